This is an optimization exercise on Yosys and OpenROAD, whose aim is a short achievable clock period and few clock cycles, not a production implementation. In this exercise RTL edits were held to simulation tests only and were not proved equivalent to the original. The runs stand in the order in which they began. Some may have run side by side, so a run need not build on the results above it, and the first need not be the original design. Not every run is shown, and edits may drop behaviour that the tests do not exercise.

[flow/config.mk]
export PLATFORM = sky130hd
export DESIGN_NAME = sm83_core
export DESIGN_NICKNAME = sm83_core
export VERILOG_FILES = /design/flow/design.v
export SDC_FILE = /design/flow/constraint.sdc
export NUM_CORES = 4
export LEC_CHECK = 0
export CAP_MARGIN = 20
export CORE_MARGIN = 2
export CORE_UTILIZATION = 30
export PLACE_DENSITY = 0.5
export SETUP_SLACK_MARGIN = 1.0
export SLEW_MARGIN = 20
[flow/constraint.sdc]
create_clock -name core_clock -period 10.0 [get_ports {clk}]
set_input_delay 2.0000 -clock core_clock [delete_from_list [all_inputs] [get_ports {clk}]]
set_output_delay 2.0000 -clock core_clock [all_outputs]
set_load 0.01 [all_outputs]
[flow/design.v]
`default_nettype none
package sm83_pkg;
    typedef logic [7:0]  byte_t;
    typedef logic [15:0] addr_t;
    typedef logic [2:0]  step_t;     
    typedef enum logic [3:0] {
        NONE = 4'd0,
        Z    = 4'd1,
        W    = 4'd2,
        B    = 4'd3,
        C    = 4'd4,
        D    = 4'd5,
        E    = 4'd6,
        H    = 4'd7,
        L    = 4'd8,
        PCH  = 4'd9,
        PCL  = 4'd10,
        A    = 4'd11,
        MEM  = 4'd15
    } reg8_t;
    typedef enum logic [1:0] {
        WZ,
        HL,
        PC
    } reg16_t;
    typedef struct packed {
        logic z;
        logic n;
        logic h;
        logic c;
    } flags_t;
    typedef enum logic [1:0] {
        COND_NZ,
        COND_Z,
        COND_NC,
        COND_C
    } cond_t;
    typedef enum logic [2:0] {
        ALU_ADD,
        ALU_ADC,
        ALU_SUB,
        ALU_SBC,
        ALU_AND,
        ALU_XOR,
        ALU_OR,
        ALU_CP
    } alu_op_t;
    typedef enum logic {ACC_A, ACC_DB} acc_sel_t;
    typedef enum logic {ARG_DB, ARG_ONE} arg_sel_t;
    typedef enum logic {WB_DB, WB_ALU} wb_sel_t;
    typedef struct packed {
        reg16_t   s_ab;          
        reg8_t    s_db;          
        reg8_t    t_db;          
        wb_sel_t  wb_sel;
        acc_sel_t acc_sel;
        arg_sel_t arg_sel;
        alu_op_t  alu_op;
        logic     wr_pc;         
        logic     load_pc_wz;    
    } ctrl_t;
    localparam addr_t HRAM_BASE  = 16'hff80;
    localparam int    HRAM_DEPTH = 128;
    localparam byte_t OP_NOP = 8'b0000_0000;
endpackage
`default_nettype wire
`default_nettype none
module sm83_alu (
    input  sm83_pkg::alu_op_t op,
    input  sm83_pkg::byte_t   acc,
    input  sm83_pkg::byte_t   arg,
    input  logic              c_in,
    output sm83_pkg::byte_t   res,
    output sm83_pkg::flags_t  f_out
);
    sm83_pkg::byte_t added;    
    sm83_pkg::byte_t sum;
    logic  carry;
    logic  half;
    logic  c_out;
    logic  sub;
    assign sub = (op == sm83_pkg::ALU_SUB) || (op == sm83_pkg::ALU_SBC) || (op == sm83_pkg::ALU_CP);
    always_comb begin
        added = sub ? ~arg : arg;
        case (op)
            sm83_pkg::ALU_ADC, sm83_pkg::ALU_SBC: carry = c_in;
            sm83_pkg::ALU_SUB, sm83_pkg::ALU_CP:  carry = 1'b1;     
            default:          carry = 1'b0;
        endcase
    end
    assign {half, sum[3:0]}  = {1'b0, acc[3:0]} + {1'b0, added[3:0]} + {4'd0, carry};
    assign {c_out, sum[7:4]} = {1'b0, acc[7:4]} + {1'b0, added[7:4]} + {4'd0, half};
    always_comb begin
        case (op)
            sm83_pkg::ALU_AND: res = acc & arg;
            sm83_pkg::ALU_XOR: res = acc ^ arg;
            sm83_pkg::ALU_OR:  res = acc | arg;
            default: res = sum;      
        endcase
        f_out.z = (res == 8'h00);
        if (op == sm83_pkg::ALU_AND || op == sm83_pkg::ALU_XOR || op == sm83_pkg::ALU_OR) begin
            f_out.n = 1'b0;
            f_out.h = 1'b0;
            f_out.c = 1'b0;
        end else begin
            f_out.n = sub;
            f_out.h = half;
            f_out.c = c_out;     
        end
    end
endmodule
`default_nettype wire
`default_nettype none
module sm83_sequencer (
    input  logic             clk,
    input  logic             rst,
    input  logic             ce,
    input  sm83_pkg::byte_t  d_in,
    input  logic             done,
    input  logic             is_cond,
    input  sm83_pkg::cond_t  cond,
    input  sm83_pkg::step_t  next_step,
    input  sm83_pkg::flags_t flags,
    output sm83_pkg::byte_t  ir,
    output sm83_pkg::step_t  step
);
    logic taken;     
    always_comb begin
        case (cond)
            sm83_pkg::COND_NZ: taken = !flags.z;
            sm83_pkg::COND_Z:  taken = flags.z;
            sm83_pkg::COND_NC: taken = !flags.c;
            default: taken = flags.c;
        endcase
    end
    always_ff @(posedge clk) begin
        if (!rst) begin
            ir   <= sm83_pkg::OP_NOP;      
            step <= '0;
        end else if (ce) begin
            if (done) begin
                ir   <= d_in;
                step <= '0;
            end else if (is_cond && !taken) begin
                step <= next_step;   
            end else begin
                step <= step + 3'd1;
            end
        end
    end
endmodule
`default_nettype wire
`default_nettype none
module sm83_decoder (
    input  sm83_pkg::byte_t ir,
    input  sm83_pkg::step_t step,
    output logic            done,
    output logic            is_cond,
    output sm83_pkg::cond_t cond,
    output sm83_pkg::step_t next_step,
    output sm83_pkg::ctrl_t ctrl
);
    sm83_pkg::reg8_t r_dst;    
    sm83_pkg::reg8_t r_src;    
    logic  fetch;    
    function automatic sm83_pkg::reg8_t r8_decode(input logic [2:0] field);
        case (field)
            3'd0: r8_decode = sm83_pkg::B;
            3'd1: r8_decode = sm83_pkg::C;
            3'd2: r8_decode = sm83_pkg::D;
            3'd3: r8_decode = sm83_pkg::E;
            3'd4: r8_decode = sm83_pkg::H;
            3'd5: r8_decode = sm83_pkg::L;
            3'd7: r8_decode = sm83_pkg::A;
            default: r8_decode = sm83_pkg::NONE;    
        endcase
    endfunction
    assign r_dst = r8_decode(ir[5:3]);
    assign r_src = r8_decode(ir[2:0]);
    assign cond  = sm83_pkg::cond_t'(ir[4:3]);
    always_comb begin
        fetch           = 1'b0;
        is_cond         = 1'b0;
        next_step       = '0;
        ctrl.s_ab       = sm83_pkg::PC;
        ctrl.s_db       = sm83_pkg::NONE;
        ctrl.t_db       = sm83_pkg::NONE;
        ctrl.wb_sel     = sm83_pkg::WB_DB;
        ctrl.acc_sel    = sm83_pkg::ACC_A;
        ctrl.arg_sel    = sm83_pkg::ARG_DB;
        ctrl.alu_op     = sm83_pkg::alu_op_t'(ir[5:3]);
        ctrl.wr_pc      = 1'b0;
        ctrl.load_pc_wz = 1'b0;
        casez ({ir, step})
            {8'b0000_0000, 3'd0}: fetch = 1'b1;
            {8'b00??_?110, 3'd0}, {8'b11??_?110, 3'd0}, {8'b1100_0011, 3'd0},
            {8'b110?_?010, 3'd0}, {8'b1111_1010, 3'd0}, {8'b1110_1010, 3'd0}: begin
                ctrl.wr_pc = 1'b1;
                ctrl.s_db  = sm83_pkg::MEM;
                ctrl.t_db  = sm83_pkg::Z;
            end
            {8'b1100_0011, 3'd1}, {8'b1111_1010, 3'd1}, {8'b1110_1010, 3'd1}: begin
                ctrl.wr_pc = 1'b1;
                ctrl.s_db  = sm83_pkg::MEM;
                ctrl.t_db  = sm83_pkg::W;
            end
            {8'b00??_?110, 3'd1}: begin
                fetch     = 1'b1;
                ctrl.s_db = sm83_pkg::Z;
                ctrl.t_db = r_dst;
            end
            {8'b11??_?110, 3'd1}: begin
                fetch       = 1'b1;
                ctrl.s_db   = sm83_pkg::Z;
                ctrl.t_db   = sm83_pkg::A;
                ctrl.wb_sel = sm83_pkg::WB_ALU;
            end
            {8'b00??_?10?, 3'd0}: begin   
                fetch        = 1'b1;
                ctrl.s_db    = r_dst;
                ctrl.t_db    = r_dst;
                ctrl.wb_sel  = sm83_pkg::WB_ALU;
                ctrl.acc_sel = sm83_pkg::ACC_DB;
                ctrl.arg_sel = sm83_pkg::ARG_ONE;
                ctrl.alu_op  = ir[0] ? sm83_pkg::ALU_SUB : sm83_pkg::ALU_ADD;
            end
            {8'b01??_????, 3'd0}: begin
                fetch     = 1'b1;
                ctrl.s_db = r_src;
                ctrl.t_db = r_dst;
            end
            {8'b10??_????, 3'd0}: begin
                fetch       = 1'b1;
                ctrl.s_db   = r_src;
                ctrl.t_db   = sm83_pkg::A;
                ctrl.wb_sel = sm83_pkg::WB_ALU;
            end
            {8'b110?_?010, 3'd1}: begin   
                ctrl.wr_pc = 1'b1;
                ctrl.s_db  = sm83_pkg::MEM;
                ctrl.t_db  = sm83_pkg::W;
                is_cond    = 1'b1;
                next_step  = 3'd3;
            end
            {8'b1100_0011, 3'd2}, {8'b110?_?010, 3'd2}: ctrl.load_pc_wz = 1'b1;
            {8'b1111_1010, 3'd2}: begin    
                ctrl.s_ab = sm83_pkg::WZ;
                ctrl.s_db = sm83_pkg::MEM;
                ctrl.t_db = sm83_pkg::A;
            end
            {8'b1110_1010, 3'd2}: begin    
                ctrl.s_ab = sm83_pkg::WZ;
                ctrl.s_db = sm83_pkg::A;
                ctrl.t_db = sm83_pkg::MEM;
            end
            {8'b1100_0011, 3'd3}, {8'b110?_?010, 3'd3},
            {8'b1111_1010, 3'd3}, {8'b1110_1010, 3'd3}: fetch = 1'b1;
            default: fetch = 1'b1;       
        endcase
        done = fetch;
        if (fetch) begin
            ctrl.wr_pc = 1'b1;
        end
    end
endmodule
`default_nettype wire
`default_nettype none
module sm83_datapath (
    input  logic              clk,
    input  logic              rst,
    input  logic              ce,
    input  sm83_pkg::ctrl_t   ctrl,
    input  sm83_pkg::alu_op_t alu_op,
    input  sm83_pkg::byte_t   rd_data,
    output sm83_pkg::addr_t   addr,
    output sm83_pkg::byte_t   wr_data,
    output logic              write,
    output sm83_pkg::flags_t  flags
);
    sm83_pkg::byte_t  rf [sm83_pkg::Z:sm83_pkg::A];    
    sm83_pkg::addr_t  ab;
    sm83_pkg::addr_t  pc_inc;
    sm83_pkg::byte_t  db;
    sm83_pkg::byte_t  acc;
    sm83_pkg::byte_t  arg;
    sm83_pkg::byte_t  alu_res;
    sm83_pkg::byte_t  r_wb;
    sm83_pkg::flags_t alu_flags;
    logic   rf_we;
    always_comb begin
        case (ctrl.s_ab)
            sm83_pkg::WZ:      ab = {rf[sm83_pkg::W], rf[sm83_pkg::Z]};
            default: ab = {rf[sm83_pkg::PCH], rf[sm83_pkg::PCL]};
        endcase
        case (ctrl.s_db)
            sm83_pkg::NONE:    db = 8'h00;
            sm83_pkg::MEM:     db = rd_data;
            default: db = rf[ctrl.s_db];
        endcase
    end
    assign addr    = rst ? ab : 16'h0000;   
    assign write   = rst && (ctrl.t_db == sm83_pkg::MEM);
    assign wr_data = db;
    assign pc_inc  = ab + 16'd1;
    assign acc = (ctrl.acc_sel == sm83_pkg::ACC_DB) ? db : rf[sm83_pkg::A];
    assign arg = (ctrl.arg_sel == sm83_pkg::ARG_ONE) ? 8'd1 : db;
    sm83_alu alu (
        .op   (alu_op),
        .acc  (acc),
        .arg  (arg),
        .c_in (flags.c),
        .res  (alu_res),
        .f_out(alu_flags)
    );
    assign r_wb  = (ctrl.wb_sel == sm83_pkg::WB_ALU) ? alu_res : db;
    assign rf_we = (ctrl.t_db != sm83_pkg::NONE) && (ctrl.t_db != sm83_pkg::MEM)
                   && !(ctrl.wb_sel == sm83_pkg::WB_ALU && ctrl.alu_op == sm83_pkg::ALU_CP);
    always_ff @(posedge clk) begin
        if (!rst) begin
            for (int i = sm83_pkg::Z; i <= sm83_pkg::A; i++) begin
                rf[i] <= 8'h00;
            end
            flags <= '0;
        end else if (ce) begin
            if (rf_we) begin
                rf[ctrl.t_db] <= r_wb;
            end
            if (ctrl.wr_pc) begin
                {rf[sm83_pkg::PCH], rf[sm83_pkg::PCL]} <= pc_inc;
            end else if (ctrl.load_pc_wz) begin
                {rf[sm83_pkg::PCH], rf[sm83_pkg::PCL]} <= {rf[sm83_pkg::W], rf[sm83_pkg::Z]};   
            end
            if (ctrl.wb_sel == sm83_pkg::WB_ALU) begin
                flags <= alu_flags;      
            end
        end
    end
endmodule
`default_nettype wire
`default_nettype none
module sm83_mem_map (
    input  logic            clk,
    input  logic            ce,
    input  sm83_pkg::addr_t addr,
    input  logic            write,
    input  sm83_pkg::byte_t wr_data,
    input  sm83_pkg::byte_t d_in_ext,
    output sm83_pkg::byte_t rd_data
);
    sm83_pkg::byte_t                           hram [sm83_pkg::HRAM_DEPTH];
    logic                            in_hram;
    logic [$clog2(sm83_pkg::HRAM_DEPTH)-1:0]   hram_idx;
    assign in_hram  = (addr >= sm83_pkg::HRAM_BASE);
    assign hram_idx = addr[$clog2(sm83_pkg::HRAM_DEPTH)-1:0];
    assign rd_data = in_hram ? hram[hram_idx] : d_in_ext;
    always_ff @(posedge clk) begin
        if (ce && write && in_hram) begin
            hram[hram_idx] <= wr_data;
        end
    end
endmodule
`default_nettype wire
`default_nettype none
module sm83_core (
    input  logic            clk,
    input  logic            rst,
    input  logic            ce,
    output sm83_pkg::addr_t addr,
    input  sm83_pkg::byte_t d_in_ext,
    output sm83_pkg::byte_t d_out,
    output logic            write
);
    sm83_pkg::byte_t  ir;
    sm83_pkg::byte_t  rd_data;     
    sm83_pkg::step_t  step;
    sm83_pkg::step_t  next_step;
    logic   done;
    logic   is_cond;
    sm83_pkg::cond_t  cond;
    sm83_pkg::flags_t flags;
    sm83_pkg::ctrl_t  ctrl_bus;
    sm83_sequencer seq (
        .clk      (clk),
        .rst      (rst),
        .ce       (ce),
        .d_in     (rd_data),
        .done     (done),
        .is_cond  (is_cond),
        .cond     (cond),
        .next_step(next_step),
        .flags    (flags),
        .ir       (ir),
        .step     (step)
    );
    sm83_decoder dec (
        .ir       (ir),
        .step     (step),
        .done     (done),
        .is_cond  (is_cond),
        .cond     (cond),
        .next_step(next_step),
        .ctrl     (ctrl_bus)
    );
    sm83_datapath dp (
        .clk    (clk),
        .rst    (rst),
        .ce     (ce),
        .ctrl   (ctrl_bus),
        .alu_op (ctrl_bus.alu_op),
        .rd_data(rd_data),
        .addr   (addr),
        .wr_data(d_out),
        .write  (write),
        .flags  (flags)
    );
    sm83_mem_map mem_map (
        .clk     (clk),
        .ce      (ce),
        .addr    (addr),
        .write   (write),
        .wr_data (d_out),
        .d_in_ext(d_in_ext),
        .rd_data (rd_data)
    );
endmodule
`default_nettype wire
[flow/run.sh]
#!/bin/bash
# synth_recipe.tcl (not shown) runs the flow's synth.tcl, then flattens the netlist and writes it again
# the make line also repeats each setting of config.mk as NAME=value (left out here)
make -C /OpenROAD-flow-scripts/flow DESIGN_CONFIG=/design/flow/config.mk WORK_HOME=/design/flow/orfs CLKGATE_MAP_FILE= SYNTH_SCRIPT=/design/flow/synth_recipe.tcl finish
==> results.sh, run 1 <==
export IMPL_synthTopCellsByCount="sky130_fd_sc_hd__edfxtp_1 (1151), sky130_fd_sc_hd__nor2_1 (366), sky130_fd_sc_hd__nand2_1 (324)"
export IMPL_synth_seq_cells=1164
export IMPL_period_share_pct=90.8
export IMPL_finalWirelength_um=246000
export IMPL_row_count=152
export IMPL_synth_fa_ha_area_share_pct=1.02
export IMPL_global_route_overflow_total=0
export IMPL_minimum_clock_period_ns=9.08
export IMPL_netlist_area_um2=52000
export IMPL_gpl_final_weighted_congestion=1.04
export IMPL_postCtsHoldBufs=0
export IMPL_drt_pass1_iter_count=8
export IMPL_area_leader_netlist="sky130_fd_sc_hd__edfxtp_1"
export IMPL_max_slew_margin_rel_pct=16.3
export IMPL_netlist_area_leader_share_pct=66.4
export IMPL_critPathSlowestCell="sky130_fd_sc_hd__a211oi_1"
export IMPL_rsz0062_at_grt="no"
export IMPL_post_synth_mux_area_share_pct=3.76
export IMPL_vertical_die_dimension_um=420
export IMPL_cts_buffers=133
export IMPL_clock_sink_count=1164
export IMPL_holdCritPathClass="reg -> reg"
export IMPL_maxCapViolations=0
export IMPL_synth_edff_count=1151
export IMPL_postLayoutCellArea_um2=61000
export IMPL_worstPathArrival_ns=7.08
export IMPL_place_detailed_instances=6290
export IMPL_max_freq_ghz=0.110
export IMPL_grt_antenna_before_repair=22
export IMPL_syn_to_layout_area_delta_pct=17.3
export IMPL_synthMostInstantiatedCell="sky130_fd_sc_hd__edfxtp_1"
export IMPL_count_of_cells_along_the_worst_register_to_register_path=30
export IMPL_finClkSkew_ns=0.0768
export IMPL_grt_start_max_net_pins=132
export IMPL_remaining_drc_errors=0
export IMPL_setup_viol_count_final=0
export IMPL_synth_compound_gate_area_share_pct=14.2
export IMPL_clkSlewWorstSetupHoldPaths_ns=0.06
export IMPL_synth_xor_xnor_area_share_pct=0.471
export IMPL_critical_path_cell_chain="buf_4 > buf_4 > nor4bb_4 > o31ai_2 > buf_4 > nand2_2 > buf_4 > buf_4 > a22o_1 > a211oi_1 > a21oi_1 > o41ai_1 > o32a_2 > o22ai_4 > clkdlybuf4s50_1"
export IMPL_clock_root_buffer="sky130_fd_sc_hd__clkbuf_16"
export IMPL_vias_per_instance=6.17
export IMPL_wl_per_cell_um=37.5
export IMPL_synth_top_flop_cell="sky130_fd_sc_hd__edfxtp_1"
export IMPL_worstSetupPathDepth=15
export IMPL_main_combinational_cell_family_by_area_after_synthesis="compound AO/OA/AOI/OAI gates"
export IMPL_synth_avg_cell_area_um2=13.2
export IMPL_initialDrtViolationCount=6402
export IMPL_worstSetupPathType="in -> out"
export IMPL_grt_pass1_vias=37600
export IMPL_yosysUniqueCellTypes=102
export IMPL_fin_nets=4183
export IMPL_timing_max_transition_violations_final=0
export IMPL_ys_top_cells_by_area="sky130_fd_sc_hd__edfxtp_1 (66%), sky130_fd_sc_hd__mux2i_1 (2.8%), sky130_fd_sc_hd__nor2_1 (2.6%)"
export IMPL_syn_inst=3943
export IMPL_htree_levels=4
export IMPL_floorplan_io_pins=36
export IMPL_critical_path_most_common_cell="sky130_fd_sc_hd__buf_4"
export IMPL_initial_utilization_pct=30.3
export IMPL_die_area_um2=177000
export IMPL_final_layout_size_suffix_gt1_share_pct=14.8
export IMPL_worst_path_max_fanout=37
export IMPL_whs_path_depth=2
export IMPL_cts_tree="built"
export IMPL_setup_tns_final_ns=0
export IMPL_slowest_delay_ns=0.60
export IMPL_grt_pass1_wl_um=330000
export IMPL_tightest_slew_ns=1.25
export IMPL_family_with_the_most_delay_on_the_worst_path="compound AO/OA/AOI/OAI gates"
export IMPL_timing_hold_violations_final=0
export IMPL_worstSetupStartpointType="input port"
export IMPL_portBuffers=35
export IMPL_track_usage_pct=27.3
export IMPL_seq_area_frac_synth_pct=66.9
export IMPL_drt_antenna_violating_nets=0
export IMPL_critPathRequiredTime_ns=8.00
export IMPL_clock_tree_buffer_depth=3
export IMPL_fp_dieW_um=420
export IMPL_run_status="no timing/DRC/antenna violations"
export IMPL_fin_cells=6551
export IMPL_postSynth_asyncResetShare_pct=0
export IMPL_end_kind="output pin"
export IMPL_floorplan_core_area_um2=172000
export IMPL_clock_latency_ns=0.82
export IMPL_yosysWarnings=5
export IMPL_synth_simple_gate_area_share_pct=10.6
export IMPL_vias=40400
export IMPL_post_dp_cell_area_um2=56500
export IMPL_cp_num_buf_inv=6
export IMPL_place_detailed_hpwl_um=163000
-- cells in the final DEF (no fill, tap or decap), drive strengths merged, types with 28 or more instances in the layout --
cell,instances
nor3,88
clkdlybuf4s50,31
clkinv,52
a221oi,40
nor2,368
inv,64
a21oi,145
mux2,42
mux2i,148
a22oi,68
o22ai,131
clkbuf,166
o211ai,34
nand2,328
o21ai,125
a211oi,68
conb,31
a222oi,55
buf,286
nor4,38
and3,52
o221ai,32
ha,36
o31ai,28
a31oi,54
nand3,90
edfxtp,1151
-- final timing paths --
check,from,to,slack (ns)
setup reg to reg,seq.ir[3]$_SDFFE_PN0P_,dp.rf[10][7]$_DFFE_PP_,1.45
setup / recovery,rst,d_out[7],0.92
hold reg to reg,dp.flags[0]$_SDFFE_PN0P_,dp.flags[0]$_SDFFE_PN0P_,0.50
hold / removal,dp.flags[0]$_SDFFE_PN0P_,dp.flags[0]$_SDFFE_PN0P_,0.50
-- logic make-up after synthesis --
| family | after synthesis |
|---|---|
| flip-flops | 1164 |
| AND/OR/NAND/NOR | 1149 |
| AO/OA/AOI/OAI | 1017 |
| buffers and inverters | 354 |
| multiplexers | 190 |
| adder cells (fa/ha/maj) | 40 |
| XOR/XNOR | 28 |
| other | 1 |
-- state kept, by name, summed over array words and instances, names as in the netlist --
register / flops
mem_map.hram: 1024
dp.rf: 127
seq.ir: 8
seq.step: 3
dp.flags: 2
-- per-layer routing --
layer  global-route usage, %  wire (um)  part of all wire, %
met5                       0        126                0.051
met4                    13.9      15500                  6.3
met3                    9.33      31600                   13
met2                    40.1     104000                   42
met1                    35.5      94000                   38
-- metrics by stage --
stage	setup slack, ns	hold WS [ns]	util, %
floorplan	1.54	0.443	-
global placement	0.114	0.471	32.8
detailed placement	0.0546	0.479	32.8
CTS	0.918	0.495	35.4
global route	1.04	0.530	35.5
finish	0.924	0.498	35.5
-- worst min-delay path: cells and delay by family, from the launching register on --
kind / cells / cell delay [ns]
AO/OA/AOI/OAI: 1 / 0.06
flip-flops: 1 / 0.33
AND/OR/NAND/NOR: 1 / 0.07
-- timing repair --
action                     4_1_cts  5_1_grt
gates resized for setup          7       21
setup buffers                   11        6
pin swaps                        3        2
gates cloned                     0        0
setup endpoints to repair       56       66
-- cell type report --
cell class,instances,area (um2)
inverters,60,244
repair buffers,318,2620
clock inverters,71,801
fillers,16800,111000
well taps,2310,2890
diodes,8,20.0
multi-input cells,2455,16100
clock buffers,165,3470
flip-flops and latches,1164,34800
Testbench counts, summed over its fixed seeds: cycles 83,478.
Power of run 1 is not shown: the default activity estimate is doubtful for this run.
==> inputs of run 2 (changes only) <==
==> flow/design.v (replaced) <==
`default_nettype none
package sm83_pkg;
    typedef logic [7:0]  byte_t;
    typedef logic [15:0] addr_t;
    localparam addr_t HRAM_BASE  = 16'hff80;
    localparam int    HRAM_DEPTH = 128;
endpackage
`default_nettype wire
`default_nettype none
module sm83_core (
    input  logic            clk,
    input  logic            rst,
    input  logic            ce,
    output sm83_pkg::addr_t addr,
    input  sm83_pkg::byte_t d_in_ext,
    output sm83_pkg::byte_t d_out,
    output logic            write
);
    localparam int IW = 6;               
    localparam int NC = 1 << IW;         
    localparam int TW = 16 - IW;         
    logic [7:0]  rA, rB, rC, rD, rE, rH, rL;
    logic        fz, fc;
    logic [15:0] pc, pc1, pc2;           
    logic [15:0] addr_q;                 
    logic        bus_data_q;             
    logic        write_q;                
    logic [15:0] nf;                     
    logic        ld_q;                   
    logic        ld_hram_q;              
    logic [6:0]  ld_idx_q;
    logic [7:0]  hram  [0:127];
    logic [NC-1:0] cvalid;
    logic [TW-1:0] ctag  [0:NC-1];
    logic [7:0]    cdata [0:NC-1];
    logic        in_hram;
    logic [7:0]  rd_bus;
    assign in_hram = &addr_q[15:7];
    assign rd_bus  = in_hram ? hram[addr_q[6:0]] : d_in_ext;
    assign addr  = addr_q;
    assign d_out = rA;
    assign write = write_q & rst;
    logic [7:0]  op, b1, b2;
    logic        h0, h1, h2;
    assign op = cdata[pc[IW-1:0]];
    assign b1 = cdata[pc1[IW-1:0]];
    assign b2 = cdata[pc2[IW-1:0]];
    assign h0 = cvalid[pc[IW-1:0]]  && (ctag[pc[IW-1:0]]  == pc[15:IW]);
    assign h1 = cvalid[pc1[IW-1:0]] && (ctag[pc1[IW-1:0]] == pc1[15:IW]);
    assign h2 = cvalid[pc2[IW-1:0]] && (ctag[pc2[IW-1:0]] == pc2[15:IW]);
    logic is_ldrn, is_incdec, is_ldrr, is_alur, is_alun, is_jp, is_jpcc, is_ld, is_st;
    logic len2, len3;
    logic reads_a;
    assign is_ldrn   = (op[7:6] == 2'b00) && (op[2:0] == 3'b110);
    assign is_incdec = (op[7:6] == 2'b00) && (op[2:1] == 2'b10);
    assign is_ldrr   = (op[7:6] == 2'b01);
    assign is_alur   = (op[7:6] == 2'b10);
    assign is_alun   = (op[7:6] == 2'b11) && (op[2:0] == 3'b110);
    assign is_jp     = (op == 8'hc3);
    assign is_jpcc   = (op[7:5] == 3'b110) && (op[2:0] == 3'b010);
    assign is_ld     = (op == 8'hfa);
    assign is_st     = (op == 8'hea);
    assign len2 = is_ldrn || is_alun;
    assign len3 = is_jp || is_jpcc || is_ld || is_st;
    assign reads_a = is_alur || is_alun || (is_incdec && op[5:3] == 3'd7)
                     || (is_ldrr && op[2:0] == 3'd7);
    function automatic logic [7:0] rget(input logic [2:0] f,
                                        input logic [7:0] a, input logic [7:0] b,
                                        input logic [7:0] c, input logic [7:0] d,
                                        input logic [7:0] e, input logic [7:0] h,
                                        input logic [7:0] l);
        case (f)
            3'd0: rget = b;
            3'd1: rget = c;
            3'd2: rget = d;
            3'd3: rget = e;
            3'd4: rget = h;
            3'd5: rget = l;
            3'd7: rget = a;
            default: rget = 8'h00;
        endcase
    endfunction
    logic [7:0] src, dst;
    assign src = rget(op[2:0], rA, rB, rC, rD, rE, rH, rL);
    assign dst = rget(op[5:3], rA, rB, rC, rD, rE, rH, rL);
    logic [2:0] aop;
    logic [7:0] ax, ay, ayy, res;
    logic       sub, ci, logic_op;
    logic [8:0] sum;
    logic       nz, nc;
    assign aop      = is_incdec ? (op[0] ? 3'd2 : 3'd0) : op[5:3];
    assign ax       = is_incdec ? dst : rA;
    assign ay       = is_incdec ? 8'd1 : (op[6] ? b1 : src);
    assign sub      = (aop == 3'd2) || (aop == 3'd3) || (aop == 3'd7);
    assign ci       = (aop == 3'd1 || aop == 3'd3) ? fc : sub;
    assign ayy      = sub ? ~ay : ay;
    assign sum      = {1'b0, ax} + {1'b0, ayy} + {8'd0, ci};
    assign logic_op = (aop == 3'd4) || (aop == 3'd5) || (aop == 3'd6);
    always_comb begin
        case (aop)
            3'd4:    res = ax & ay;
            3'd5:    res = ax ^ ay;
            3'd6:    res = ax | ay;
            default: res = sum[7:0];
        endcase
    end
    assign nz = (res == 8'h00);
    assign nc = logic_op ? 1'b0 : sum[8];
    logic avail, blocked, issue, taken;
    logic eq0, eq1, eq2;
    logic [15:0] tgt;
    assign eq0 = (addr_q == pc);
    assign eq1 = (addr_q == pc1);
    assign eq2 = (addr_q == pc2);
    assign avail   = h0 && (!(len2 || len3) || h1) && (!len3 || h2);
    assign blocked = (write_q && (eq0 || eq1 || eq2)) || (ld_q && reads_a);
    assign issue   = avail && !blocked;
    always_comb begin
        case (op[4:3])
            2'd0:    taken = !fz;
            2'd1:    taken = fz;
            2'd2:    taken = !fc;
            default: taken = fc;
        endcase
        taken = is_jp || (is_jpcc && taken);
    end
    assign tgt = {b2, b1};
    logic [15:0] pc_n, pc1_n, pc2_n;
    logic [15:0] pc3, pc4, pc5;
    assign pc3 = pc + 16'd3;
    assign pc4 = pc + 16'd4;
    assign pc5 = pc + 16'd5;
    always_comb begin
        if (taken) begin
            pc_n  = tgt;
            pc1_n = tgt + 16'd1;
            pc2_n = tgt + 16'd2;
        end else if (len3) begin
            pc_n  = pc3;
            pc1_n = pc4;
            pc2_n = pc5;
        end else if (len2) begin
            pc_n  = pc2;
            pc1_n = pc3;
            pc2_n = pc4;
        end else begin
            pc_n  = pc1;
            pc1_n = pc2;
            pc2_n = pc3;
        end
    end
    logic        fetching;
    logic        being_fetched;
    logic [15:0] miss_a;
    logic [15:0] nf_n;
    logic        data_ext;        
    assign fetching = !bus_data_q;
    always_comb begin
        if (!h0) begin
            miss_a        = pc;
            being_fetched = eq0;
        end else if (!h1) begin
            miss_a        = pc1;
            being_fetched = eq1;
        end else begin
            miss_a        = pc2;
            being_fetched = eq2;
        end
        being_fetched = being_fetched && fetching;
        if (!avail && !being_fetched) nf_n = miss_a;
        else if (fetching)            nf_n = addr_q + 16'd1;
        else                          nf_n = nf;
    end
    assign data_ext = issue && (is_st || (is_ld && !(&b2 && b1[7])));
    logic store_hit;
    assign store_hit = cvalid[addr_q[IW-1:0]] && (ctag[addr_q[IW-1:0]] == addr_q[15:IW]);
    always_ff @(posedge clk) begin
        if (!rst) begin
            cvalid <= '0;
        end else if (ce) begin
            if (fetching) begin
                cvalid[addr_q[IW-1:0]] <= 1'b1;
                ctag[addr_q[IW-1:0]]   <= addr_q[15:IW];
                cdata[addr_q[IW-1:0]]  <= rd_bus;
            end else if (write_q && store_hit) begin
                cdata[addr_q[IW-1:0]]  <= rA;
            end
        end
    end
    always_ff @(posedge clk) begin
        if (rst && ce && write_q && in_hram) begin
            hram[addr_q[6:0]] <= rA;
        end
    end
    logic [7:0] ld_data;
    assign ld_data = ld_hram_q ? hram[ld_idx_q] : d_in_ext;
    logic       wr_r;            
    logic [7:0] wr_val;
    logic       wr_a_alu;        
    logic       wr_flags;
    assign wr_r     = issue && (is_ldrn || is_incdec || is_ldrr);
    assign wr_a_alu = issue && (is_alur || is_alun) && (op[5:3] != 3'd7);
    assign wr_flags = issue && (is_alur || is_alun || is_incdec);
    always_comb begin
        if (is_ldrn)      wr_val = b1;
        else if (is_ldrr) wr_val = src;
        else              wr_val = res;
    end
    always_ff @(posedge clk) begin
        if (!rst) begin
            rA <= 8'h00; rB <= 8'h00; rC <= 8'h00; rD <= 8'h00;
            rE <= 8'h00; rH <= 8'h00; rL <= 8'h00;
            fz <= 1'b0;  fc <= 1'b0;
        end else if (ce) begin
            if (wr_r && op[5:3] == 3'd0) rB <= wr_val;
            if (wr_r && op[5:3] == 3'd1) rC <= wr_val;
            if (wr_r && op[5:3] == 3'd2) rD <= wr_val;
            if (wr_r && op[5:3] == 3'd3) rE <= wr_val;
            if (wr_r && op[5:3] == 3'd4) rH <= wr_val;
            if (wr_r && op[5:3] == 3'd5) rL <= wr_val;
            if (wr_r && op[5:3] == 3'd7) rA <= wr_val;
            else if (wr_a_alu)           rA <= res;
            else if (ld_q)               rA <= ld_data;
            if (wr_flags) begin
                fz <= nz;
                fc <= nc;
            end
        end
    end
    always_ff @(posedge clk) begin
        if (!rst) begin
            pc         <= 16'h0000;
            pc1        <= 16'h0001;
            pc2        <= 16'h0002;
            addr_q     <= 16'h0000;
            bus_data_q <= 1'b0;
            write_q    <= 1'b0;
            nf         <= 16'h0001;
            ld_q       <= 1'b0;
            ld_hram_q  <= 1'b0;
            ld_idx_q   <= 7'd0;
        end else if (ce) begin
            if (issue) begin
                pc  <= pc_n;
                pc1 <= pc1_n;
                pc2 <= pc2_n;
            end
            nf         <= nf_n;
            addr_q     <= data_ext ? tgt : nf_n;
            bus_data_q <= data_ext;
            write_q    <= issue && is_st;
            ld_q       <= issue && is_ld;
            ld_hram_q  <= &b2 && b1[7];
            ld_idx_q   <= b1[6:0];
        end
    end
endmodule
`default_nettype wire
--- a/flow/config.mk
+++ b/flow/config.mk
@@ -5,9 +5,10 @@
 export SDC_FILE = /design/flow/constraint.sdc
 export NUM_CORES = 4
 export LEC_CHECK = 0
+export ABC_CLOCK_PERIOD_IN_PS = 4000
 export CAP_MARGIN = 20
 export CORE_MARGIN = 2
 export CORE_UTILIZATION = 30
 export PLACE_DENSITY = 0.5
-export SETUP_SLACK_MARGIN = 1.0
+export SETUP_SLACK_MARGIN = 5
 export SLEW_MARGIN = 20
==> run 2 against run 1 <==
  * First-iteration DRC count up 120%
  * Critical path depth up 10
  * Sequential share of layout area down 13 points
==> results.sh, run 2 <==
export IMPL_run_status="no timing/DRC/antenna violations"
export IMPL_area_leader_netlist="sky130_fd_sc_hd__edfxtp_1"
export IMPL_row_count=244
export IMPL_postSynth_asyncResetShare_pct=0
export IMPL_period_share_pct=58.3
export IMPL_final_layout_size_suffix_gt1_share_pct=41.5
export IMPL_cts_tree="built"
export IMPL_remaining_drc_errors=0
export IMPL_holdCritPathClass="reg -> reg"
export IMPL_netlist_area_leader_share_pct=49.1
export IMPL_tightest_slew_ns=1.26
export IMPL_timing_hold_worst_start="rB[7]$_SDFFE_PN0P_"
export IMPL_htree_levels=5
export IMPL_synth_avg_cell_area_um2=16.7
export IMPL_minimum_clock_period_ns=5.83
export IMPL_track_usage_pct=24.3
export IMPL_netlist_area_um2=133000
export IMPL_grt_pass1_wl_um=759000
export IMPL_worstSetupStartpointType="flip-flop"
export IMPL_timing_hold_violations_final=0
export IMPL_setup_viol_count_final=0
export IMPL_seq_area_frac_synth_pct=52.8
export IMPL_vias=90800
export IMPL_critPathSlowestCell="sky130_fd_sc_hd__or4_1"
export IMPL_drt_antenna_violating_nets=0
export IMPL_vias_per_instance=6.30
export IMPL_grt_pass1_vias=86800
export IMPL_end_kind="flip-flop"
export IMPL_max_slew_margin_rel_pct=15.3
export IMPL_fin_nets=8297
export IMPL_most_common_cell_after_layout_fill_and_taps_aside="sky130_fd_sc_hd__edfxtp_1"
export IMPL_critPathRequiredTime_ns=10.89
export IMPL_cts_buffers=291
export IMPL_worst_path_max_fanout=8
export IMPL_vertical_die_dimension_um=670
export IMPL_yosysWarnings=1
export IMPL_yosysUniqueCellTypes=93
export IMPL_clock_root_buffer="sky130_fd_sc_hd__clkbuf_16"
export IMPL_synth_edff_count=2176
export IMPL_initialDrtViolationCount=14300
export IMPL_synthMostInstantiatedCell="sky130_fd_sc_hd__edfxtp_1"
export IMPL_initial_utilization_pct=30.1
export IMPL_drt_pass1_iter_count=6
export IMPL_fin_util_pct=35.9
export IMPL_floorplan_io_pins=36
export IMPL_synth_top_flop_cell="sky130_fd_sc_hd__edfxtp_1"
export IMPL_clock_sink_count=2421
export IMPL_maxCapViolations=0
export IMPL_wl_per_cell_um=39.5
export IMPL_synth_seq_cells=2421
export IMPL_critical_path_most_common_cell="sky130_fd_sc_hd__buf_12"
export IMPL_highest_layer="met5"
export IMPL_syn_to_layout_area_delta_pct=19.2
export IMPL_timing_max_transition_violations_final=0
export IMPL_portBuffers=35
export IMPL_clock_latency_ns=0.97
export IMPL_max_freq_ghz=0.171
export IMPL_finalWirelength_um=568000
export IMPL_wl_met1_um=216000
export IMPL_die_area_um2=449000
export IMPL_met2RoutedLength_um=253000
export IMPL_clkSlewWorstSetupHoldPaths_ns=0.06
export IMPL_finClkSkew_ns=0.106
export IMPL_grt_antenna_before_repair=22
export IMPL_slowest_delay_ns=0.54
export IMPL_synthTopCellsByCount="sky130_fd_sc_hd__edfxtp_1 (2176), sky130_fd_sc_hd__mux4_2 (1833), sky130_fd_sc_hd__nor2_1 (652)"
export IMPL_place_detailed_hpwl_um=357000
export IMPL_rsz0062_at_grt="yes"
export IMPL_syn_inst=7948
export IMPL_floorplan_core_area_um2=441000
export IMPL_global_route_overflow_total=0
export IMPL_worstSetupPathType="reg -> reg"
export IMPL_setup_tns_final_ns=0
export IMPL_worstPathArrival_ns=6.72
export IMPL_worst_r2r_setup_slack_ns=4.17
export IMPL_largest_register_ff_count=1024
export IMPL_clock_tree_buffer_depth=4
export IMPL_fp_dieW_um=670
export IMPL_gpl_final_weighted_congestion=0.938
export IMPL_met3_length_um=65200
export IMPL_commonest_cells_after_routing_fill_and_taps_aside="sky130_fd_sc_hd__edfxtp_1 (2176), sky130_fd_sc_hd__mux4_2 (1833), sky130_fd_sc_hd__nor2_1 (497)"
export IMPL_grt_start_max_net_pins=107
export IMPL_ys_top_cells_by_area="sky130_fd_sc_hd__edfxtp_1 (49%), sky130_fd_sc_hd__mux4_2 (31%), sky130_fd_sc_hd__dfxtp_1 (3.7%)"
## run 2: changes by cell type in the layout (fill, tap and decap cells not counted), moves of 78 or more
| cell | before | now |
|---|---|---|
| sky130_fd_sc_hd__nor2_4 | 6 | 87 |
| sky130_fd_sc_hd__dfxtp_1 | 13 | 199 |
| sky130_fd_sc_hd__buf_4 | 272 | 421 |
| sky130_fd_sc_hd__mux4_2 | 0 | 1833 |
| sky130_fd_sc_hd__clkbuf_16 | 134 | 320 |
| sky130_fd_sc_hd__xnor2_1 | 18 | 110 |
| sky130_fd_sc_hd__mux2i_1 | 145 | 278 |
| sky130_fd_sc_hd__a22oi_1 | 68 | 146 |
| sky130_fd_sc_hd__edfxtp_1 | 1151 | 2176 |
| sky130_fd_sc_hd__nor2_1 | 346 | 497 |
| sky130_fd_sc_hd__buf_12 | 12 | 100 |
## run 2: worst paths after layout
check	end	cells past startpoint
max reg2reg	fz$_SDFFE_PN0P_	25
min reg2reg	rB[7]$_SDFFE_PN0P_	2
min	rB[7]$_SDFFE_PN0P_	2
max	fz$_SDFFE_PN0P_	25
## run 2: kinds of logic (layout without fill, tap and decap cells)
logic type / Yosys count / count (layout) / share of synthesized area (%)
flip-flops: 2421 / 2421 / 52.8
multiplexers: 2178 / 2178 / 33.7
AND/OR/NAND/NOR: 1454 / 1456 / 4.90
AO/OA/AOI/OAI: 917 / 917 / 4.68
buffers and inverters: 776 / 1306 / 2.49
XOR/XNOR: 166 / 166 / 1.09
adder cells (fa/ha/maj): 36 / 36 / 0.350
other: 0 / 16 / 0
## run 2: what timing repair did
| action | CTS | global route |
|---|---|---|
| hold buffers | 0 | 0 |
| cloned | 34 | 23 |
| setup endpoints to repair | 1197 | 1029 |
| pin swaps | 84 | 101 |
| setup buffers | 186 | 98 |
| resized for setup | 386 | 345 |
## run 2: area by class of cell
| cell class | count | area (um2) |
|---|---|---|
| inverters | 60 | 262 |
| well taps | 5904 | 7390 |
| clock buffers | 366 | 7770 |
| clock inverters | 157 | 1590 |
| diodes | 16 | 40.0 |
| multi-input cells | 4753 | 62400 |
| fillers | 41300 | 283000 |
| repair buffers | 723 | 8780 |
| flip-flops and latches | 2421 | 70400 |
## run 2: per-layer routing
metal	global-route usage, %	vias to the layer above
met5	0	-
met3	6.22	1328
met1	32.5	48700
met4	11.9	10
li1	-	34300
met2	36.8	6514
## run 2: through the flow
stage / hold slack (ns) / worst slack, ns / cell area (um2) / cells
2_1_floorplan: 0.443 / 4.21 / 134000 / 7948
6_report: 0.490 / 4.17 / 159000 / 14400
3_5_place_dp: 0.466 / 1.77 / 141000 / 13500
5_1_grt: 0.505 / 4.08 / 159000 / 14400
4_1_cts: 0.481 / 4.27 / 156000 / 14300
3_3_place_gp: 0.466 / 1.30 / 141000 / 13500
## run 2: worst max-delay path, delay by kind of cell, from the launching register on
family	cells	cell delay [ns]
AND/OR/NAND/NOR	3	0.99
adder cells (fa/ha/maj)	1	0.36
flip-flops	1	0.42
multiplexers	2	0.83
buffers and inverters	7	0.99
AO/OA/AOI/OAI	11	2.05
XOR/XNOR	1	0.09
Testbench counts for the RTL of run 2, summed over its fixed seeds: cycles 60,295.
Power of run 2 is not shown: the default activity estimate is doubtful for this run.
==> inputs of run 3 (changes only) <==
==> flow/design.v (replaced) <==
`default_nettype none
package sm83_pkg;
    typedef logic [7:0]  byte_t;
    typedef logic [15:0] addr_t;
    localparam addr_t HRAM_BASE  = 16'hff80;
    localparam int    HRAM_DEPTH = 128;
endpackage
`default_nettype wire
`default_nettype none
module sm83_core (
    input  logic            clk,
    input  logic            rst,
    input  logic            ce,
    output sm83_pkg::addr_t addr,
    input  sm83_pkg::byte_t d_in_ext,
    output sm83_pkg::byte_t d_out,
    output logic            write
);
    logic [7:0]  rA, rB, rC, rD, rE, rH, rL;
    logic        fz, fc;
    logic [15:0] pc;                     
    logic        ir_v;                   
    logic [7:0]  ir_op, ir_b1, ir_b2;
    logic [15:0] addr_q;                 
    logic        bus_data_q;             
    logic        write_q;                
    logic [15:0] nf;                     
    logic        ld_q;                   
    logic        ld_hram_q;              
    logic [6:0]  ld_idx_q;
    logic [7:0]  hram  [0:127];
    logic [7:0]  cdata [0:63];           
    logic [63:0] cvalid;
    logic [9:0]  ctag  [0:7];            
    logic        in_hram;
    logic        fetching;
    logic [7:0]  rd_bus;
    logic [7:0]  bus_byte;               
    assign in_hram  = &addr_q[15:7];
    assign fetching = !bus_data_q;
    assign rd_bus   = in_hram ? hram[addr_q[6:0]] : d_in_ext;
    assign bus_byte = write_q ? rA : rd_bus;
    assign addr  = addr_q;
    assign d_out = rA;
    assign write = write_q & rst;
    logic is_ldrn, is_incdec, is_ldrr, is_alur, is_alun, is_jp, is_jpcc, is_ld, is_st;
    logic len2, len3, reads_a;
    assign is_ldrn   = (ir_op[7:6] == 2'b00) && (ir_op[2:0] == 3'b110);
    assign is_incdec = (ir_op[7:6] == 2'b00) && (ir_op[2:1] == 2'b10);
    assign is_ldrr   = (ir_op[7:6] == 2'b01);
    assign is_alur   = (ir_op[7:6] == 2'b10);
    assign is_alun   = (ir_op[7:6] == 2'b11) && (ir_op[2:0] == 3'b110);
    assign is_jp     = (ir_op == 8'hc3);
    assign is_jpcc   = (ir_op[7:5] == 3'b110) && (ir_op[2:0] == 3'b010);
    assign is_ld     = (ir_op == 8'hfa);
    assign is_st     = (ir_op == 8'hea);
    assign len2 = is_ldrn || is_alun;
    assign len3 = is_jp || is_jpcc || is_ld || is_st;
    assign reads_a = is_alur || is_alun || (is_incdec && ir_op[5:3] == 3'd7)
                     || (is_ldrr && ir_op[2:0] == 3'd7);
    function automatic logic [7:0] rget(input logic [2:0] f,
                                        input logic [7:0] a, input logic [7:0] b,
                                        input logic [7:0] c, input logic [7:0] d,
                                        input logic [7:0] e, input logic [7:0] h,
                                        input logic [7:0] l);
        case (f)
            3'd0: rget = b;
            3'd1: rget = c;
            3'd2: rget = d;
            3'd3: rget = e;
            3'd4: rget = h;
            3'd5: rget = l;
            3'd7: rget = a;
            default: rget = 8'h00;
        endcase
    endfunction
    logic [7:0] src, dst;
    assign src = rget(ir_op[2:0], rA, rB, rC, rD, rE, rH, rL);
    assign dst = rget(ir_op[5:3], rA, rB, rC, rD, rE, rH, rL);
    logic [2:0] aop;
    logic [7:0] ax, ay, ayy, res;
    logic       sub, ci, logic_op;
    logic [7:0] sum;
    logic       co;
    logic       nz, nc;
    assign aop      = is_incdec ? (ir_op[0] ? 3'd2 : 3'd0) : ir_op[5:3];
    assign ax       = is_incdec ? dst : rA;
    assign ay       = is_incdec ? 8'd1 : (ir_op[6] ? ir_b1 : src);
    assign sub      = (aop == 3'd2) || (aop == 3'd3) || (aop == 3'd7);
    assign ci       = (aop == 3'd1 || aop == 3'd3) ? fc : sub;
    assign ayy      = sub ? ~ay : ay;
    assign logic_op = (aop == 3'd4) || (aop == 3'd5) || (aop == 3'd6);
    logic [7:0] g0, p0, g1, p1, g2, p2, g3;
    logic [8:0] cy;
    always_comb begin
        g0 = ax & ayy;
        p0 = ax ^ ayy;
        g0[0] = g0[0] | (p0[0] & ci);
        for (int i = 0; i < 8; i++) begin
            g1[i] = (i >= 1) ? (g0[i] | (p0[i] & g0[i-1])) : g0[i];
            p1[i] = (i >= 1) ? (p0[i] & p0[i-1]) : p0[i];
        end
        for (int i = 0; i < 8; i++) begin
            g2[i] = (i >= 2) ? (g1[i] | (p1[i] & g1[i-2])) : g1[i];
            p2[i] = (i >= 2) ? (p1[i] & p1[i-2]) : p1[i];
        end
        for (int i = 0; i < 8; i++) begin
            g3[i] = (i >= 4) ? (g2[i] | (p2[i] & g2[i-4])) : g2[i];
        end
        cy[0] = ci;
        for (int i = 1; i < 9; i++) cy[i] = g3[i-1];
        for (int i = 0; i < 8; i++) sum[i] = p0[i] ^ cy[i];
        co = cy[8];
    end
    always_comb begin
        case (aop)
            3'd4:    res = ax & ay;
            3'd5:    res = ax ^ ay;
            3'd6:    res = ax | ay;
            default: res = sum;
        endcase
    end
    assign nz = (res == 8'h00);
    assign nc = logic_op ? 1'b0 : co;
    logic        blocked, issue, taken;
    logic [15:0] tgt;
    logic        tgt_hram;
    assign blocked  = ld_q && reads_a;        
    assign issue    = ir_v && !blocked;
    assign tgt      = {ir_b2, ir_b1};
    assign tgt_hram = &ir_b2 && ir_b1[7];
    always_comb begin
        case (ir_op[4:3])
            2'd0:    taken = !fz;
            2'd1:    taken = fz;
            2'd2:    taken = !fc;
            default: taken = fc;
        endcase
        taken = is_jp || (is_jpcc && taken);
    end
    logic data_ext;                       
    assign data_ext = issue && (is_st || (is_ld && !tgt_hram));
    logic [15:0] sa [0:5];
    logic [15:0] ta [0:2];
    logic [7:0]  sb [0:5];
    logic [7:0]  tb [0:2];
    logic [5:0]  sv;
    logic [2:0]  tv;
    always_comb begin
        for (int j = 0; j < 6; j++) begin
            sa[j] = pc + 16'(j);
            if (addr_q == sa[j]) begin
                sb[j] = bus_byte;
                sv[j] = 1'b1;
            end else begin
                sb[j] = cdata[sa[j][5:0]];
                sv[j] = cvalid[sa[j][5:0]] && (ctag[sa[j][5:3]] == sa[j][15:6]);
            end
        end
        for (int j = 0; j < 3; j++) begin
            ta[j] = tgt + 16'(j);
            if (addr_q == ta[j]) begin
                tb[j] = bus_byte;
                tv[j] = 1'b1;
            end else begin
                tb[j] = cdata[ta[j][5:0]];
                tv[j] = cvalid[ta[j][5:0]] && (ctag[ta[j][5:3]] == ta[j][15:6]);
            end
        end
    end
    logic [7:0]  n_op, n_b1, n_b2;
    logic [2:0]  n_hv;
    logic [15:0] n_pc;
    logic        lookup;
    always_comb begin
        lookup = !ir_v || issue;
        if (!ir_v) begin
            n_pc = sa[0];
            {n_op, n_b1, n_b2} = {sb[0], sb[1], sb[2]};
            n_hv = {sv[2], sv[1], sv[0]};
        end else if (taken) begin
            n_pc = ta[0];
            {n_op, n_b1, n_b2} = {tb[0], tb[1], tb[2]};
            n_hv = {tv[2], tv[1], tv[0]};
        end else if (len3) begin
            n_pc = sa[3];
            {n_op, n_b1, n_b2} = {sb[3], sb[4], sb[5]};
            n_hv = {sv[5], sv[4], sv[3]};
        end else if (len2) begin
            n_pc = sa[2];
            {n_op, n_b1, n_b2} = {sb[2], sb[3], sb[4]};
            n_hv = {sv[4], sv[3], sv[2]};
        end else begin
            n_pc = sa[1];
            {n_op, n_b1, n_b2} = {sb[1], sb[2], sb[3]};
            n_hv = {sv[3], sv[2], sv[1]};
        end
    end
    logic n_len2, n_len3, n_miss, n_hazard;
    assign n_len2 = ((n_op[7:6] == 2'b00) || (n_op[7:6] == 2'b11)) && (n_op[2:0] == 3'b110);
    assign n_len3 = (n_op == 8'hc3) || ((n_op[7:5] == 3'b110) && (n_op[2:0] == 3'b010))
                    || (n_op == 8'hfa) || (n_op == 8'hea);
    assign n_miss = !n_hv[0] || ((n_len2 || n_len3) && !n_hv[1]) || (n_len3 && !n_hv[2]);
    assign n_hazard = issue && is_st && (tgt == sa[3] || tgt == sa[4] || tgt == sa[5]);
    logic [15:0] miss_a;
    logic [15:0] nf_n;
    always_comb begin
        if (!n_hv[0])      miss_a = n_pc;
        else if (!n_hv[1]) miss_a = n_pc + 16'd1;
        else               miss_a = n_pc + 16'd2;
        if (lookup && n_miss) nf_n = miss_a;
        else if (fetching)    nf_n = addr_q + 16'd1;
        else                  nf_n = nf;
    end
    logic tag_hit_q;                      
    assign tag_hit_q = (ctag[addr_q[5:3]] == addr_q[15:6]);
    always_ff @(posedge clk) begin
        if (!rst) begin
            cvalid <= '0;
        end else if (ce) begin
            if (fetching) begin
                cdata[addr_q[5:0]] <= rd_bus;
                if (tag_hit_q) begin
                    cvalid[addr_q[5:0]] <= 1'b1;
                end else begin
                    ctag[addr_q[5:3]] <= addr_q[15:6];
                    for (int k = 0; k < 8; k++) begin
                        cvalid[{addr_q[5:3], 3'(k)}] <= (3'(k) == addr_q[2:0]);
                    end
                end
            end else if (write_q && tag_hit_q) begin
                cdata[addr_q[5:0]]  <= rA;
                cvalid[addr_q[5:0]] <= 1'b1;
            end
        end
    end
    always_ff @(posedge clk) begin
        if (rst && ce && write_q && in_hram) begin
            hram[addr_q[6:0]] <= rA;
        end
    end
    logic [7:0] ld_data;
    assign ld_data = ld_hram_q ? hram[ld_idx_q] : d_in_ext;
    logic       wr_r;            
    logic [7:0] wr_val;
    logic       wr_a_alu;        
    logic       wr_flags;
    assign wr_r     = issue && (is_ldrn || is_incdec || is_ldrr);
    assign wr_a_alu = issue && (is_alur || is_alun) && (ir_op[5:3] != 3'd7);
    assign wr_flags = issue && (is_alur || is_alun || is_incdec);
    always_comb begin
        if (is_ldrn)      wr_val = ir_b1;
        else if (is_ldrr) wr_val = src;
        else              wr_val = res;
    end
    always_ff @(posedge clk) begin
        if (!rst) begin
            rA <= 8'h00; rB <= 8'h00; rC <= 8'h00; rD <= 8'h00;
            rE <= 8'h00; rH <= 8'h00; rL <= 8'h00;
            fz <= 1'b0;  fc <= 1'b0;
        end else if (ce) begin
            if (wr_r && ir_op[5:3] == 3'd0) rB <= wr_val;
            if (wr_r && ir_op[5:3] == 3'd1) rC <= wr_val;
            if (wr_r && ir_op[5:3] == 3'd2) rD <= wr_val;
            if (wr_r && ir_op[5:3] == 3'd3) rE <= wr_val;
            if (wr_r && ir_op[5:3] == 3'd4) rH <= wr_val;
            if (wr_r && ir_op[5:3] == 3'd5) rL <= wr_val;
            if (wr_r && ir_op[5:3] == 3'd7) rA <= wr_val;
            else if (wr_a_alu)              rA <= res;
            else if (ld_q)                  rA <= ld_data;
            if (wr_flags) begin
                fz <= nz;
                fc <= nc;
            end
        end
    end
    always_ff @(posedge clk) begin
        if (!rst) begin
            pc         <= 16'h0000;
            ir_v       <= 1'b0;
            ir_op      <= 8'h00;
            ir_b1      <= 8'h00;
            ir_b2      <= 8'h00;
            addr_q     <= 16'h0000;
            bus_data_q <= 1'b0;
            write_q    <= 1'b0;
            nf         <= 16'h0001;
            ld_q       <= 1'b0;
            ld_hram_q  <= 1'b0;
            ld_idx_q   <= 7'd0;
        end else if (ce) begin
            if (lookup) begin
                pc    <= n_pc;
                ir_v  <= !n_miss && !n_hazard;
                ir_op <= n_op;
                ir_b1 <= n_b1;
                ir_b2 <= n_b2;
            end
            nf         <= nf_n;
            addr_q     <= data_ext ? tgt : nf_n;
            bus_data_q <= data_ext;
            write_q    <= issue && is_st;
            ld_q       <= issue && is_ld;
            ld_hram_q  <= tgt_hram;
            ld_idx_q   <= ir_b1[6:0];
        end
    end
endmodule
`default_nettype wire
==> run 3 against run 2 <==
  * Still clean
  * Non-clock buffer count shrank 49
  * Clock skew shrank 0.031 ns
  * Die area decreased by 0.33%
  * Via count rose by 14%
  * Register-to-register slack gained 0.07 ns
  * Count of clock-buffer cells in the layout is 104 lower
  * Sequential cell count decreased by 573
  * Global-route usage up 4.0 points
  * First-iteration DRC count grew 21%
  * Synthesized cell count is 15% higher
  * Largest cell class is now multi-input gates
==> results.sh, run 3 <==
export IMPL_run_status="no timing/DRC/antenna violations"
export IMPL_synth_seq_cells=1848
export IMPL_ys_top_cells_by_area="sky130_fd_sc_hd__edfxtp_1 (37%), sky130_fd_sc_hd__mux4_2 (36%), sky130_fd_sc_hd__dfxtp_1 (3.5%)"
export IMPL_holdCritPathClass="reg -> reg"
export IMPL_row_count=244
export IMPL_finalWirelength_um=649000
export IMPL_maxCapViolations=0
export IMPL_wl_per_cell_um=42.7
export IMPL_critical_path_cell_chain="buf_4 > xnor2_1 > nand4_1 > nor3_2 > and2_1 > nor2_1 > nand3_1 > o21ai_0 > a211o_1 > or2_4 > ha_4 > nor2b_4 > and3_4 > o41a_1 > o21a_4 > buf_6 > buf_12 > mux2i_2 > o311ai_1"
export IMPL_timing_hold_worst_start="nf[14]$_SDFFE_PN0P_"
export IMPL_cts_buffers=217
export IMPL_floorplan_core_area_um2=441000
export IMPL_synthTopCellsByCount="sky130_fd_sc_hd__mux4_2 (2115), sky130_fd_sc_hd__edfxtp_1 (1616), sky130_fd_sc_hd__nor2_1 (603)"
export IMPL_gpl_final_weighted_congestion=1.01
export IMPL_die_area_um2=447000
export IMPL_synth_top_flop_cell="sky130_fd_sc_hd__edfxtp_1"
export IMPL_setup_viol_count_final=0
export IMPL_clock_tree_buffer_depth=4
export IMPL_global_route_overflow_total=0
export IMPL_seq_area_frac_synth_pct=40.1
export IMPL_slowest_delay_ns=0.77
export IMPL_critPathSlowestCell="sky130_fd_sc_hd__dfxtp_2"
export IMPL_initial_utilization_pct=30.1
export IMPL_critPathRequiredTime_ns=10.81
export IMPL_grt_pass1_vias=98900
export IMPL_htree_levels=4
export IMPL_yosysWarnings=5
export IMPL_clkSlewWorstSetupHoldPaths_ns=0.06
export IMPL_syn_to_layout_area_delta_pct=14.9
export IMPL_worst_path_max_fanout=15
export IMPL_worstPathArrival_ns=6.57
export IMPL_fp_dieW_um=669
export IMPL_syn_inst=9147
export IMPL_portBuffers=35
export IMPL_timing_max_transition_violations_final=0
export IMPL_place_detailed_hpwl_um=428000
export IMPL_clock_root_buffer="sky130_fd_sc_hd__clkbuf_16"
export IMPL_synthMostInstantiatedCell="sky130_fd_sc_hd__mux4_2"
export IMPL_area_leader_netlist="sky130_fd_sc_hd__edfxtp_1"
export IMPL_vertical_die_dimension_um=669
export IMPL_commonest_cells_after_routing_fill_and_taps_aside="sky130_fd_sc_hd__mux4_2 (2115), sky130_fd_sc_hd__edfxtp_1 (1616), sky130_fd_sc_hd__nand2_1 (520)"
export IMPL_remaining_drc_errors=0
export IMPL_synth_avg_cell_area_um2=14.5
export IMPL_drt_antenna_violating_nets=0
export IMPL_floorplan_io_pins=36
export IMPL_postSynth_asyncResetShare_pct=0
export IMPL_setup_worst_path_start="addr_q[6]$_SDFFE_PN0P_"
export IMPL_tightest_slew_ns=1.36
export IMPL_grt_antenna_before_repair=50
export IMPL_grt_pass1_wl_um=876000
export IMPL_max_slew_margin_rel_pct=8.93
export IMPL_finClkSkew_ns=0.0747
export IMPL_largest_register_ff_count=1024
export IMPL_setup_tns_final_ns=0
export IMPL_yosysUniqueCellTypes=119
export IMPL_drt_pass1_iter_count=9
export IMPL_clock_sink_count=1848
export IMPL_final_layout_size_suffix_gt1_share_pct=39.0
export IMPL_clock_latency_ns=0.97
export IMPL_timing_hold_violations_final=0
export IMPL_synth_edff_count=1616
export IMPL_filler_cell_count=42200
export IMPL_netlist_area_um2=133000
export IMPL_worstSetupStartpointType="flip-flop"
export IMPL_end_kind="flip-flop"
export IMPL_worstSetupPathType="reg -> reg"
export IMPL_most_common_cell_after_layout_fill_and_taps_aside="sky130_fd_sc_hd__mux4_2"
export IMPL_vias=104000
export IMPL_vias_per_instance=6.84
export IMPL_period_share_pct=57.6
export IMPL_minimum_clock_period_ns=5.76
export IMPL_fin_nets=9148
export IMPL_worst_r2r_startpoint="addr_q[6]$_SDFFE_PN0P_"
export IMPL_track_usage_pct=28.2
export IMPL_cts_tree="built"
export IMPL_max_freq_ghz=0.174
export IMPL_worst_r2r_setup_slack_ns=4.24
export IMPL_initialDrtViolationCount=17300
export IMPL_grt_start_max_net_pins=135
export IMPL_rsz0062_at_grt="yes"
export IMPL_netlist_area_leader_share_pct=36.6
run 3: cell count changes in the layout (fill, tap and decap cells not counted), moves of 94 or more:
| cell | previous run | this run |
|---|---|---|
| sky130_fd_sc_hd__a21oi_1 | 164 | 268 |
| sky130_fd_sc_hd__mux4_2 | 1833 | 2115 |
| sky130_fd_sc_hd__nand2_1 | 332 | 520 |
| sky130_fd_sc_hd__nand3_1 | 91 | 201 |
| sky130_fd_sc_hd__xnor2_1 | 110 | 210 |
| sky130_fd_sc_hd__mux2i_1 | 278 | 419 |
| sky130_fd_sc_hd__edfxtp_1 | 2176 | 1616 |
| sky130_fd_sc_hd__o21ai_0 | 79 | 201 |
| sky130_fd_sc_hd__clkbuf_16 | 320 | 223 |
| sky130_fd_sc_hd__nor3_1 | 49 | 143 |
run 3: kinds of logic (layout without fill, tap and decap cells):
kind of cell             after synthesis  count (layout)  synth area share [%]
other                                  0              30                     0
AO/OA/AOI/OAI                       1269            1269                  6.48
AND/OR/NAND/NOR                     1964            1965                  6.94
flip-flops                          1848            1848                  40.1
multiplexers                        2632            2632                  39.9
XOR/XNOR                             353             353                  2.45
adder cells (fa/ha/maj)               55              55                 0.529
buffers and inverters               1026            1139                  3.59
run 3: cell type report:
class | instances | area [um2] | area share, %
flip-flops and latches | 1848 | 53300 | 35.0
repair buffers | 674 | 7160 | 4.70
inverters | 68 | 282 | 0.185
multi-input cells | 6274 | 77000 | 50.6
clock buffers | 262 | 5730 | 3.76
diodes | 30 | 75.1 | 0.0493
well taps | 5904 | 7390 | 4.85
clock inverters | 135 | 1330 | 0.874
run 3: routing by layer:
metal  up-vias  routed length, um  track usage [%]
li1      38400                  -                -
met1     54200             230000             35.3
met2      9172             278000             41.2
met3      2126              86800             10.0
met4        50              54300             18.6
met5         -                387                0
run 3: through the flow:
stage	cells	setup WS, ns	util [%]	area, um2	hold WS (ns)
after global placement	14500	1.71	31.7	140000	0.443
after detailed placement	14500	2.24	31.8	140000	0.458
final	15200	4.24	34.5	152000	0.461
after floorplan	9147	4.02	-	133000	0.431
after CTS	15100	4.37	34.2	151000	0.466
after global routing	15200	4.33	34.5	152000	0.489
run 3: final timing paths:
kind / endpoint / depth (start not counted)
min: nf[14]$_SDFFE_PN0P_ / 2
max: addr_q[12]$_SDFFE_PN0P_ / 19
max reg2reg: addr_q[12]$_SDFFE_PN0P_ / 19
min reg2reg: nf[14]$_SDFFE_PN0P_ / 2
run 3: what timing repair did:
action / 4_1_cts / 5_1_grt
hold buffers: 0 / 0
setup buffers: 139 / 60
gates resized for setup: 394 / 165
endpoints found under the hold margin: 0 / 0
gates cloned: 16 / 4
pin swaps: 51 / 24
setup endpoints to repair: 2232 / 1074
run 3: critical path, delay by kind of cell, from the launching register on:
kind	cells	cell delay [ns]
flip-flops	1	0.77
AO/OA/AOI/OAI	5	1.22
buffers and inverters	3	0.70
AND/OR/NAND/NOR	8	2.33
multiplexers	1	0.15
adder cells (fa/ha/maj)	1	0.17
XOR/XNOR	1	0.27
Testbench counts for the RTL of run 3, summed over its fixed seeds: cycles 59,819.
Power of run 3 is not shown: the default activity estimate is doubtful for this run.
==> inputs of run 4 (changes only) <==
--- a/flow/design.v
+++ b/flow/design.v
@@ -18,7 +18,7 @@
 );
     logic [7:0]  rA, rB, rC, rD, rE, rH, rL;
     logic        fz, fc;
-    logic [15:0] pc;                     
+    logic [5:0][15:0] pcs;               
     logic        ir_v;                   
     logic [7:0]  ir_op, ir_b1, ir_b2;
     logic [15:0] addr_q;                 
@@ -146,9 +146,12 @@
     logic [7:0]  tb [0:2];
     logic [5:0]  sv;
     logic [2:0]  tv;
+    logic [15:0] ta1, ta2;
+    assign ta1 = tgt + 16'd1;
+    assign ta2 = tgt + 16'd2;
     always_comb begin
         for (int j = 0; j < 6; j++) begin
-            sa[j] = pc + 16'(j);
+            sa[j] = pcs[j];
             if (addr_q == sa[j]) begin
                 sb[j] = bus_byte;
                 sv[j] = 1'b1;
@@ -158,7 +161,7 @@
             end
         end
         for (int j = 0; j < 3; j++) begin
-            ta[j] = tgt + 16'(j);
+            ta[j] = (j == 0) ? tgt : ((j == 1) ? ta1 : ta2);
             if (addr_q == ta[j]) begin
                 tb[j] = bus_byte;
                 tv[j] = 1'b1;
@@ -170,28 +173,38 @@
     end
     logic [7:0]  n_op, n_b1, n_b2;
     logic [2:0]  n_hv;
-    logic [15:0] n_pc;
+    logic [15:0] n_pc, n_a1, n_a2;
     logic        lookup;
     always_comb begin
         lookup = !ir_v || issue;
         if (!ir_v) begin
             n_pc = sa[0];
+            n_a1 = sa[1];
+            n_a2 = sa[2];
             {n_op, n_b1, n_b2} = {sb[0], sb[1], sb[2]};
             n_hv = {sv[2], sv[1], sv[0]};
         end else if (taken) begin
             n_pc = ta[0];
+            n_a1 = ta[1];
+            n_a2 = ta[2];
             {n_op, n_b1, n_b2} = {tb[0], tb[1], tb[2]};
             n_hv = {tv[2], tv[1], tv[0]};
         end else if (len3) begin
             n_pc = sa[3];
+            n_a1 = sa[4];
+            n_a2 = sa[5];
             {n_op, n_b1, n_b2} = {sb[3], sb[4], sb[5]};
             n_hv = {sv[5], sv[4], sv[3]};
         end else if (len2) begin
             n_pc = sa[2];
+            n_a1 = sa[3];
+            n_a2 = sa[4];
             {n_op, n_b1, n_b2} = {sb[2], sb[3], sb[4]};
             n_hv = {sv[4], sv[3], sv[2]};
         end else begin
             n_pc = sa[1];
+            n_a1 = sa[2];
+            n_a2 = sa[3];
             {n_op, n_b1, n_b2} = {sb[1], sb[2], sb[3]};
             n_hv = {sv[3], sv[2], sv[1]};
         end
@@ -202,15 +215,32 @@
                     || (n_op == 8'hfa) || (n_op == 8'hea);
     assign n_miss = !n_hv[0] || ((n_len2 || n_len3) && !n_hv[1]) || (n_len3 && !n_hv[2]);
     assign n_hazard = issue && is_st && (tgt == sa[3] || tgt == sa[4] || tgt == sa[5]);
+    logic [5:0][15:0] pcs_n;
+    logic [15:0] pc6, pc7, pc8, ta3, ta4, ta5;
+    assign pc6 = pcs[5] + 16'd1;
+    assign pc7 = pcs[5] + 16'd2;
+    assign pc8 = pcs[5] + 16'd3;
+    assign ta3 = tgt + 16'd3;
+    assign ta4 = tgt + 16'd4;
+    assign ta5 = tgt + 16'd5;
+    always_comb begin
+        if (!ir_v)       pcs_n = pcs;
+        else if (taken)  pcs_n = {ta5, ta4, ta3, ta2, ta1, tgt};
+        else if (len3)   pcs_n = {pc8, pc7, pc6, pcs[5], pcs[4], pcs[3]};
+        else if (len2)   pcs_n = {pc7, pc6, pcs[5], pcs[4], pcs[3], pcs[2]};
+        else             pcs_n = {pc6, pcs[5], pcs[4], pcs[3], pcs[2], pcs[1]};
+    end
     logic [15:0] miss_a;
-    logic [15:0] nf_n;
+    logic [15:0] nf_n, seq_a, addr_n;
+    logic        redirect;
     always_comb begin
         if (!n_hv[0])      miss_a = n_pc;
-        else if (!n_hv[1]) miss_a = n_pc + 16'd1;
-        else               miss_a = n_pc + 16'd2;
-        if (lookup && n_miss) nf_n = miss_a;
-        else if (fetching)    nf_n = addr_q + 16'd1;
-        else                  nf_n = nf;
+        else if (!n_hv[1]) miss_a = n_a1;
+        else               miss_a = n_a2;
+        seq_a  = fetching ? addr_q + 16'd1 : nf;
+        redirect = lookup && n_miss;
+        nf_n   = redirect ? miss_a : seq_a;
+        addr_n = (redirect && !data_ext) ? miss_a : (data_ext ? tgt : seq_a);
     end
     logic tag_hit_q;                      
     assign tag_hit_q = (ctag[addr_q[5:3]] == addr_q[15:6]);
@@ -276,7 +306,7 @@
     end
     always_ff @(posedge clk) begin
         if (!rst) begin
-            pc         <= 16'h0000;
+            for (int j = 0; j < 6; j++) pcs[j] <= 16'(j);
             ir_v       <= 1'b0;
             ir_op      <= 8'h00;
             ir_b1      <= 8'h00;
@@ -290,14 +320,14 @@
             ld_idx_q   <= 7'd0;
         end else if (ce) begin
             if (lookup) begin
-                pc    <= n_pc;
+                pcs   <= pcs_n;
                 ir_v  <= !n_miss && !n_hazard;
                 ir_op <= n_op;
                 ir_b1 <= n_b1;
                 ir_b2 <= n_b2;
             end
             nf         <= nf_n;
-            addr_q     <= data_ext ? tgt : nf_n;
+            addr_q     <= addr_n;
             bus_data_q <= data_ext;
             write_q    <= issue && is_st;
             ld_q       <= issue && is_ld;
==> run 4 against run 3 <==
  * Global-route usage grew 0.80 points
  * Via count up 10%
  * Final cell count is 8.1% higher
  * Synthesized area is 6.5% higher
  * Count of clock-buffer cells in the layout rose by 8
  * Design area rose by 5.8%
  * Routed wire length up 11%
  * Setup slack improved by 0.32 ns
  * Synthesized cell count up 11%
  * Register-to-register slack improved by 0.32 ns
  * Utilization decreased by 0.12 points
  * Highest routed layer unchanged
==> results.sh, run 4 <==
export IMPL_synthTopCellsByCount="sky130_fd_sc_hd__mux4_2 (2053), sky130_fd_sc_hd__edfxtp_1 (1616), sky130_fd_sc_hd__mux2i_1 (741)"
export IMPL_period_share_pct=54.3
export IMPL_wl_per_cell_um=43.7
export IMPL_grt_pass1_vias=108000
export IMPL_drt_pass1_iter_count=14
export IMPL_critPathRequiredTime_ns=10.84
export IMPL_count_of_cells_along_the_worst_register_to_register_path=17
export IMPL_run_status="no timing/DRC/antenna violations"
export IMPL_synth_top_flop_cell="sky130_fd_sc_hd__edfxtp_1"
export IMPL_portBuffers=35
export IMPL_finClkSkew_ns=0.134
export IMPL_fin_nets=10000
export IMPL_max_freq_ghz=0.184
export IMPL_postSynth_asyncResetShare_pct=0
export IMPL_grt_start_max_net_pins=145
export IMPL_maxCapViolations=0
export IMPL_postCtsHoldBufs=0
export IMPL_htree_levels=4
export IMPL_rsz0062_at_grt="yes"
export IMPL_synthMostInstantiatedCell="sky130_fd_sc_hd__mux4_2"
export IMPL_initial_utilization_pct=30.2
export IMPL_vias=115000
export IMPL_worstPathArrival_ns=6.28
export IMPL_commonest_cells_after_routing_fill_and_taps_aside="sky130_fd_sc_hd__mux4_2 (2056), sky130_fd_sc_hd__edfxtp_1 (1616), sky130_fd_sc_hd__mux2i_1 (726)"
export IMPL_yosysUniqueCellTypes=115
export IMPL_holdCritPathClass="reg -> reg"
export IMPL_whs_path_depth=2
export IMPL_gpl_final_weighted_congestion=1.00
export IMPL_largest_register_ff_count=1024
export IMPL_cts_tree="built"
export IMPL_area_leader_netlist="sky130_fd_sc_hd__edfxtp_1"
export IMPL_syn_inst=10200
export IMPL_timing_max_transition_violations_final=0
export IMPL_place_detailed_hpwl_um=465000
export IMPL_track_usage_pct=29.0
export IMPL_cts_buffers=228
export IMPL_tightest_slew_ns=1.43
export IMPL_clock_root_buffer="sky130_fd_sc_hd__clkbuf_16"
export IMPL_clkSlewWorstSetupHoldPaths_ns=0.07
export IMPL_vertical_die_dimension_um=690
export IMPL_max_slew_margin_rel_pct=4.08
export IMPL_floorplan_core_area_um2=468000
export IMPL_setup_viol_count_final=0
export IMPL_worstSetupPathType="reg -> reg"
export IMPL_die_area_um2=476000
export IMPL_synth_edff_count=1616
export IMPL_finalWirelength_um=718000
export IMPL_row_count=251
export IMPL_global_route_overflow_total=0
export IMPL_seq_area_frac_synth_pct=39.2
export IMPL_drt_antenna_violating_nets=0
export IMPL_worst_path_max_fanout=13
export IMPL_setup_tns_final_ns=0
export IMPL_netlist_area_um2=141000
export IMPL_netlist_area_leader_share_pct=34.4
export IMPL_remaining_drc_errors=0
export IMPL_synth_avg_cell_area_um2=13.8
export IMPL_end_kind="flip-flop"
export IMPL_minimum_clock_period_ns=5.43
export IMPL_syn_to_layout_area_delta_pct=14.1
export IMPL_hold_path_endpoint="ld_q$_SDFFE_PN0P_"
export IMPL_initialDrtViolationCount=19400
export IMPL_clock_latency_ns=1.03
export IMPL_ys_top_cells_by_area="sky130_fd_sc_hd__edfxtp_1 (34%), sky130_fd_sc_hd__mux4_2 (33%), sky130_fd_sc_hd__mux2i_1 (5.3%)"
export IMPL_worst_r2r_setup_slack_ns=4.57
export IMPL_worstSetupStartpointType="flip-flop"
export IMPL_most_common_cell_after_layout_fill_and_taps_aside="sky130_fd_sc_hd__mux4_2"
export IMPL_yosysWarnings=5
export IMPL_clock_tree_buffer_depth=4
export IMPL_final_layout_size_suffix_gt1_share_pct=34.8
export IMPL_fp_dieW_um=690
export IMPL_grt_pass1_wl_um=967000
export IMPL_vias_per_instance=6.98
export IMPL_floorplan_io_pins=36
export IMPL_synth_seq_cells=1958
export IMPL_clock_sink_count=1958
export IMPL_grt_antenna_before_repair=66
export IMPL_timing_hold_worst_start="ld_q$_SDFFE_PN0P_"
export IMPL_timing_hold_violations_final=0
[run 4: kinds of logic (layout without fill, tap and decap cells)]
| group | Yosys count | count (layout) | synth area share (%) |
|---|---|---|---|
| other cells | 0 | 48 | 0 |
| flops | 1958 | 1958 | 39.2 |
| compound gates | 1631 | 1631 | 7.85 |
| xor+xnor | 383 | 383 | 2.38 |
| fa+ha+maj | 53 | 53 | 0.480 |
| buf+inv | 1193 | 1171 | 3.87 |
| simple gates | 2080 | 2081 | 6.82 |
| mux | 2900 | 2900 | 39.4 |
[run 4: stage by stage]
stage / setup WS [ns] / std cells / instance area [um2] / hold slack (ns) / utilization, %
after global placement: 2.57 / 15700 / 148000 / 0.468 / 31.7
final: 4.57 / 16400 / 161000 / 0.484 / 34.4
after CTS: 4.97 / 16300 / 160000 / 0.484 / 34.2
after detailed placement: 2.60 / 15700 / 148000 / 0.476 / 31.7
after global routing: 4.71 / 16400 / 161000 / 0.503 / 34.4
after floorplan: 4.12 / 10200 / 141000 / 0.438 / -
[run 4: how the worst max path moves through the flow]
stage | end | slack (ns) | cells past startpoint
after floorplan | cdata[0][5]$_DFFE_PP_ | 4.12 | 14
after global placement | flip-flop | 2.57 | 13
after detailed placement | flip-flop | 2.60 | 15
after CTS | addr_q[2]$_SDFFE_PN0P_ | 4.97 | 18
after global routing | flip-flop | 4.71 | 21
final | flip-flop | 4.57 | 17
[run 4: cell type report]
type                    instances  area [um2]
inverters                      77         318
well taps                    6198        7750
flip-flops and latches       1958       55600
multi-input cells            7048       82100
clock buffers                 270        6080
diodes                         48         120
clock inverters               155        1790
fillers                     44800      307000
repair buffers                669        7290
[run 4: per-layer routing]
metal	wire [um]	up-vias	GRT usage, %
met2	296000	10600	40.9
met4	59100	68	18.5
met3	106000	2463	11.9
met5	1500	-	1.45
met1	256000	59400	36.6
li1	-	42100	-
[run 4: worst max-delay path: stages, from the launching register on]
cell                        delay (ns)
sky130_fd_sc_hd__dfxtp_4          0.41
sky130_fd_sc_hd__buf_12           0.14
sky130_fd_sc_hd__bufbuf_16        0.37
sky130_fd_sc_hd__mux4_2           0.55
sky130_fd_sc_hd__a22oi_1          0.71
sky130_fd_sc_hd__nand4_1          0.67
sky130_fd_sc_hd__a32oi_1          0.39
sky130_fd_sc_hd__and4_1           0.30
sky130_fd_sc_hd__o21ai_2          0.08
sky130_fd_sc_hd__a22oi_2          0.24
sky130_fd_sc_hd__nand3b_1         0.17
sky130_fd_sc_hd__o211ai_2         0.15
sky130_fd_sc_hd__a32oi_4          0.30
sky130_fd_sc_hd__buf_12           0.19
sky130_fd_sc_hd__buf_6            0.13
sky130_fd_sc_hd__buf_6            0.12
sky130_fd_sc_hd__mux2i_4          0.23
sky130_fd_sc_hd__o21ai_2          0.10
[run 4: what timing repair did]
| item | CTS | global route |
|---|---|---|
| cloned | 17 | 1 |
| setup buffers | 153 | 34 |
| gates resized for setup | 347 | 70 |
| setup endpoints to repair | 1231 | 608 |
| pin swaps | 53 | 23 |
Testbench counts for the RTL of run 4, summed over its fixed seeds: cycles 59,819.
Power of run 4 is not shown: the default activity estimate is doubtful for this run.
==> inputs of run 5 (changes only) <==
==> flow/design.v (replaced) <==
`default_nettype none
package sm83_pkg;
    typedef logic [7:0]  byte_t;
    typedef logic [15:0] addr_t;
    localparam addr_t HRAM_BASE  = 16'hff80;
    localparam int    HRAM_DEPTH = 128;
endpackage
`default_nettype wire
`default_nettype none
module sm83_core (
    input  logic            clk,
    input  logic            rst,
    input  logic            ce,
    output sm83_pkg::addr_t addr,
    input  sm83_pkg::byte_t d_in_ext,
    output sm83_pkg::byte_t d_out,
    output logic            write
);
    typedef struct packed {
        logic [7:0] src;         
        logic [7:0] dst;         
        logic       ldrn;
        logic       incdec;
        logic       ldrr;
        logic       alu;         
        logic       imm;         
        logic       jp;
        logic       jpcc;
        logic       ld;
        logic       st;
        logic       len2;
        logic       len3;
        logic       reads_a;
        logic       sub;         
        logic       use_c;       
        logic       lg_and;
        logic       lg_xor;
        logic       lg_or;
        logic       wr_a;        
    } dec_t;
    function automatic dec_t decode(input logic [7:0] o);
        dec_t d;
        logic [2:0] aop;
        d.src     = 8'b1 << o[2:0];
        d.dst     = 8'b1 << o[5:3];
        d.ldrn    = (o[7:6] == 2'b00) && (o[2:0] == 3'b110);
        d.incdec  = (o[7:6] == 2'b00) && (o[2:1] == 2'b10);
        d.ldrr    = (o[7:6] == 2'b01);
        d.alu     = (o[7:6] == 2'b10) || ((o[7:6] == 2'b11) && (o[2:0] == 3'b110));
        d.imm     = (o[7:6] == 2'b11) && (o[2:0] == 3'b110);
        d.jp      = (o == 8'hc3);
        d.jpcc    = (o[7:5] == 3'b110) && (o[2:0] == 3'b010);
        d.ld      = (o == 8'hfa);
        d.st      = (o == 8'hea);
        d.len2    = d.ldrn || d.imm;
        d.len3    = d.jp || d.jpcc || d.ld || d.st;
        d.reads_a = d.alu || (d.incdec && o[5:3] == 3'd7) || (d.ldrr && o[2:0] == 3'd7);
        aop       = d.incdec ? (o[0] ? 3'd2 : 3'd0) : o[5:3];
        d.sub     = (aop == 3'd2) || (aop == 3'd3) || (aop == 3'd7);
        d.use_c   = (aop == 3'd1) || (aop == 3'd3);
        d.lg_and  = d.alu && (aop == 3'd4);
        d.lg_xor  = d.alu && (aop == 3'd5);
        d.lg_or   = d.alu && (aop == 3'd6);
        d.wr_a    = d.alu && (aop != 3'd7);
        decode = d;
    endfunction
    logic [7:0]  rA, rB, rC, rD, rE, rH, rL;
    logic        fz, fc;
    logic [5:0][15:0] pcs;               
    logic [2:0]  ir_hv;                  
    logic        ir_hz;                  
    logic [7:0]  ir_op, ir_b1, ir_b2;
    dec_t        ir_d;
    logic [15:0] addr_q;                 
    logic        bus_data_q;             
    logic        write_q;                
    logic [15:0] nf;                     
    logic        ld_q;                   
    logic        ld_hram_q;              
    logic [6:0]  ld_idx_q;
    logic [7:0]  hram  [0:127];
    logic [7:0]  cdata [0:63];           
    logic [63:0] cvalid;
    logic [9:0]  ctag  [0:7];            
    logic        in_hram;
    logic        fetching;
    logic [7:0]  rd_bus;
    logic [7:0]  bus_byte;               
    assign in_hram  = &addr_q[15:7];
    assign fetching = !bus_data_q;
    assign rd_bus   = in_hram ? hram[addr_q[6:0]] : d_in_ext;
    assign bus_byte = write_q ? rA : rd_bus;
    assign addr  = addr_q;
    assign d_out = rA;
    assign write = write_q & rst;
    logic ir_v;                           
    assign ir_v = ir_hv[0] && (!(ir_d.len2 || ir_d.len3) || ir_hv[1])
                  && (!ir_d.len3 || ir_hv[2]) && !ir_hz;
    logic [7:0] src, dst;
    always_comb begin
        src = ({8{ir_d.src[0]}} & rB) | ({8{ir_d.src[1]}} & rC) | ({8{ir_d.src[2]}} & rD)
            | ({8{ir_d.src[3]}} & rE) | ({8{ir_d.src[4]}} & rH) | ({8{ir_d.src[5]}} & rL)
            | ({8{ir_d.src[7]}} & rA);
        dst = ({8{ir_d.dst[0]}} & rB) | ({8{ir_d.dst[1]}} & rC) | ({8{ir_d.dst[2]}} & rD)
            | ({8{ir_d.dst[3]}} & rE) | ({8{ir_d.dst[4]}} & rH) | ({8{ir_d.dst[5]}} & rL)
            | ({8{ir_d.dst[7]}} & rA);
    end
    logic [7:0] ax, ay, ayy, res, lres;
    logic       ci;
    logic [7:0] sum;
    logic       co;
    logic       zsum, nz, nc;
    logic       lg;
    assign ax  = ir_d.incdec ? dst : rA;
    assign ay  = ir_d.incdec ? 8'd1 : (ir_d.imm ? ir_b1 : src);
    assign ayy = ir_d.sub ? ~ay : ay;
    assign ci  = ir_d.use_c ? fc : ir_d.sub;
    assign lg  = ir_d.lg_and || ir_d.lg_xor || ir_d.lg_or;
    logic [7:0] g0, p0, g1, p1, g2, p2, g3, o0;
    logic [8:0] cy;
    always_comb begin
        g0 = ax & ayy;
        p0 = ax ^ ayy;
        o0 = ax | ayy;
        g0[0] = g0[0] | (p0[0] & ci);
        for (int i = 0; i < 8; i++) begin
            g1[i] = (i >= 1) ? (g0[i] | (p0[i] & g0[i-1])) : g0[i];
            p1[i] = (i >= 1) ? (p0[i] & p0[i-1]) : p0[i];
        end
        for (int i = 0; i < 8; i++) begin
            g2[i] = (i >= 2) ? (g1[i] | (p1[i] & g1[i-2])) : g1[i];
            p2[i] = (i >= 2) ? (p1[i] & p1[i-2]) : p1[i];
        end
        for (int i = 0; i < 8; i++) begin
            g3[i] = (i >= 4) ? (g2[i] | (p2[i] & g2[i-4])) : g2[i];
        end
        cy[0] = ci;
        for (int i = 1; i < 9; i++) cy[i] = g3[i-1];
        for (int i = 0; i < 8; i++) sum[i] = p0[i] ^ cy[i];
        co = cy[8];
        zsum = (p0[0] == ci);
        for (int i = 1; i < 8; i++) zsum = zsum && (p0[i] == o0[i-1]);
    end
    assign lres = ({8{ir_d.lg_and}} & (ax & ay)) | ({8{ir_d.lg_xor}} & (ax ^ ay))
                | ({8{ir_d.lg_or}} & (ax | ay));
    assign res  = lg ? lres : sum;
    assign nz   = lg ? (lres == 8'h00) : zsum;
    assign nc   = lg ? 1'b0 : co;
    logic        blocked, issue, taken;
    logic [15:0] tgt;
    logic        tgt_hram;
    assign blocked  = ld_q && ir_d.reads_a;   
    assign issue    = ir_v && !blocked;
    assign tgt      = {ir_b2, ir_b1};
    assign tgt_hram = &ir_b2 && ir_b1[7];
    always_comb begin
        case (ir_op[4:3])
            2'd0:    taken = !fz;
            2'd1:    taken = fz;
            2'd2:    taken = !fc;
            default: taken = fc;
        endcase
        taken = ir_d.jp || (ir_d.jpcc && taken);
    end
    logic data_ext;                       
    assign data_ext = issue && (ir_d.st || (ir_d.ld && !tgt_hram));
    logic [15:0] ta1, ta2;
    logic [15:0] sa [0:5];
    logic [15:0] ta [0:2];
    logic [7:0]  sb [0:5];
    logic [7:0]  tb [0:2];
    logic [5:0]  sv;
    logic [2:0]  tv;
    assign ta1 = tgt + 16'd1;
    assign ta2 = tgt + 16'd2;
    always_comb begin
        for (int j = 0; j < 6; j++) begin
            sa[j] = pcs[j];
            if (addr_q == sa[j]) begin
                sb[j] = bus_byte;
                sv[j] = 1'b1;
            end else begin
                sb[j] = cdata[sa[j][5:0]];
                sv[j] = cvalid[sa[j][5:0]] && (ctag[sa[j][5:3]] == sa[j][15:6]);
            end
        end
        for (int j = 0; j < 3; j++) begin
            ta[j] = (j == 0) ? tgt : ((j == 1) ? ta1 : ta2);
            if (addr_q == ta[j]) begin
                tb[j] = bus_byte;
                tv[j] = 1'b1;
            end else begin
                tb[j] = cdata[ta[j][5:0]];
                tv[j] = cvalid[ta[j][5:0]] && (ctag[ta[j][5:3]] == ta[j][15:6]);
            end
        end
    end
    logic        lookup;
    logic [7:0]  n_op, n_b1, n_b2;
    logic [2:0]  n_hv;
    assign lookup = !ir_v || issue;
    always_comb begin
        if (!ir_v) begin
            {n_op, n_b1, n_b2} = {sb[0], sb[1], sb[2]};
            n_hv = {sv[2], sv[1], sv[0]};
        end else if (taken) begin
            {n_op, n_b1, n_b2} = {tb[0], tb[1], tb[2]};
            n_hv = {tv[2], tv[1], tv[0]};
        end else if (ir_d.len3) begin
            {n_op, n_b1, n_b2} = {sb[3], sb[4], sb[5]};
            n_hv = {sv[5], sv[4], sv[3]};
        end else if (ir_d.len2) begin
            {n_op, n_b1, n_b2} = {sb[2], sb[3], sb[4]};
            n_hv = {sv[4], sv[3], sv[2]};
        end else begin
            {n_op, n_b1, n_b2} = {sb[1], sb[2], sb[3]};
            n_hv = {sv[3], sv[2], sv[1]};
        end
    end
    logic n_hazard;
    assign n_hazard = issue && ir_d.st && (tgt == sa[3] || tgt == sa[4] || tgt == sa[5]);
    logic [5:0][15:0] pcs_n;
    logic [15:0] pc6, pc7, pc8, ta3, ta4, ta5;
    assign pc6 = pcs[5] + 16'd1;
    assign pc7 = pcs[5] + 16'd2;
    assign pc8 = pcs[5] + 16'd3;
    assign ta3 = tgt + 16'd3;
    assign ta4 = tgt + 16'd4;
    assign ta5 = tgt + 16'd5;
    always_comb begin
        if (!ir_v)          pcs_n = pcs;
        else if (taken)     pcs_n = {ta5, ta4, ta3, ta2, ta1, tgt};
        else if (ir_d.len3) pcs_n = {pc8, pc7, pc6, pcs[5], pcs[4], pcs[3]};
        else if (ir_d.len2) pcs_n = {pc7, pc6, pcs[5], pcs[4], pcs[3], pcs[2]};
        else                pcs_n = {pc6, pcs[5], pcs[4], pcs[3], pcs[2], pcs[1]};
    end
    logic [15:0] miss_a, seq_a, nf_n, addr_n;
    logic        miss_now, redirect;
    always_comb begin
        if (!ir_hv[0]) begin
            miss_a   = sa[0];
            miss_now = (addr_q == sa[0]);
        end else if (!ir_hv[1]) begin
            miss_a   = sa[1];
            miss_now = (addr_q == sa[1]);
        end else begin
            miss_a   = sa[2];
            miss_now = (addr_q == sa[2]);
        end
        redirect = !ir_v && !ir_hz && !miss_now;
        seq_a    = fetching ? addr_q + 16'd1 : nf;
        nf_n     = redirect ? miss_a : seq_a;
        addr_n   = data_ext ? tgt : nf_n;
    end
    logic tag_hit_q;                      
    assign tag_hit_q = (ctag[addr_q[5:3]] == addr_q[15:6]);
    always_ff @(posedge clk) begin
        if (!rst) begin
            cvalid <= '0;
        end else if (ce) begin
            if (fetching) begin
                cdata[addr_q[5:0]] <= rd_bus;
                if (tag_hit_q) begin
                    cvalid[addr_q[5:0]] <= 1'b1;
                end else begin
                    ctag[addr_q[5:3]] <= addr_q[15:6];
                    for (int k = 0; k < 8; k++) begin
                        cvalid[{addr_q[5:3], 3'(k)}] <= (3'(k) == addr_q[2:0]);
                    end
                end
            end else if (write_q && tag_hit_q) begin
                cdata[addr_q[5:0]]  <= rA;
                cvalid[addr_q[5:0]] <= 1'b1;
            end
        end
    end
    always_ff @(posedge clk) begin
        if (rst && ce && write_q && in_hram) begin
            hram[addr_q[6:0]] <= rA;
        end
    end
    logic [7:0] ld_data;
    assign ld_data = ld_hram_q ? hram[ld_idx_q] : d_in_ext;
    logic       wr_r;            
    logic [7:0] wr_val;
    logic       wr_a_alu;        
    logic       wr_flags;
    assign wr_r     = issue && (ir_d.ldrn || ir_d.incdec || ir_d.ldrr);
    assign wr_a_alu = issue && ir_d.wr_a;
    assign wr_flags = issue && (ir_d.alu || ir_d.incdec);
    always_comb begin
        if (ir_d.ldrn)      wr_val = ir_b1;
        else if (ir_d.ldrr) wr_val = src;
        else                wr_val = res;
    end
    always_ff @(posedge clk) begin
        if (!rst) begin
            rA <= 8'h00; rB <= 8'h00; rC <= 8'h00; rD <= 8'h00;
            rE <= 8'h00; rH <= 8'h00; rL <= 8'h00;
            fz <= 1'b0;  fc <= 1'b0;
        end else if (ce) begin
            if (wr_r && ir_d.dst[0]) rB <= wr_val;
            if (wr_r && ir_d.dst[1]) rC <= wr_val;
            if (wr_r && ir_d.dst[2]) rD <= wr_val;
            if (wr_r && ir_d.dst[3]) rE <= wr_val;
            if (wr_r && ir_d.dst[4]) rH <= wr_val;
            if (wr_r && ir_d.dst[5]) rL <= wr_val;
            if (wr_r && ir_d.dst[7]) rA <= wr_val;
            else if (wr_a_alu)       rA <= res;
            else if (ld_q)           rA <= ld_data;
            if (wr_flags) begin
                fz <= nz;
                fc <= nc;
            end
        end
    end
    always_ff @(posedge clk) begin
        if (!rst) begin
            for (int j = 0; j < 6; j++) pcs[j] <= 16'(j);
            ir_hv      <= 3'b000;
            ir_hz      <= 1'b0;
            ir_op      <= 8'h00;
            ir_d       <= decode(8'h00);
            ir_b1      <= 8'h00;
            ir_b2      <= 8'h00;
            addr_q     <= 16'h0000;
            bus_data_q <= 1'b0;
            write_q    <= 1'b0;
            nf         <= 16'h0001;
            ld_q       <= 1'b0;
            ld_hram_q  <= 1'b0;
            ld_idx_q   <= 7'd0;
        end else if (ce) begin
            if (lookup) begin
                pcs   <= pcs_n;
                ir_hv <= n_hv;
                ir_hz <= n_hazard;
                ir_op <= n_op;
                ir_d  <= decode(n_op);
                ir_b1 <= n_b1;
                ir_b2 <= n_b2;
            end
            nf         <= nf_n;
            addr_q     <= addr_n;
            bus_data_q <= data_ext;
            write_q    <= issue && ir_d.st;
            ld_q       <= issue && ir_d.ld;
            ld_hram_q  <= tgt_hram;
            ld_idx_q   <= ir_b1[6:0];
        end
    end
endmodule
`default_nettype wire
==> run 5 against run 4 <==
  * Critical path depth decreased by 5
  * Design area decreased by 1.9%
  * Non-clock buffer count decreased by 109
  * Via count decreased by 4.6%
  * Register-to-register slack improved by 0.40 ns
  * Clock skew decreased by 0.045 ns
  * Worst hold slack got worse by 0.0018 ns
  * Global-route usage decreased by 0.87 points
  * Count of clock-buffer cells in the layout unchanged
  * Synthesized cell count decreased by 3.7%
  * Largest cell class unchanged
  * Still clean on timing, DRC and antenna
==> results.sh, run 5 <==
export IMPL_yosysWarnings=5
export IMPL_commonest_cells_after_routing_fill_and_taps_aside="sky130_fd_sc_hd__mux4_2 (2214), sky130_fd_sc_hd__edfxtp_1 (1616), sky130_fd_sc_hd__nor2_1 (645)"
export IMPL_fp_dieW_um=689
export IMPL_seq_area_frac_synth_pct=39.8
export IMPL_final_layout_size_suffix_gt1_share_pct=35.2
export IMPL_run_status="no timing/DRC/antenna violations"
export IMPL_setup_tns_final_ns=0
export IMPL_vias_per_instance=6.86
export IMPL_grt_start_max_net_pins=126
export IMPL_grt_pass1_wl_um=926000
export IMPL_grt_pass1_vias=104000
export IMPL_portBuffers=35
export IMPL_grt_antenna_before_repair=31
export IMPL_met1_usage_pct=35.7
export IMPL_die_area_um2=474000
export IMPL_hold_worst_slack_ns=0.482
export IMPL_remaining_drc_errors=0
export IMPL_area_leader_netlist="sky130_fd_sc_hd__mux4_2"
export IMPL_floorplan_io_pins=36
export IMPL_worstSetupPathType="in -> reg"
export IMPL_worstSetupStartpointType="input port"
export IMPL_global_route_overflow_total=0
export IMPL_fin_cells=15900
export IMPL_clock_tree_buffer_depth=4
export IMPL_syn_inst=9821
export IMPL_initialDrtViolationCount=20000
export IMPL_synth_seq_cells=1987
export IMPL_synth_avg_cell_area_um2=14.3
export IMPL_yosysUniqueCellTypes=101
export IMPL_wl_per_cell_um=43.3
export IMPL_fin_nets=9592
export IMPL_htree_levels=4
export IMPL_holdCritPathClass="reg -> reg"
export IMPL_worstPathArrival_ns=5.96
export IMPL_clock_latency_ns=1.01
export IMPL_cts_buffers=227
export IMPL_family_with_the_most_delay_on_the_worst_path="compound AO/OA/AOI/OAI gates"
export IMPL_most_congested_layer_reported_by_global_routing="met2"
export IMPL_finalWirelength_um=690000
export IMPL_gr_util_met2_pct=40.3
export IMPL_maxCapViolations=0
export IMPL_cp_num_buf_inv=2
export IMPL_max_freq_ghz=0.198
export IMPL_cts_tree="built"
export IMPL_minimum_clock_period_ns=5.05
export IMPL_critical_path_cell_chain="clkdlybuf4s50_1 > a31oi_1 > o21ai_0 > nand2_1 > o31ai_1 > o21ai_1 > o221ai_1 > a31o_2 > nand4_1 > buf_4 > o41ai_1 > and2_1"
export IMPL_worst_path_max_fanout=5
export IMPL_end_kind="flip-flop"
export IMPL_floorplan_core_area_um2=467000
export IMPL_timing_hold_violations_final=0
export IMPL_clock_root_buffer="sky130_fd_sc_hd__clkbuf_16"
export IMPL_setup_viol_count_final=0
export IMPL_finClkSkew_ns=0.0884
export IMPL_row_count=251
export IMPL_place_detailed_hpwl_um=450000
export IMPL_drt_pass1_iter_count=9
export IMPL_syn_to_layout_area_delta_pct=12.4
export IMPL_synth_edff_count=1616
export IMPL_synth_top_flop_cell="sky130_fd_sc_hd__edfxtp_1"
export IMPL_ys_top_cells_by_area="sky130_fd_sc_hd__mux4_2 (35%), sky130_fd_sc_hd__edfxtp_1 (35%), sky130_fd_sc_hd__dfxtp_1 (5.3%)"
export IMPL_place_detailed_instances=15400
export IMPL_vertical_die_dimension_um=689
export IMPL_critPathRequiredTime_ns=10.91
export IMPL_critPathSlowestCell="sky130_fd_sc_hd__clkdlybuf4s50_1"
export IMPL_timing_max_transition_violations_final=0
export IMPL_period_share_pct=50.5
export IMPL_synthMostInstantiatedCell="sky130_fd_sc_hd__mux4_2"
export IMPL_max_slew_margin_rel_pct=14.1
export IMPL_largest_register_ff_count=1024
export IMPL_postSynth_asyncResetShare_pct=0
export IMPL_netlist_area_um2=141000
export IMPL_rsz0062_at_grt="no"
export IMPL_initial_utilization_pct=30.1
export IMPL_slowest_delay_ns=0.94
export IMPL_clock_sink_count=1987
export IMPL_synthTopCellsByCount="sky130_fd_sc_hd__mux4_2 (2214), sky130_fd_sc_hd__edfxtp_1 (1616), sky130_fd_sc_hd__nor2_1 (684)"
export IMPL_fin_util_pct=33.8
export IMPL_track_usage_pct=28.2
export IMPL_netlist_area_leader_share_pct=35.5
export IMPL_tightest_slew_ns=1.28
export IMPL_groute_layer_met3_usage_pct=11.1
export IMPL_vias=109000
export IMPL_gpl_final_weighted_congestion=0.979
export IMPL_drt_antenna_violating_nets=0
export IMPL_most_common_cell_after_layout_fill_and_taps_aside="sky130_fd_sc_hd__mux4_2"
export IMPL_clkSlewWorstSetupHoldPaths_ns=0.06
export IMPL_filler_cell_count=44500
[run 5: cell count changes in the layout (fill, tap and decap cells not counted), moves of 33 or more]
| cell | change |
|---|---|
| sky130_fd_sc_hd__mux4_2 | +158 |
| sky130_fd_sc_hd__mux2i_1 | -138 |
| sky130_fd_sc_hd__nand2_1 | -99 |
| sky130_fd_sc_hd__nor2_1 | +49 |
| sky130_fd_sc_hd__buf_12 | -44 |
| sky130_fd_sc_hd__o22ai_1 | -43 |
| sky130_fd_sc_hd__dfxtp_1 | +41 |
| sky130_fd_sc_hd__nand3_1 | -36 |
| sky130_fd_sc_hd__mux4_1 | -33 |
[run 5: cell type report]
type,instances,area [um2],area share [%]
antenna,34,85.1,0.0538
clock buffer,270,6070,3.84
clock inverter,151,1870,1.18
inverter,82,323,0.204
multi-input combinational,6664,80400,50.9
sequential,1987,56200,35.5
tap,6198,7750,4.91
timing repair buffer,560,5410,3.42
[run 5: cells by family (layout without fill, tap and decap cells)]
| group | count (synthesis) | in the layout | synth area share (%) |
|---|---|---|---|
| other cells | 0 | 34 | 0 |
| simple gates | 1838 | 1839 | 5.98 |
| fa+ha+maj | 59 | 59 | 0.536 |
| xor+xnor | 407 | 407 | 2.54 |
| buf+inv | 1171 | 1063 | 3.72 |
| mux | 2866 | 2866 | 40.3 |
| compound gates | 1493 | 1493 | 7.13 |
| flops | 1987 | 1987 | 39.8 |
[run 5: worst paths after layout]
kind / startpoint / endpoint / slack [ns] / depth (start not counted)
setup / recovery: d_in_ext[1] / ir_d[9]$_SDFFE_PN0P_ / 4.95 / 12
hold / removal: rB[0]$_SDFFE_PN0P_ / rB[0]$_SDFFE_PN0P_ / 0.48 / 2
hold reg to reg: rB[0]$_SDFFE_PN0P_ / rB[0]$_SDFFE_PN0P_ / 0.48 / 2
setup reg to reg: flip-flop / ir_d[28]$_SDFFE_PN0P_ / 4.97 / 13
[run 5: through the flow]
stage	cell area, um2	setup slack [ns]
global placement	148000	3.76
detailed placement	148000	3.87
floorplan	141000	4.27
finish	158000	4.95
CTS	157000	5.00
global route	158000	5.00
[run 5: worst register-to-register path, delay by kind of cell (launching register included)]
family / cells / cell delay, ns
AO/OA/AOI/OAI: 6 / 2.21
buffers and inverters: 2 / 0.82
flip-flops: 1 / 0.68
multiplexers: 2 / 0.86
AND/OR/NAND/NOR: 3 / 0.37
[run 5: routing by layer]
layer  part of all wire, %  wire length (um)  vias up
met4                   7.3             50700       16
met1                    36            247000    57500
met5                 0.083               572        -
met2                    42            291000     9469
li1                      -                 -    40500
met3                    15            100000     1970
[run 5: timing repair]
| action | in CTS | in global routing |
|---|---|---|
| gates resized for setup | 121 | 65 |
| hold buffers | 0 | 0 |
| endpoints found under the setup margin | 555 | 111 |
| cloned | 5 | 4 |
| setup buffers | 34 | 38 |
| pin swaps | 6 | 11 |
Testbench counts for the RTL of run 5, summed over its fixed seeds: cycles 60,824.
Power of run 5 is not shown: the default activity estimate is doubtful for this run.
==> inputs of run 6 (changes only) <==
--- a/flow/design.v
+++ b/flow/design.v
@@ -195,25 +195,40 @@
             end
         end
     end
+    logic tgt_cached, jredirect;
+    assign tgt_cached = cvalid[tgt[5:0]] && (ctag[tgt[5:3]] == tgt[15:6]);
+    assign jredirect  = issue && taken && !tgt_cached && !(addr_q == tgt);
     logic        lookup;
     logic [7:0]  n_op, n_b1, n_b2;
     logic [2:0]  n_hv;
+    dec_t        n_d;
+    dec_t        sd0, sd1, sd2, sd3, td;
     assign lookup = !ir_v || issue;
+    assign sd0 = decode(sb[0]);
+    assign sd1 = decode(sb[1]);
+    assign sd2 = decode(sb[2]);
+    assign sd3 = decode(sb[3]);
+    assign td  = decode(tb[0]);
     always_comb begin
         if (!ir_v) begin
             {n_op, n_b1, n_b2} = {sb[0], sb[1], sb[2]};
+            n_d = sd0;
             n_hv = {sv[2], sv[1], sv[0]};
         end else if (taken) begin
             {n_op, n_b1, n_b2} = {tb[0], tb[1], tb[2]};
+            n_d = td;
             n_hv = {tv[2], tv[1], tv[0]};
         end else if (ir_d.len3) begin
             {n_op, n_b1, n_b2} = {sb[3], sb[4], sb[5]};
+            n_d = sd3;
             n_hv = {sv[5], sv[4], sv[3]};
         end else if (ir_d.len2) begin
             {n_op, n_b1, n_b2} = {sb[2], sb[3], sb[4]};
+            n_d = sd2;
             n_hv = {sv[4], sv[3], sv[2]};
         end else begin
             {n_op, n_b1, n_b2} = {sb[1], sb[2], sb[3]};
+            n_d = sd1;
             n_hv = {sv[3], sv[2], sv[1]};
         end
     end
@@ -249,8 +264,8 @@
         end
         redirect = !ir_v && !ir_hz && !miss_now;
         seq_a    = fetching ? addr_q + 16'd1 : nf;
-        nf_n     = redirect ? miss_a : seq_a;
-        addr_n   = data_ext ? tgt : nf_n;
+        nf_n     = jredirect ? tgt + 16'd1 : (redirect ? miss_a : seq_a);
+        addr_n   = (data_ext || jredirect) ? tgt : nf_n;
     end
     logic tag_hit_q;                      
     assign tag_hit_q = (ctag[addr_q[5:3]] == addr_q[15:6]);
@@ -336,7 +351,7 @@
                 ir_hv <= n_hv;
                 ir_hz <= n_hazard;
                 ir_op <= n_op;
-                ir_d  <= decode(n_op);
+                ir_d  <= n_d;
                 ir_b1 <= n_b1;
                 ir_b2 <= n_b2;
             end
==> flow/flow/run.sh (new file) <==
#!/bin/bash
set -euo pipefail
MARGIN=${OWN_SETUP_MARGIN:-6}
sed -e "s/SETUP_SLACK_MARGIN=[0-9.]*/SETUP_SLACK_MARGIN=${MARGIN}/" standard.sh > own_standard.sh
grep -q "SETUP_SLACK_MARGIN=${MARGIN}" own_standard.sh
bash own_standard.sh > own_flow.log 2>&1
test -s out/final.def
==> flow/standard.sh (new file) <==
#!/bin/bash
# synth_recipe.tcl (not shown) runs the flow's synth.tcl, then flattens the netlist and writes it again
# the make line also repeats each setting of config.mk as NAME=value (left out here)
make -C /OpenROAD-flow-scripts/flow DESIGN_CONFIG=/design/flow/config.mk WORK_HOME=/design/flow/orfs CLKGATE_MAP_FILE= SYNTH_SCRIPT=/design/flow/synth_recipe.tcl "${@:-finish}"
removed: flow/run.sh
==> run 6 against run 5 <==
  * Still clean on timing, DRC and antenna
  * Via count up 6.3%
  * Maximum frequency up 15%
  * Sequential cell count unchanged
  * Global-route usage up 0.69 points
  * Routed wire length up 5.1%
  * Sequential share of layout area down 2.7 points
  * Utilization up 2.3 points
==> results.sh, run 6 <==
export IMPL_run_status="no timing/DRC/antenna violations"
export IMPL_vertical_die_dimension_um=693
export IMPL_max_slew_margin_rel_pct=12.6
export IMPL_clock_root_buffer="sky130_fd_sc_hd__clkbuf_16"
export IMPL_worstSetupStartpointType="input port"
export IMPL_grt_pass1_vias=108000
export IMPL_track_usage_pct=28.9
export IMPL_gpl_final_weighted_congestion=0.979
export IMPL_synth_seq_cells=1987
export IMPL_synthTopCellsByCount="sky130_fd_sc_hd__mux4_2 (2184), sky130_fd_sc_hd__edfxtp_1 (1616), sky130_fd_sc_hd__nand2_1 (641)"
export IMPL_clock_latency_ns=1.02
export IMPL_ys_top_cells_by_area="sky130_fd_sc_hd__mux4_2 (35%), sky130_fd_sc_hd__edfxtp_1 (34%), sky130_fd_sc_hd__dfxtp_1 (5.2%)"
export IMPL_tightest_slew_ns=1.30
export IMPL_family_with_the_most_delay_on_the_worst_path="buffers and inverters"
export IMPL_critPathRequiredTime_ns=8.00
export IMPL_vias=116000
export IMPL_row_count=253
export IMPL_final_layout_size_suffix_gt1_share_pct=41.8
export IMPL_commonest_cells_after_routing_fill_and_taps_aside="sky130_fd_sc_hd__mux4_2 (2192), sky130_fd_sc_hd__edfxtp_1 (1616), sky130_fd_sc_hd__nand2_1 (624)"
export IMPL_remaining_drc_errors=0
export IMPL_finClkSkew_ns=0.122
export IMPL_syn_inst=10100
export IMPL_grt_antenna_before_repair=62
export IMPL_portBuffers=35
export IMPL_grt_start_max_net_pins=130
export IMPL_synth_edff_count=1616
export IMPL_die_area_um2=480000
export IMPL_clock_tree_buffer_depth=4
export IMPL_htree_levels=4
export IMPL_global_route_overflow_total=0
export IMPL_place_detailed_hpwl_um=450000
export IMPL_syn_to_layout_area_delta_pct=20.4
export IMPL_worstSetupPathType="in -> out"
export IMPL_drt_antenna_violating_nets=0
export IMPL_slowest_delay_ns=0.14
export IMPL_clock_sink_count=1987
export IMPL_holdCritPathClass="reg -> reg"
export IMPL_yosysWarnings=5
export IMPL_maxCapViolations=0
export IMPL_period_share_pct=44.0
export IMPL_fin_util_pct=36.2
export IMPL_cts_buffers=223
export IMPL_max_freq_ghz=0.227
export IMPL_wl_per_cell_um=43.1
export IMPL_timing_max_transition_violations_final=0
export IMPL_setup_viol_count_final=0
export IMPL_cts_tree="built"
export IMPL_critical_path_cell_chain="buf_16 > inv_16 > nor2_4 > buf_6"
export IMPL_synth_avg_cell_area_um2=14.0
export IMPL_vias_per_instance=6.91
export IMPL_clkSlewWorstSetupHoldPaths_ns=0.06
export IMPL_floorplan_io_pins=36
export IMPL_synth_top_flop_cell="sky130_fd_sc_hd__edfxtp_1"
export IMPL_finalWirelength_um=725000
export IMPL_synthMostInstantiatedCell="sky130_fd_sc_hd__mux4_2"
export IMPL_timing_hold_violations_final=0
export IMPL_netlist_area_leader_share_pct=34.5
export IMPL_floorplan_core_area_um2=474000
export IMPL_worst_path_max_fanout=2
export IMPL_largest_register_ff_count=1024
export IMPL_fp_dieW_um=693
export IMPL_cp_num_buf_inv=3
export IMPL_worstPathArrival_ns=2.40
export IMPL_yosysUniqueCellTypes=104
export IMPL_most_common_cell_after_layout_fill_and_taps_aside="sky130_fd_sc_hd__mux4_2"
export IMPL_rsz0062_at_grt="yes"
export IMPL_fin_nets=10400
export IMPL_initialDrtViolationCount=20400
export IMPL_initial_utilization_pct=30.0
export IMPL_end_kind="output pin"
export IMPL_area_leader_netlist="sky130_fd_sc_hd__mux4_2"
export IMPL_setup_tns_final_ns=0
export IMPL_postSynth_asyncResetShare_pct=0
export IMPL_seq_area_frac_synth_pct=39.3
export IMPL_grt_pass1_wl_um=967000
export IMPL_drt_pass1_iter_count=10
export IMPL_critPathSlowestCell="sky130_fd_sc_hd__buf_6"
export IMPL_netlist_area_um2=142000
export IMPL_minimum_clock_period_ns=4.40
run 6: changes by cell type in the layout (fill, tap and decap cells not counted), sizes merged, moves of 56 or more:
cell / delta
buf: +450
nand2: +205
nor2: -130
nand3: +71
a211oi: -64
nor2b: +56
run 6: layout make-up:
class	instances	area [um2]
Timing Repair Buffer	1070	13800
Antenna cell	34	85.1
Clock inverter	165	2030
Multi-Input combinational cell	6987	85400
Tap cell	6247	7820
Timing Repair inverter	2	17.5
Inverter	78	334
Fill cell	44500	302000
Sequential cell	1987	56300
Clock buffer	252	5830
run 6: path summary, 6_finish.rpt:
| kind | cells after the start | to | slack, ns | startpoint |
|---|---|---|---|---|
| worst max-delay path | 4 | write | 5.60 | rst |
| worst min-delay path | 2 | ir_op[4]$_SDFFE_PN0P_ | 0.49 | ir_op[4]$_SDFFE_PN0P_ |
| worst max register to register | 18 | ir_d[6]$_SDFFE_PN0P_ | 5.61 | flip-flop |
| worst min register to register | 2 | ir_op[4]$_SDFFE_PN0P_ | 0.49 | ir_op[4]$_SDFFE_PN0P_ |
run 6: what timing repair did:
item | 4_1_cts | 5_1_grt
cloned | 77 | 23
gates resized for setup | 884 | 412
setup buffers | 328 | 204
endpoints found under the setup margin | 2340 | 729
hold buffers | 0 | 0
pin swaps | 118 | 159
run 6: layer usage:
layer  up-vias  track usage (%)  wire length (um)
met5         -                0               617
met4        52             16.7             55100
met3      2339             11.8            112000
met2     10900             41.3            302000
met1     60300             36.6            255000
li1      42700                -                 -
run 6: logic make-up after synthesis:
family,share of synthesized area [%]
compound gates,7.66
xor+xnor,2.52
fa+ha+maj,0.529
buf+inv,3.71
flops,39.3
mux,39.4
simple gates,6.87
run 6: through the flow:
step	hold slack [ns]	instances	setup slack, ns	area [um2]
floorplan	0.443	10100	5.52	143000
global placement	0.462	15700	3.33	150000
detailed placement	0.475	15700	3.54	150000
CTS	0.487	16600	5.60	167000
global route	0.514	16800	5.56	171000
finish	0.485	16800	5.60	171000
run 6: worst reg2reg max path, delay by kind of cell (launching register included):
family	cells	cell delay (ns)
and+or+nand+nor	6	1.57
AOI/OAI and AO/OA	5	1.19
buffers and inverters	6	0.88
DFF	1	0.36
muxes	1	0.29
Testbench counts for the RTL of run 6, summed over its fixed seeds: cycles 60,007.
Power of run 6 is not shown: the default activity estimate is doubtful for this run.

[what the ideal ports hide]
No port has a modelled driver above. Below, the same layouts with a new extraction and two added sets of constraints.
Step 1 (the two cells are an assumption about what drives the block):
set clk [get_ports {clk}]
set_driving_cell -lib_cell sky130_fd_sc_hd__clkbuf_16 $clk
set_driving_cell -lib_cell sky130_fd_sc_hd__buf_2 [delete_from_list [all_inputs] $clk]
Step 2 also shifts input and output timing later by t, the mid clock arrival at the registers, as if the neighbouring blocks saw the same clock.
Slacks: no drivers / after step 1 / after step 2; pairs: no drivers / after step 1.
| run | shift t [ns] | setup slack, ns | worst hold slack (ns) | worst register clock-pin slew, ns | pins driven straight from the clock port |
|---|---|---|---|---|---|
| run 1 | 0.859 | 0.924 / 0.823 / 0.491 | 0.498 / 0.498 / 0.498 | 0.07 / 0.07 | 1 |
| run 2 | 1.030 | 4.169 / 4.169 / 4.117 | 0.490 / 0.490 / 0.490 | 0.07 / 0.07 | 1 |
| run 3 | 1.055 | 4.242 / 4.242 / 3.651 | 0.461 / 0.461 / 0.461 | 0.08 / 0.08 | 1 |
| run 4 | 1.065 | 4.566 / 4.566 / 4.142 | 0.484 / 0.484 / 0.484 | 0.08 / 0.08 | 1 |
| run 5 | 1.077 | 4.951 / 4.968 / 3.954 | 0.482 / 0.482 / 0.482 | 0.08 / 0.08 | 1 |
| run 6 | 1.075 | 5.599 / 5.389 / 4.866 | 0.485 / 0.485 / 0.485 | 0.08 / 0.08 | 1 |
After both steps setup and hold are still met in every run listed. For run 5, which loses most, drivers alone change the setup slack by +0.017 ns; drivers and shift together by -0.997 ns.
